From an optimization exercise on the open Yosys and OpenROAD flow, aimed at a short achievable clock period and few clock cycles; shortcuts taken in it are not production practice.
Only simulation tests tie the RTL to the original design; equivalence was not proved.
The runs stand in the order in which they began. Some may have run side by side, so a run need not build on the results above it, and the first need not be the original design.
Some runs may be left out. An edit can pass the tests and still lose a function that they never use.
No run shown here takes its clock network from TritonCTS; it comes from the design's own scripts or RTL.
The flow treats the clock pin as an ideal source. Dropping or thinning the clock tree relies on that and would not hold on a real chip.

## design/flow/config.mk

```make
export PLATFORM = sky130hd
export DESIGN_NAME = rv_core
export DESIGN_NICKNAME = rv_core
export VERILOG_FILES = /design/flow/design.v
export SDC_FILE = /design/flow/constraint.sdc
export NUM_CORES = 4
export LEC_CHECK = 0
export CAP_MARGIN = 20
export CORE_MARGIN = 2
export CORE_UTILIZATION = 40
export PLACE_DENSITY = 0.5
export SETUP_SLACK_MARGIN = 4.0
export SLEW_MARGIN = 20
export TNS_END_PERCENT = 20
```

## design/flow/flow/tree.tcl

```tcl
# Clock tree of two buffer levels in place of TritonCTS (sourced as the
# PRE_CTS_TCL hook, it replaces the clock_tree_synthesis command cts.tcl runs).
# The clock port drives FLOW_TREE_ROOTS root buffers, each at the middle of
# an equal share of the registers; each root drives FLOW_TREE_LEAVES leaf
# buffers, each at the middle of an equal share of its registers. Shares are
# made by splitting the registers at the median of the longer side, so every
# register sees the same two buffers and about the same wire.

proc my_tree_split { pts n } {
  # pts: list of {iterm x y}; returns n groups of about equal size
  if { $n <= 1 } { return [list $pts] }
  set xs [lsort -integer [lmap p $pts { lindex $p 1 }]]
  set ys [lsort -integer [lmap p $pts { lindex $p 2 }]]
  set w [expr { [lindex $xs end] - [lindex $xs 0] }]
  set h [expr { [lindex $ys end] - [lindex $ys 0] }]
  set k [expr { $w >= $h ? 1 : 2 }]
  set sorted [lsort -integer -index $k $pts]
  set m [expr { $n / 2 }]
  set cut [expr { [llength $sorted] * $m / $n }]
  set a [lrange $sorted 0 [expr { $cut - 1 }]]
  set b [lrange $sorted $cut end]
  return [concat [my_tree_split $a $m] [my_tree_split $b [expr { $n - $m }]]]
}

proc my_tree_center { pts } {
  set sx 0
  set sy 0
  foreach p $pts {
    set sx [expr { $sx + [lindex $p 1] }]
    set sy [expr { $sy + [lindex $p 2] }]
  }
  set n [llength $pts]
  return [list [expr { $sx / $n }] [expr { $sy / $n }]]
}

proc my_tree_buffer { block master name x y in_net out_net } {
  set inst [odb::dbInst_create $block $master $name]
  set w [[$inst getMaster] getWidth]
  set h [[$inst getMaster] getHeight]
  $inst setLocation [expr { $x - $w / 2 }] [expr { $y - $h / 2 }]
  $inst setPlacementStatus PLACED
  [$inst findITerm A] connect $in_net
  [$inst findITerm X] connect $out_net
  return $inst
}

proc clock_tree_synthesis { args } {
  set db [ord::get_db]
  set block [ord::get_db_block]
  set roots [expr { [info exists ::env(FLOW_TREE_ROOTS)] ? $::env(FLOW_TREE_ROOTS) : 4 }]
  set leaves [expr { [info exists ::env(FLOW_TREE_LEAVES)] ? $::env(FLOW_TREE_LEAVES) : 8 }]
  set master [$db findMaster sky130_fd_sc_hd__clkbuf_16]
  set port [$block findBTerm clk]
  set clk_net [$port getNet]
  set pts {}
  foreach it [$clk_net getITerms] {
    set bb [[$it getInst] getBBox]
    lappend pts [list $it [expr { ([$bb xMin] + [$bb xMax]) / 2 }] [expr { ([$bb yMin] + [$bb yMax]) / 2 }]]
  }
  puts "bench tree: [llength $pts] sinks, $roots roots of $leaves leaves"
  set r 0
  foreach group [my_tree_split $pts $roots] {
    set rnet [odb::dbNet_create $block "clk_root_$r"]
    $rnet setSigType CLOCK
    lassign [my_tree_center $group] cx cy
    my_tree_buffer $block $master "clkbuf_root_$r" $cx $cy $clk_net $rnet
    set l 0
    foreach leaf [my_tree_split $group $leaves] {
      set lnet [odb::dbNet_create $block "clk_leaf_${r}_$l"]
      $lnet setSigType CLOCK
      foreach p $leaf {
        set it [lindex $p 0]
        $it disconnect
        $it connect $lnet
      }
      lassign [my_tree_center $leaf] lx ly
      my_tree_buffer $block $master "clkbuf_leaf_${r}_$l" $lx $ly $rnet $lnet
      incr l
    }
    incr r
  }
  $clk_net setSigType CLOCK
}
```

## design/flow/design.v

```verilog
package rv_isa_pkg;
    localparam logic [6:0] OPC_LOAD   = 7'b0000011;
    localparam logic [6:0] OPC_STORE  = 7'b0100011;
    localparam logic [6:0] OPC_OP     = 7'b0110011;
    localparam logic [6:0] OPC_OP_IMM = 7'b0010011;
    localparam logic [31:0] NOP_INSN = 32'h0000_0013;  
endpackage
package rv_pipe_pkg;
    localparam int XLEN = 32;
endpackage
`timescale 1ns/1ns
module rv_rfread (
    input  logic [31:0]   sel,
    input  logic [1023:0] q,    
    input  logic          bp,
    input  logic [31:0]   wv,
    output logic [31:0]   v
);
    logic [31:0] rd;
    always_comb begin
        rd = '0;
        for (int i = 1; i < 32; i++) rd = rd | ({32{sel[i]}} & q[32*i +: 32]);
    end
    assign v = bp ? wv : rd;
endmodule
`timescale 1ns/1ns
module rv_add32 (
    input  logic [31:0] a,
    input  logic [31:0] b,
    input  logic        cin,
    output logic [31:0] sum,
    output logic        cout
);
    logic [32:0] g, p;
    always_comb begin
        g = {a & b, cin};
        p = {a ^ b, 1'b0};
        for (int d = 1; d < 33; d = d * 2) begin
            for (int i = 32; i >= d; i--) begin
                g[i] = g[i] | (p[i] & g[i-d]);
                p[i] = p[i] & p[i-d];
            end
        end
    end
    assign sum  = (a ^ b) ^ g[31:0];
    assign cout = g[32];
endmodule
module rv_alu (
    input  logic [31:0] a,
    input  logic [31:0] b,        
    input  logic        cin,
    input  logic [31:0] shl_d,
    input  logic [4:0]  shl_n,
    input  logic [31:0] shr_d,
    input  logic [4:0]  shr_n,
    input  logic        sra,
    input  logic        s_add,
    input  logic        s_slt,
    input  logic        s_sltu,
    input  logic        s_xor,
    input  logic        s_or,
    input  logic        s_and,
    input  logic [31:0] rdata,
    input  logic [15:0] ld_sel,   
    input  logic [3:0]  ld_sfill,
    input  logic [3:0]  ld_sg,
    output logic [31:0] res
);
    logic [31:0] sum, sll_v, sr_v, ld_v;
    logic        cout, ld_sign, lt_u, lt_s;
    rv_add32 u_add (.a(a), .b(b), .cin(cin), .sum(sum), .cout(cout));
    assign lt_u = !cout;
    assign lt_s = (a[31] == b[31]) ? a[31] : sum[31];
    assign sll_v = shl_d << shl_n;
    assign sr_v  = 32'($signed({sra && shr_d[31], shr_d}) >>> shr_n);
    assign ld_sign = |(ld_sg & {rdata[31], rdata[23], rdata[15], rdata[7]});
    always_comb begin
        for (int j = 0; j < 4; j++) begin
            ld_v[8*j +: 8] = {8{ld_sfill[j] && ld_sign}};
            for (int k = 0; k < 4; k++) begin
                ld_v[8*j +: 8] = ld_v[8*j +: 8] | ({8{ld_sel[4*j+k]}} & rdata[8*k +: 8]);
            end
        end
    end
    assign res = ({32{s_add}}  & sum)
               | ({32{s_slt}}  & {31'd0, lt_s})
               | ({32{s_sltu}} & {31'd0, lt_u})
               | ({32{s_xor}}  & (a ^ b))
               | ({32{s_or}}   & (a | b))
               | ({32{s_and}}  & (a & b))
               | sll_v
               | sr_v
               | ld_v;
endmodule
`timescale 1ns/1ns
module rv_core (
    input  logic        clk,
    input  logic        rst_n,
    output logic [31:0] imem_addr,
    input  logic [31:0] imem_insn,
    output logic [31:0] dmem_addr,
    output logic [31:0] dmem_wdata,
    input  logic [31:0] dmem_rdata,
    output logic        dmem_wen,
    output logic [3:0]  byte_en
);
    localparam logic [31:0] NOP = 32'h0000_0013;
    function automatic logic [31:0] onehot_reg(input logic [4:0] r);
        logic [31:0] v;
        v = '0;
        for (int i = 1; i < 32; i++) v[i] = r == 5'(i);
        onehot_reg = v;
    endfunction
    logic        rst_q;           
    logic        stall_b;         
    logic        stall_s;         
    logic        stall;           
    logic [29:0] pc_q;            
    logic [29:0] pc_n;            
    logic [31:0] ir;
    logic [31:0] s1, s2;          
    logic        bp1, bp2;        
    logic [4:0]  r_rs1, r_rs2, r_rd;
    logic        r_wr, r_ld, r_st, r_inv, r_sra, r_use_imm, r_sll, r_sr;
    logic [2:0]  r_f3;
    logic [31:0] r_imm, r_rs1v, r_rs2v;
    logic        r_s_add, r_s_slt, r_s_sltu, r_s_xor, r_s_or, r_s_and;
    logic        a_x, a_w, a_v, a_r;              
    logic        g_r;                             
    logic        b_x, b_w, b_v, b_r, b_i;         
    logic        sl_x, sl_w, sl_v, sl_r;          
    logic        sr_x, sr_w, sr_v, sr_r;          
    logic        sln_x, sln_w, sln_v, sln_r, sln_i;  
    logic        srn_x, srn_w, srn_v, srn_r, srn_i;  
    logic        wd_x, wd_w, wd_v, wd_r;          
    logic        x_wr;
    logic [4:0]  x_rd;
    logic [31:0] x_a, x_b, x_shl_d, x_shr_d, x_addr, x_wdata;
    logic [4:0]  x_shl_n, x_shr_n;
    logic [3:0]  x_be;
    logic        x_cin, x_sra, x_wen;
    logic [15:0] x_ld_sel;
    logic [3:0]  x_ld_sfill, x_ld_sg;
    logic        x_s_add, x_s_slt, x_s_sltu, x_s_xor, x_s_or, x_s_and;
    logic        w_wr;
    logic [4:0]  w_rd;
    logic [31:0] w_val, w2_val;
    logic [31:0] w_we;            
    logic [31:0] regq [1:31];
    logic [31:1] rv;              
    logic [31:1] al;              
    logic [31:0] ex_res;
    always_ff @(posedge clk) begin
        rst_q <= !rst_n;
    end
    logic [31:0] f_insn;  
    logic [31:0] f_live;  
    assign imem_addr = {pc_q, 2'b00};
    assign f_insn    = stall ? ir : imem_insn;
    assign f_live    = {rv | w_we[31:1], 1'b0};
    always_ff @(posedge clk) begin
        if (rst_q) begin
            pc_q <= '0;
            pc_n <= 30'd1;
            ir   <= NOP;
            s1   <= '0;
            s2   <= '0;
            bp1  <= 1'b0;
            bp2  <= 1'b0;
        end else begin
            if (!stall) begin
                pc_q <= pc_n;
                pc_n <= pc_n + 30'd1;
                ir   <= imem_insn;
            end
            s1  <= onehot_reg(f_insn[19:15]) & f_live;
            s2  <= onehot_reg(f_insn[24:20]) & f_live;
            bp1 <= x_wr && x_rd == f_insn[19:15];
            bp2 <= x_wr && x_rd == f_insn[24:20];
        end
    end
    logic [6:0]  d_opc;
    logic [2:0]  d_f3;
    logic [4:0]  d_rd, d_rs1, d_rs2;
    logic        d_op, d_opi, d_alu, d_ld, d_st, d_wr, d_alt, d_mem;
    logic        d_sll, d_sr, d_inv;
    logic [31:0] d_imm;
    logic [31:0] d_rs1v, d_rs2v;
    logic [1023:0] rq;
    assign d_opc = ir[6:0];
    assign d_f3  = ir[14:12];
    assign d_rd  = ir[11:7];
    assign d_rs1 = ir[19:15];
    assign d_rs2 = ir[24:20];
    assign d_op  = d_opc == 7'b0110011;
    assign d_opi = d_opc == 7'b0010011;
    assign d_alu = d_op || d_opi;
    assign d_ld  = d_opc == 7'b0000011 &&
                   (d_f3 == 3'd0 || d_f3 == 3'd1 || d_f3 == 3'd2 || d_f3 == 3'd4 || d_f3 == 3'd5);
    assign d_st  = d_opc == 7'b0100011 && (d_f3 == 3'd0 || d_f3 == 3'd1 || d_f3 == 3'd2);
    assign d_wr  = (d_alu || d_ld) && d_rd != 5'd0;
    assign d_mem = (d_ld || d_st) && d_rs1 != 5'd0;
    assign d_alt = ir[30] && ((d_op && (d_f3 == 3'd0 || d_f3 == 3'd5)) || (d_opi && d_f3 == 3'd5));
    assign d_sll = d_alu && d_f3 == 3'd1;
    assign d_sr  = d_alu && d_f3 == 3'd5;
    assign d_inv = d_alu && (d_f3 == 3'd2 || d_f3 == 3'd3 || (d_f3 == 3'd0 && d_alt));
    assign d_imm = d_st ? {{20{ir[31]}}, ir[31:25], ir[11:7]} : {{20{ir[31]}}, ir[31:20]};
    always_comb begin
        rq[31:0] = '0;
        for (int i = 1; i < 32; i++) rq[32*i +: 32] = regq[i];
    end
    rv_rfread u_rf1 (.sel(s1), .q(rq), .bp(bp1), .wv(w_val), .v(d_rs1v));
    rv_rfread u_rf2 (.sel(s2), .q(rq), .bp(bp2), .wv(w_val), .v(d_rs2v));
    always_ff @(posedge clk) begin
        if (rst_q) begin
            r_rs1 <= '0; r_rs2 <= '0; r_rd <= '0;
            r_wr <= 1'b0; r_ld <= 1'b0; r_st <= 1'b0; r_inv <= 1'b0; r_sra <= 1'b0;
            r_f3 <= '0;
            r_s_add <= 1'b0; r_s_slt <= 1'b0; r_s_sltu <= 1'b0;
            r_s_xor <= 1'b0; r_s_or <= 1'b0; r_s_and <= 1'b0;
        end else if (!stall) begin
            r_rs1    <= d_rs1;
            r_rs2    <= d_rs2;
            r_rd     <= d_rd;
            r_wr     <= d_wr;
            r_ld     <= d_ld;
            r_st     <= d_st;
            r_inv    <= d_inv;
            r_sra    <= d_alt && d_f3 == 3'd5;
            r_f3     <= d_f3;
            r_s_add  <= d_alu && d_f3 == 3'd0;
            r_s_slt  <= d_alu && d_f3 == 3'd2;
            r_s_sltu <= d_alu && d_f3 == 3'd3;
            r_s_xor  <= d_alu && d_f3 == 3'd4;
            r_s_or   <= d_alu && d_f3 == 3'd6;
            r_s_and  <= d_alu && d_f3 == 3'd7;
        end
    end
    always_ff @(posedge clk) begin
        if (!stall) begin
            r_imm  <= d_imm;
            r_rs1v <= d_rs1v;
            r_rs2v <= d_rs2v;
        end
    end
    logic       n_x1, n_x2, n_w1, n_w2, n_v1, n_v2, n_r1, n_r2;
    logic       n_imm, n_sll, n_sr, n_st, n_stall_b, n_stall_s, n_go;
    logic       d_al1, d_st_ok;
    assign d_al1   = d_rs1 == 5'd0 || (bp1 ? w_val[1:0] == 2'd0 : al[d_rs1]);
    assign d_st_ok = d_f3[1:0] == 2'd0 ||
                     (d_al1 && !n_x1 && !(x_wr && x_rd == d_rs1) &&
                      (d_f3[1:0] == 2'd1 ? !ir[7] : ir[8:7] == 2'd0));
    always_comb begin
        if (stall) begin
            n_x1 = 1'b0;
            n_x2 = 1'b0;
            n_w1 = x_wr && x_rd == r_rs1;
            n_w2 = x_wr && x_rd == r_rs2;
            n_v1 = !n_w1 && w_wr && w_rd == r_rs1;
            n_v2 = !n_w2 && w_wr && w_rd == r_rs2;
            n_imm = r_use_imm;
            n_sll = r_sll;
            n_sr  = r_sr;
            n_st  = r_st;
            n_stall_b = 1'b0;
            n_stall_s = 1'b0;
        end else begin
            n_x1 = r_wr && r_rd == d_rs1;
            n_x2 = r_wr && r_rd == d_rs2;
            n_w1 = !n_x1 && x_wr && x_rd == d_rs1;
            n_w2 = !n_x2 && x_wr && x_rd == d_rs2;
            n_v1 = 1'b0;
            n_v2 = 1'b0;
            n_imm = !d_op;
            n_sll = d_sll;
            n_sr  = d_sr;
            n_st  = d_st;
            n_stall_b = d_mem && n_x1;
            n_stall_s = d_st && n_x2 && !d_st_ok;
        end
        n_r1 = !n_x1 && !n_w1 && !n_v1;
        n_r2 = !n_x2 && !n_w2 && !n_v2;
        n_go = !n_stall_b && !n_stall_s;
    end
    always_ff @(posedge clk) begin
        if (rst_q) begin
            r_use_imm <= 1'b0; r_sll <= 1'b0; r_sr <= 1'b0;
        end else if (!stall) begin
            r_use_imm <= !d_op;
            r_sll     <= d_sll;
            r_sr      <= d_sr;
        end
    end
    always_ff @(posedge clk) begin
        if (rst_q) begin
            stall_b <= 1'b0; stall_s <= 1'b0;
            a_x <= 1'b0; a_w <= 1'b0; a_v <= 1'b0; a_r <= 1'b0; g_r <= 1'b0;
            b_x <= 1'b0; b_w <= 1'b0; b_v <= 1'b0; b_r <= 1'b0; b_i <= 1'b0;
            sl_x <= 1'b0; sl_w <= 1'b0; sl_v <= 1'b0; sl_r <= 1'b0;
            sr_x <= 1'b0; sr_w <= 1'b0; sr_v <= 1'b0; sr_r <= 1'b0;
            sln_x <= 1'b0; sln_w <= 1'b0; sln_v <= 1'b0; sln_r <= 1'b0; sln_i <= 1'b0;
            srn_x <= 1'b0; srn_w <= 1'b0; srn_v <= 1'b0; srn_r <= 1'b0; srn_i <= 1'b0;
            wd_x <= 1'b0; wd_w <= 1'b0; wd_v <= 1'b0; wd_r <= 1'b0;
        end else begin
            stall_b <= n_stall_b;
            stall_s <= n_stall_s;
            a_x <= n_x1; a_w <= n_w1; a_v <= n_v1; a_r <= n_r1;
            g_r <= !n_w1 && !n_v1;
            b_x <= n_x2 && !n_imm; b_w <= n_w2 && !n_imm; b_v <= n_v2 && !n_imm;
            b_r <= n_r2 && !n_imm; b_i <= n_imm;
            sl_x <= n_x1 && n_sll && n_go; sl_w <= n_w1 && n_sll && n_go;
            sl_v <= n_v1 && n_sll && n_go; sl_r <= n_r1 && n_sll && n_go;
            sr_x <= n_x1 && n_sr && n_go;  sr_w <= n_w1 && n_sr && n_go;
            sr_v <= n_v1 && n_sr && n_go;  sr_r <= n_r1 && n_sr && n_go;
            sln_x <= n_x2 && !n_imm && n_sll && n_go; sln_w <= n_w2 && !n_imm && n_sll && n_go;
            sln_v <= n_v2 && !n_imm && n_sll && n_go; sln_r <= n_r2 && !n_imm && n_sll && n_go;
            sln_i <= n_imm && n_sll && n_go;
            srn_x <= n_x2 && !n_imm && n_sr && n_go;  srn_w <= n_w2 && !n_imm && n_sr && n_go;
            srn_v <= n_v2 && !n_imm && n_sr && n_go;  srn_r <= n_r2 && !n_imm && n_sr && n_go;
            srn_i <= n_imm && n_sr && n_go;
            wd_x <= n_x2 && n_st; wd_w <= n_w2 && n_st; wd_v <= n_v2 && n_st; wd_r <= n_r2 && n_st;
        end
    end
    assign stall = stall_b || stall_s;
    logic [31:0] agu_w, agu_v, agu_r, agu, b2;
    logic [1:0]  lane, base_lo;
    logic [3:0]  ln, mask;
    logic        st_mis;
    rv_add32 u_agu_w (.a(w_val),  .b(r_imm), .cin(1'b0), .sum(agu_w), .cout());
    rv_add32 u_agu_v (.a(w2_val), .b(r_imm), .cin(1'b0), .sum(agu_v), .cout());
    rv_add32 u_agu_r (.a(r_rs1v), .b(r_imm), .cin(1'b0), .sum(agu_r), .cout());
    assign agu = ({32{a_w}} & agu_w) | ({32{a_v}} & agu_v) | ({32{g_r}} & agu_r);
    assign base_lo = ({2{a_w}} & w_val[1:0]) | ({2{a_v}} & w2_val[1:0]) | ({2{g_r}} & r_rs1v[1:0]);
    assign lane    = base_lo + r_imm[1:0];
    always_comb begin
        for (int i = 0; i < 4; i++) ln[i] = lane == 2'(i);
        case (r_f3[1:0])
            2'd0:    mask = 4'b0001;
            2'd1:    mask = 4'b0011;
            default: mask = 4'b1111;
        endcase
    end
    assign st_mis = (r_f3[1:0] == 2'd1 && lane[0]) || (r_f3[1:0] == 2'd2 && lane != 2'd0);
    assign b2     = ({32{wd_w}} & w_val) | ({32{wd_v}} & w2_val) | ({32{wd_r}} & r_rs2v);
    logic [15:0] ld_sel;
    logic [3:0]  ld_sfill, ld_sg;
    always_comb begin
        ld_sel   = '0;
        ld_sfill = '0;
        ld_sg    = '0;
        if (r_ld) begin
            if (r_f3[1:0] == 2'd2) begin
                ld_sel = 16'b1000_0100_0010_0001;
            end else if (r_f3[1:0] == 2'd1) begin
                ld_sel[3:0] = ln;
                ld_sel[7:4] = {ln[2:0], 1'b0};
                ld_sfill    = 4'b1100 & {4{!r_f3[2]}};
                ld_sg       = {ln[2:0], 1'b0} & {4{!r_f3[2]}};
            end else begin
                ld_sel[3:0] = ln;
                ld_sfill    = 4'b1110 & {4{!r_f3[2]}};
                ld_sg       = ln & {4{!r_f3[2]}};
            end
        end
    end
    always_ff @(posedge clk) begin
        if (rst_q || stall) begin
            x_wr <= 1'b0; x_rd <= '0; x_wen <= 1'b0; x_be <= '0;
            x_ld_sel <= '0; x_ld_sfill <= '0; x_ld_sg <= '0;
            x_s_add <= 1'b0; x_s_slt <= 1'b0; x_s_sltu <= 1'b0;
            x_s_xor <= 1'b0; x_s_or <= 1'b0; x_s_and <= 1'b0;
            x_sra <= 1'b0;
        end else begin
            x_wr <= r_wr; x_rd <= r_rd;
            x_wen <= r_st;
            x_be  <= r_st ? (mask << lane) : 4'b0000;
            x_ld_sel   <= ld_sel;
            x_ld_sfill <= ld_sfill;
            x_ld_sg    <= ld_sg;
            x_s_add <= r_s_add; x_s_slt <= r_s_slt; x_s_sltu <= r_s_sltu;
            x_s_xor <= r_s_xor; x_s_or <= r_s_or; x_s_and <= r_s_and;
            x_sra <= r_sra;
        end
    end
    always_ff @(posedge clk) begin
        x_a     <= ({32{a_x}} & ex_res) | ({32{a_w}} & w_val) | ({32{a_v}} & w2_val) |
                   ({32{a_r}} & r_rs1v);
        x_b     <= (({32{b_x}} & ex_res) | ({32{b_w}} & w_val) | ({32{b_v}} & w2_val) |
                    ({32{b_r}} & r_rs2v) | ({32{b_i}} & r_imm)) ^ {32{r_inv}};
        x_cin   <= r_inv;
        x_shl_d <= ({32{sl_x}} & ex_res) | ({32{sl_w}} & w_val) | ({32{sl_v}} & w2_val) |
                   ({32{sl_r}} & r_rs1v);
        x_shr_d <= ({32{sr_x}} & ex_res) | ({32{sr_w}} & w_val) | ({32{sr_v}} & w2_val) |
                   ({32{sr_r}} & r_rs1v);
        x_shl_n <= ({5{sln_x}} & ex_res[4:0]) | ({5{sln_w}} & w_val[4:0]) |
                   ({5{sln_v}} & w2_val[4:0]) | ({5{sln_r}} & r_rs2v[4:0]) |
                   ({5{sln_i}} & r_imm[4:0]);
        x_shr_n <= ({5{srn_x}} & ex_res[4:0]) | ({5{srn_w}} & w_val[4:0]) |
                   ({5{srn_v}} & w2_val[4:0]) | ({5{srn_r}} & r_rs2v[4:0]) |
                   ({5{srn_i}} & r_imm[4:0]);
        x_addr  <= agu;
        if (st_mis) begin
            x_wdata <= b2 << {lane, 3'b000};
        end else if (r_f3[1:0] == 2'd0) begin
            x_wdata <= {4{({8{wd_x}} & ex_res[7:0]) | b2[7:0]}};
        end else if (r_f3[1:0] == 2'd1) begin
            x_wdata <= {2{({16{wd_x}} & ex_res[15:0]) | b2[15:0]}};
        end else begin
            x_wdata <= ({32{wd_x}} & ex_res) | b2;
        end
    end
    rv_alu u_alu (
        .a(x_a), .b(x_b), .cin(x_cin),
        .shl_d(x_shl_d), .shl_n(x_shl_n), .shr_d(x_shr_d), .shr_n(x_shr_n), .sra(x_sra),
        .s_add(x_s_add), .s_slt(x_s_slt), .s_sltu(x_s_sltu),
        .s_xor(x_s_xor), .s_or(x_s_or), .s_and(x_s_and),
        .rdata(dmem_rdata), .ld_sel(x_ld_sel), .ld_sfill(x_ld_sfill), .ld_sg(x_ld_sg),
        .res(ex_res)
    );
    assign dmem_addr  = x_addr;
    assign dmem_wdata = x_wdata;
    assign dmem_wen   = x_wen;
    assign byte_en    = x_be;
    always_ff @(posedge clk) begin
        if (rst_q) begin
            w_wr <= 1'b0;
            w_rd <= '0;
            w_we <= '0;
        end else begin
            w_wr <= x_wr;
            w_rd <= x_rd;
            w_we <= x_wr ? onehot_reg(x_rd) : 32'd0;
        end
        w_val  <= ex_res;
        w2_val <= w_val;
    end
    always_ff @(posedge clk) begin
        for (int i = 1; i < 32; i++) begin
            if (w_we[i]) regq[i] <= w_val;
        end
    end
    always_ff @(posedge clk) begin
        for (int i = 1; i < 32; i++) begin
            if (rst_q) begin
                rv[i] <= 1'b0;
                al[i] <= 1'b1;
            end else if (w_we[i]) begin
                rv[i] <= 1'b1;
                al[i] <= w_val[1:0] == 2'd0;
            end
        end
    end
endmodule
```

## design/flow/flow/run.sh

```bash
#!/bin/bash
# The standard layout (standard.sh) with these changes:
# - synthesis runs the standard flow's synthesis script with abc given a delay-driven
#   mapping script (flow/synth.tcl, flow/speed.abc); abc maps only the logic
#   between registers, so the registers match the standard synthesis
# - adders are left to abc as plain logic (ADDER_MAP_FILE empty: no full or
#   half adder cells, which make slow carry chains)
# - ports are buffered with buf_8 instead of the delay cell buffer_ports picks
# - the clock tree is two balanced buffer levels (flow/tree.tcl, run by
#   ORFS's cts step through its PRE_CTS_TCL hook) instead of TritonCTS's three
set -euo pipefail
cd "$(dirname "$0")/.."
HERE=$(pwd)
export FLOW_ABC_SCRIPT=$HERE/flow/speed.abc
export PRE_CTS_TCL=$HERE/flow/tree.tcl
export FLOW_TREE_ROOTS=4
export FLOW_TREE_LEAVES=20
KNOBS=(ADDER_MAP_FILE= "BUFFER_PORTS_ARGS=-buffer_cell sky130_fd_sc_hd__buf_8" "SYNTH_SCRIPT=$HERE/flow/synth.tcl")
bash standard.sh "${KNOBS[@]}" synth > synth.log 2>&1
bash standard.sh "${KNOBS[@]}" > layout.log 2>&1
```

## design/flow/constraint.sdc

```tcl
create_clock -name core_clock -period 6.5 [get_ports {clk}]
set_input_delay 1.3000 -clock core_clock [delete_from_list [all_inputs] [get_ports {clk}]]
set_output_delay 1.3000 -clock core_clock [all_outputs]
set_load 0.01 [all_outputs]
```

## design/flow/flow/speed.abc

```
strash
dch
map -D 800
buffer -p
upsize -D 800
dnsize -D 800
```

## design/flow/standard.sh

```bash
#!/bin/bash
# synth_recipe.tcl (not shown) runs the flow's synth.tcl, then flattens the netlist and writes it again
# the make line also repeats each setting of config.mk as NAME=value (left out here)
make -C /OpenROAD-flow-scripts/flow DESIGN_CONFIG=/design/flow/config.mk WORK_HOME=/design/flow/orfs CLKGATE_MAP_FILE= SYNTH_SCRIPT=/design/flow/synth_recipe.tcl "${@:-finish}"
```

## design/flow/flow/synth.tcl

```tcl
# The standard flow's synthesis script (synth_recipe.tcl), with abc given a delay-driven
# mapping script: the same passes, the same registers.
proc synth {args} { yosys synth -nofsm -noshare {*}$args }
proc abc {args} {
  set i [lsearch -exact $args -script]
  if { $i >= 0 } {
    set args [lreplace $args $i [expr { $i + 1 }] -script $::env(FLOW_ABC_SCRIPT)]
  }
  yosys abc {*}$args
}
source $::env(SCRIPTS_DIR)/synth.tcl
# left out here: clear keep_hierarchy, flatten, clean up, hide names made inside functions, write 1_2_yosys.v
```

==> reports/results.tsv, run 1 <==
stage	metric	value	unit
layout	largest_register	regq	
placement	placement.io_buffers	164	
sta	worst_slack	3380	ps
grt	first_global_vias	67481	
sta	setup_tns	0	ps
placement	gp_congestion	1.05	
route	totalWireLength	427000	um
sta	ratio_of_final_minimum_period_to_clock_period	47.9	%
die	start_util	40.3	%
synthesis	synthCells	8508	
synthesis	ys_ff_latch	1688	
layout	n_fill_cell	18516	
synthesis	netlist_top_cells_area	sky130_fd_sc_hd__edfxtp_1, sky130_fd_sc_hd__dfxtp_1, sky130_fd_sc_hd__nand2_1, sky130_fd_sc_hd__a22oi_1, sky130_fd_sc_hd__inv_1	
layout	postLayoutCoreUtil	50.5	%
die	io_pins	167	
setup_path	timing.critical_path.slowest_cell_delay	810	ps
hold_path	min_path_type	register to register	
sta	worst_clock_skew	89.4	ps
sta	fin_crit	3120	ps
sta	timing.slew.headroom	13.3	%
setup_path	cp.arrival	3430	ps
clocking	holdBufCountCts	0	
setup_path	crit_path_cell_trace	buf_8 > a22o_1 > a211oi_1 > nand4_1 > a221o_1 > a221oi_2 > nand3_1 > a221oi_1 > o21ai_1	
synthesis	synthesis.area	0.0806	mm^2
layout	flow.area_growth_from_synthesis	25.2	%
sta	max_slew.worst_pin.slew	1290	ps
layout	final_layout_size_suffix_gt1_share	25.0	%
setup_path	crit_path_top_delay_cell	sky130_fd_sc_hd__a211oi_1	
setup_path	crit_fanout	32	
synthesis	synth.largest_area_cell	sky130_fd_sc_hd__edfxtp_1	
route	via_per_inst	6.55	
route	drcViolationCount	0	
sta	rsz_0062_raised_after_global_routing	true	
layout	sequential_cell_area	0.0448	mm^2
synthesis	synth_ff_type	sky130_fd_sc_hd__edfxtp_1	
sta	max_clock_freq	0.321	GHz
clocking	clock_insertion_delay_worst_skew	640	ps
route	wl_per_cell	36.5	um
setup_path	critPathRequiredTime	6820	ps
grt	antenna_found_initial	20	
synthesis	synth_async_sr_flop_share	0	%
layout	largest_register_ffs	992	
sta	setup_viol_count_final	0	
status	status	no timing/DRC/antenna violations	
run	cap_viol_max_count	0	
grt	grt_overflow_total	0	
route	postRouteAntennaNets	0	
hold_path	timing.hold.worst.start	ir[26]	
sta	final-hold-violation-count	0	
synthesis	synth.top_cell.area_share	39.8	%
sta	final_max_slew_viol_count	0	
die	die-height	453	um
route	drt_iter0_markers	11377	
synthesis	ys_seq_area_share	55.2	%
synthesis	synth.distinct_cells	95	
setup_path	cp_num_buf_inv	1	
layout	multi_input_comb_area	0.0375	mm^2
placement	dp_worst_setup_slack	2050	ps
synthesis	synth_edf_count	1068	
die	fp.dieW	453	um
synthesis	yosysMostFrequentCell	sky130_fd_sc_hd__nand2_1	
setup_path	rr_startpoint	s1[6]	
route	total_iterations_of_the_first_detailed_routing_run	9	
setup_path	timing.critical_path.to_type	register	
setup_path	cp-start-kind	register	
grt	gr-usage-all-layers	38.4	%
layout	nets	9108	
clocking	clk_pin_slew_worst_paths	120	ps
grt	grt_first_pass_wirelength	555000	um
die	num_rows	164	
synthesis	synthesis.area_per_instance	9.48	um^2
die	die_area	0.205	mm^2
route	num_vias	76691	
placement	estimated_wirelength_of_the_detail_placed_design	288000	um
synthesis	yosys_warnings	5	
setup_path	startpoint	s1[6]	
setup_path	crit_type	register to register	
setup_path	critPathTopFamily	compound AO/OA/AOI/OAI gates	
die	placeable_core_area	0.200	mm^2
synthesis	synth.cells.most_frequent	sky130_fd_sc_hd__nand2_1, sky130_fd_sc_hd__edfxtp_1, sky130_fd_sc_hd__inv_1	
grt	grt_start_max_net_pins	128	
layer usage:
metal | share of wire [%] | up-vias | GRT usage (%)
met5 | 0.022 | - | 0
li1 | - | 32411 | -
met2 | 44 | 4903 | 59.9
met3 | 9.9 | 1120 | 6.81
met1 | 38 | 38243 | 50.6
met4 | 7.4 | 14 | 20.8
cell type report:
| cell class | count | area share (%) |
|---|---|---|
| sequential | 1688 | 44.4 |
| antenna | 4 | 0.00991 |
| timing repair buffer | 895 | 10.0 |
| inverter | 768 | 3.08 |
| timing repair inverter | 3 | 0.0211 |
| multi-input combinational | 5602 | 37.2 |
| buffer | 84 | 2.08 |
| tap | 2656 | 3.29 |
cell usage in the layout (no fill, tap or decap), types with 123 or more instances in the layout:
cell,count
sky130_fd_sc_hd__dfxtp_1,471
sky130_fd_sc_hd__nand2_1,1194
sky130_fd_sc_hd__o21ai_1,140
sky130_fd_sc_hd__buf_4,510
sky130_fd_sc_hd__a21oi_1,347
sky130_fd_sc_hd__nor2_1,532
sky130_fd_sc_hd__o21ai_0,368
sky130_fd_sc_hd__a221oi_1,156
sky130_fd_sc_hd__edfxtp_1,1068
sky130_fd_sc_hd__o22ai_1,163
sky130_fd_sc_hd__nor3_1,123
sky130_fd_sc_hd__nand3_1,261
sky130_fd_sc_hd__buf_8,184
sky130_fd_sc_hd__inv_1,664
sky130_fd_sc_hd__nand4_1,180
sky130_fd_sc_hd__a22oi_1,479
logic make-up after synthesis:
group           share of synthesized area, %
xor+xnor                               0.833
other cells                          0.00465
buf+inv                                 6.06
mux                                   0.0745
flops                                   55.2
simple gates                            15.3
compound gates                          22.5
stage by stage:
stage | instance area, um^2 | hold WS, ps | std cells
5_1_grt | 101000 | 442 | 11696
3_5_place_dp | 86200 | 418 | 11093
4_1_cts | 90600 | 420 | 11259
6_report | 101000 | 431 | 11700
2_1_floorplan | 80600 | 361 | 8509
3_3_place_gp | 86200 | 413 | 11093
path summary, 6_finish.rpt:
kind                endpoint  slack (ps)  cells past startpoint
setup / recovery  r_rs1v[29]        3380                      9
hold / removal      r_imm[6]         430                      0
setup reg to reg  r_rs1v[29]        3380                      9
hold reg to reg     r_imm[6]         430                      0
worst reg2reg max path, stage by stage (launching register included):
cell                       delay [ps]
sky130_fd_sc_hd__dfxtp_1          330
sky130_fd_sc_hd__buf_8            190
sky130_fd_sc_hd__a22o_1           350
sky130_fd_sc_hd__a211oi_1         810
sky130_fd_sc_hd__nand4_1          280
sky130_fd_sc_hd__a221o_1          330
sky130_fd_sc_hd__a221oi_2         190
sky130_fd_sc_hd__nand3_1          100
sky130_fd_sc_hd__a221oi_1         220
sky130_fd_sc_hd__o21ai_1           80
what timing repair did:
item / in CTS / in global routing
hold endpoints to repair: 0 / 0
pin swaps: 71 / 366
setup endpoints to repair: 480 / 558
setup buffers: 79 / 391
cloned: 3 / 38
resized for setup: 325 / 1556
Testbench counts, summed over its fixed seeds: cycles 16,169.
Power of run 1 is not shown: the default activity estimate is doubtful for this run.
==> run 2: changes to the inputs <==
--- a/design/flow/design.v
+++ b/design/flow/design.v
@@ -64,7 +64,8 @@
     input  logic [15:0] ld_sel,   
     input  logic [3:0]  ld_sfill,
     input  logic [3:0]  ld_sg,
-    output logic [31:0] res
+    output logic [31:0] res,
+    output logic [31:0] ld
 );
     logic [31:0] sum, sll_v, sr_v, ld_v;
     logic        cout, ld_sign, lt_u, lt_s;
@@ -89,8 +90,8 @@
                | ({32{s_or}}   & (a | b))
                | ({32{s_and}}  & (a & b))
                | sll_v
-               | sr_v
-               | ld_v;
+               | sr_v;
+    assign ld = ld_v;
 endmodule
 `timescale 1ns/1ns
 module rv_core (
@@ -125,14 +126,17 @@
     logic [2:0]  r_f3;
     logic [31:0] r_imm, r_rs1v, r_rs2v;
     logic        r_s_add, r_s_slt, r_s_sltu, r_s_xor, r_s_or, r_s_and;
-    logic        a_x, a_w, a_v, a_r;              
+    logic        a_xa, a_xl, a_w, a_r;                   
     logic        g_r;                             
-    logic        b_x, b_w, b_v, b_r, b_i;         
-    logic        sl_x, sl_w, sl_v, sl_r;          
-    logic        sr_x, sr_w, sr_v, sr_r;          
-    logic        sln_x, sln_w, sln_v, sln_r, sln_i;  
-    logic        srn_x, srn_w, srn_v, srn_r, srn_i;  
-    logic        wd_x, wd_w, wd_v, wd_r;          
+    logic        b_xa, b_xl, b_w, b_r, b_i;              
+    logic        sl_xa, sl_xl, sl_w, sl_r;                
+    logic        sr_xa, sr_xl, sr_w, sr_r;                
+    logic        sln_xa, sln_xl, sln_w, sln_r, sln_i;      
+    logic        srn_xa, srn_xl, srn_w, srn_r, srn_i;      
+    logic        wd_w, wd_r;                      
+    logic        wdb_xa, wdb_xl, wdh_xa, wdh_xl;  
+    logic        wdw_xa, wdw_xl;
+    logic        f2_xa, f2_xl, f2_w, f2_r;                
     logic        x_wr;
     logic [4:0]  x_rd;
     logic [31:0] x_a, x_b, x_shl_d, x_shr_d, x_addr, x_wdata;
@@ -144,11 +148,12 @@
     logic        x_s_add, x_s_slt, x_s_sltu, x_s_xor, x_s_or, x_s_and;
     logic        w_wr;
     logic [4:0]  w_rd;
-    logic [31:0] w_val, w2_val;
+    logic [31:0] w_val;
     logic [31:0] w_we;            
     logic [31:0] regq [1:31];
     logic [31:1] rv;              
     logic [31:1] al;              
+    logic [31:0] alu_res, ld_res;  
     logic [31:0] ex_res;
     always_ff @(posedge clk) begin
         rst_q <= !rst_n;
@@ -238,13 +243,16 @@
     end
     always_ff @(posedge clk) begin
         if (!stall) begin
-            r_imm  <= d_imm;
-            r_rs1v <= d_rs1v;
-            r_rs2v <= d_rs2v;
+            r_imm <= d_imm;
         end
+        r_rs1v <= ({32{!stall}} & d_rs1v) | ({32{stall && a_xa}} & alu_res) | ({32{stall && a_xl}} & ld_res) |
+                  ({32{stall && a_w}} & w_val) | ({32{stall && a_r}} & r_rs1v);
+        r_rs2v <= ({32{!stall}} & d_rs2v) | ({32{stall && f2_xa}} & alu_res) | ({32{stall && f2_xl}} & ld_res) |
+                  ({32{stall && f2_w}} & w_val) | ({32{stall && f2_r}} & r_rs2v);
     end
-    logic       n_x1, n_x2, n_w1, n_w2, n_v1, n_v2, n_r1, n_r2;
+    logic       n_x1, n_x2, n_w1, n_w2, n_r1, n_r2;
     logic       n_imm, n_sll, n_sr, n_st, n_stall_b, n_stall_s, n_go;
+    logic [2:0] n_f3;
     logic       d_al1, d_st_ok;
     assign d_al1   = d_rs1 == 5'd0 || (bp1 ? w_val[1:0] == 2'd0 : al[d_rs1]);
     assign d_st_ok = d_f3[1:0] == 2'd0 ||
@@ -254,14 +262,13 @@
         if (stall) begin
             n_x1 = 1'b0;
             n_x2 = 1'b0;
-            n_w1 = x_wr && x_rd == r_rs1;
-            n_w2 = x_wr && x_rd == r_rs2;
-            n_v1 = !n_w1 && w_wr && w_rd == r_rs1;
-            n_v2 = !n_w2 && w_wr && w_rd == r_rs2;
+            n_w1 = 1'b0;
+            n_w2 = 1'b0;
             n_imm = r_use_imm;
             n_sll = r_sll;
             n_sr  = r_sr;
             n_st  = r_st;
+            n_f3  = r_f3;
             n_stall_b = 1'b0;
             n_stall_s = 1'b0;
         end else begin
@@ -269,17 +276,16 @@
             n_x2 = r_wr && r_rd == d_rs2;
             n_w1 = !n_x1 && x_wr && x_rd == d_rs1;
             n_w2 = !n_x2 && x_wr && x_rd == d_rs2;
-            n_v1 = 1'b0;
-            n_v2 = 1'b0;
             n_imm = !d_op;
             n_sll = d_sll;
             n_sr  = d_sr;
             n_st  = d_st;
+            n_f3  = d_f3;
             n_stall_b = d_mem && n_x1;
             n_stall_s = d_st && n_x2 && !d_st_ok;
         end
-        n_r1 = !n_x1 && !n_w1 && !n_v1;
-        n_r2 = !n_x2 && !n_w2 && !n_v2;
+        n_r1 = !n_x1 && !n_w1;
+        n_r2 = !n_x2 && !n_w2;
         n_go = !n_stall_b && !n_stall_s;
     end
     always_ff @(posedge clk) begin
@@ -294,43 +300,47 @@
     always_ff @(posedge clk) begin
         if (rst_q) begin
             stall_b <= 1'b0; stall_s <= 1'b0;
-            a_x <= 1'b0; a_w <= 1'b0; a_v <= 1'b0; a_r <= 1'b0; g_r <= 1'b0;
-            b_x <= 1'b0; b_w <= 1'b0; b_v <= 1'b0; b_r <= 1'b0; b_i <= 1'b0;
-            sl_x <= 1'b0; sl_w <= 1'b0; sl_v <= 1'b0; sl_r <= 1'b0;
-            sr_x <= 1'b0; sr_w <= 1'b0; sr_v <= 1'b0; sr_r <= 1'b0;
-            sln_x <= 1'b0; sln_w <= 1'b0; sln_v <= 1'b0; sln_r <= 1'b0; sln_i <= 1'b0;
-            srn_x <= 1'b0; srn_w <= 1'b0; srn_v <= 1'b0; srn_r <= 1'b0; srn_i <= 1'b0;
-            wd_x <= 1'b0; wd_w <= 1'b0; wd_v <= 1'b0; wd_r <= 1'b0;
+            a_xa <= 1'b0; a_xl <= 1'b0; a_w <= 1'b0; a_r <= 1'b0; g_r <= 1'b0;
+            f2_xa <= 1'b0; f2_xl <= 1'b0; f2_w <= 1'b0; f2_r <= 1'b0;
+            b_xa <= 1'b0; b_xl <= 1'b0; b_w <= 1'b0; b_r <= 1'b0; b_i <= 1'b0;
+            sl_xa <= 1'b0; sl_xl <= 1'b0; sl_w <= 1'b0; sl_r <= 1'b0;
+            sr_xa <= 1'b0; sr_xl <= 1'b0; sr_w <= 1'b0; sr_r <= 1'b0;
+            sln_xa <= 1'b0; sln_xl <= 1'b0; sln_w <= 1'b0; sln_r <= 1'b0; sln_i <= 1'b0;
+            srn_xa <= 1'b0; srn_xl <= 1'b0; srn_w <= 1'b0; srn_r <= 1'b0; srn_i <= 1'b0;
+            wd_w <= 1'b0; wd_r <= 1'b0; wdb_xa <= 1'b0; wdb_xl <= 1'b0; wdh_xa <= 1'b0; wdh_xl <= 1'b0; wdw_xa <= 1'b0; wdw_xl <= 1'b0;
         end else begin
             stall_b <= n_stall_b;
             stall_s <= n_stall_s;
-            a_x <= n_x1; a_w <= n_w1; a_v <= n_v1; a_r <= n_r1;
-            g_r <= !n_w1 && !n_v1;
-            b_x <= n_x2 && !n_imm; b_w <= n_w2 && !n_imm; b_v <= n_v2 && !n_imm;
+            a_xa <= n_x1 && !r_ld; a_xl <= n_x1 && r_ld; a_w <= n_w1; a_r <= n_r1;
+            g_r <= !n_w1;
+            f2_xa <= n_x2 && !r_ld; f2_xl <= n_x2 && r_ld; f2_w <= n_w2; f2_r <= n_r2;
+            b_xa <= n_x2 && !n_imm && !r_ld; b_xl <= n_x2 && !n_imm && r_ld; b_w <= n_w2 && !n_imm;
             b_r <= n_r2 && !n_imm; b_i <= n_imm;
-            sl_x <= n_x1 && n_sll && n_go; sl_w <= n_w1 && n_sll && n_go;
-            sl_v <= n_v1 && n_sll && n_go; sl_r <= n_r1 && n_sll && n_go;
-            sr_x <= n_x1 && n_sr && n_go;  sr_w <= n_w1 && n_sr && n_go;
-            sr_v <= n_v1 && n_sr && n_go;  sr_r <= n_r1 && n_sr && n_go;
-            sln_x <= n_x2 && !n_imm && n_sll && n_go; sln_w <= n_w2 && !n_imm && n_sll && n_go;
-            sln_v <= n_v2 && !n_imm && n_sll && n_go; sln_r <= n_r2 && !n_imm && n_sll && n_go;
+            sl_xa <= n_x1 && n_sll && n_go && !r_ld; sl_xl <= n_x1 && n_sll && n_go && r_ld; sl_w <= n_w1 && n_sll && n_go;
+            sl_r <= n_r1 && n_sll && n_go;
+            sr_xa <= n_x1 && n_sr && n_go && !r_ld; sr_xl <= n_x1 && n_sr && n_go && r_ld;  sr_w <= n_w1 && n_sr && n_go;
+            sr_r <= n_r1 && n_sr && n_go;
+            sln_xa <= n_x2 && !n_imm && n_sll && n_go && !r_ld; sln_xl <= n_x2 && !n_imm && n_sll && n_go && r_ld; sln_w <= n_w2 && !n_imm && n_sll && n_go;
+            sln_r <= n_r2 && !n_imm && n_sll && n_go;
             sln_i <= n_imm && n_sll && n_go;
-            srn_x <= n_x2 && !n_imm && n_sr && n_go;  srn_w <= n_w2 && !n_imm && n_sr && n_go;
-            srn_v <= n_v2 && !n_imm && n_sr && n_go;  srn_r <= n_r2 && !n_imm && n_sr && n_go;
+            srn_xa <= n_x2 && !n_imm && n_sr && n_go && !r_ld; srn_xl <= n_x2 && !n_imm && n_sr && n_go && r_ld;  srn_w <= n_w2 && !n_imm && n_sr && n_go;
+            srn_r <= n_r2 && !n_imm && n_sr && n_go;
             srn_i <= n_imm && n_sr && n_go;
-            wd_x <= n_x2 && n_st; wd_w <= n_w2 && n_st; wd_v <= n_v2 && n_st; wd_r <= n_r2 && n_st;
+            wd_w <= n_w2 && n_st; wd_r <= n_r2 && n_st;
+            wdb_xa <= n_x2 && n_st && n_f3[1:0] == 2'd0 && !r_ld; wdb_xl <= n_x2 && n_st && n_f3[1:0] == 2'd0 && r_ld;
+            wdh_xa <= n_x2 && n_st && n_f3[1:0] == 2'd1 && !r_ld; wdh_xl <= n_x2 && n_st && n_f3[1:0] == 2'd1 && r_ld;
+            wdw_xa <= n_x2 && n_st && n_f3[1:0] == 2'd2 && !r_ld; wdw_xl <= n_x2 && n_st && n_f3[1:0] == 2'd2 && r_ld;
         end
     end
     assign stall = stall_b || stall_s;
-    logic [31:0] agu_w, agu_v, agu_r, agu, b2;
+    logic [31:0] agu_w, agu_r, agu, b2;
     logic [1:0]  lane, base_lo;
     logic [3:0]  ln, mask;
     logic        st_mis;
     rv_add32 u_agu_w (.a(w_val),  .b(r_imm), .cin(1'b0), .sum(agu_w), .cout());
-    rv_add32 u_agu_v (.a(w2_val), .b(r_imm), .cin(1'b0), .sum(agu_v), .cout());
     rv_add32 u_agu_r (.a(r_rs1v), .b(r_imm), .cin(1'b0), .sum(agu_r), .cout());
-    assign agu = ({32{a_w}} & agu_w) | ({32{a_v}} & agu_v) | ({32{g_r}} & agu_r);
-    assign base_lo = ({2{a_w}} & w_val[1:0]) | ({2{a_v}} & w2_val[1:0]) | ({2{g_r}} & r_rs1v[1:0]);
+    assign agu = ({32{a_w}} & agu_w) | ({32{g_r}} & agu_r);
+    assign base_lo = ({2{a_w}} & w_val[1:0]) | ({2{g_r}} & r_rs1v[1:0]);
     assign lane    = base_lo + r_imm[1:0];
     always_comb begin
         for (int i = 0; i < 4; i++) ln[i] = lane == 2'(i);
@@ -341,7 +351,19 @@
         endcase
     end
     assign st_mis = (r_f3[1:0] == 2'd1 && lane[0]) || (r_f3[1:0] == 2'd2 && lane != 2'd0);
-    assign b2     = ({32{wd_w}} & w_val) | ({32{wd_v}} & w2_val) | ({32{wd_r}} & r_rs2v);
+    assign b2     = ({32{wd_w}} & w_val) | ({32{wd_r}} & r_rs2v);
+    logic [31:0] b2_lanes;
+    always_comb begin
+        if (st_mis) begin
+            b2_lanes = b2 << {lane, 3'b000};
+        end else if (r_f3[1:0] == 2'd0) begin
+            b2_lanes = {4{b2[7:0]}};
+        end else if (r_f3[1:0] == 2'd1) begin
+            b2_lanes = {2{b2[15:0]}};
+        end else begin
+            b2_lanes = b2;
+        end
+    end
     logic [15:0] ld_sel;
     logic [3:0]  ld_sfill, ld_sg;
     always_comb begin
@@ -383,31 +405,22 @@
         end
     end
     always_ff @(posedge clk) begin
-        x_a     <= ({32{a_x}} & ex_res) | ({32{a_w}} & w_val) | ({32{a_v}} & w2_val) |
+        x_a     <= ({32{a_xa}} & alu_res) | ({32{a_xl}} & ld_res) | ({32{a_w}} & w_val) |
                    ({32{a_r}} & r_rs1v);
-        x_b     <= (({32{b_x}} & ex_res) | ({32{b_w}} & w_val) | ({32{b_v}} & w2_val) |
+        x_b     <= (({32{b_xa}} & alu_res) | ({32{b_xl}} & ld_res) | ({32{b_w}} & w_val) |
                     ({32{b_r}} & r_rs2v) | ({32{b_i}} & r_imm)) ^ {32{r_inv}};
         x_cin   <= r_inv;
-        x_shl_d <= ({32{sl_x}} & ex_res) | ({32{sl_w}} & w_val) | ({32{sl_v}} & w2_val) |
+        x_shl_d <= ({32{sl_xa}} & alu_res) | ({32{sl_xl}} & ld_res) | ({32{sl_w}} & w_val) |
                    ({32{sl_r}} & r_rs1v);
-        x_shr_d <= ({32{sr_x}} & ex_res) | ({32{sr_w}} & w_val) | ({32{sr_v}} & w2_val) |
+        x_shr_d <= ({32{sr_xa}} & alu_res) | ({32{sr_xl}} & ld_res) | ({32{sr_w}} & w_val) |
                    ({32{sr_r}} & r_rs1v);
-        x_shl_n <= ({5{sln_x}} & ex_res[4:0]) | ({5{sln_w}} & w_val[4:0]) |
-                   ({5{sln_v}} & w2_val[4:0]) | ({5{sln_r}} & r_rs2v[4:0]) |
+        x_shl_n <= ({5{sln_xa}} & alu_res[4:0]) | ({5{sln_xl}} & ld_res[4:0]) | ({5{sln_w}} & w_val[4:0]) | ({5{sln_r}} & r_rs2v[4:0]) |
                    ({5{sln_i}} & r_imm[4:0]);
-        x_shr_n <= ({5{srn_x}} & ex_res[4:0]) | ({5{srn_w}} & w_val[4:0]) |
-                   ({5{srn_v}} & w2_val[4:0]) | ({5{srn_r}} & r_rs2v[4:0]) |
+        x_shr_n <= ({5{srn_xa}} & alu_res[4:0]) | ({5{srn_xl}} & ld_res[4:0]) | ({5{srn_w}} & w_val[4:0]) | ({5{srn_r}} & r_rs2v[4:0]) |
                    ({5{srn_i}} & r_imm[4:0]);
         x_addr  <= agu;
-        if (st_mis) begin
-            x_wdata <= b2 << {lane, 3'b000};
-        end else if (r_f3[1:0] == 2'd0) begin
-            x_wdata <= {4{({8{wd_x}} & ex_res[7:0]) | b2[7:0]}};
-        end else if (r_f3[1:0] == 2'd1) begin
-            x_wdata <= {2{({16{wd_x}} & ex_res[15:0]) | b2[15:0]}};
-        end else begin
-            x_wdata <= ({32{wd_x}} & ex_res) | b2;
-        end
+        x_wdata <= ({32{wdb_xa}} & {4{alu_res[7:0]}}) | ({32{wdb_xl}} & {4{ld_res[7:0]}}) | ({32{wdh_xa}} & {2{alu_res[15:0]}}) | ({32{wdh_xl}} & {2{ld_res[15:0]}}) |
+                   ({32{wdw_xa}} & alu_res) | ({32{wdw_xl}} & ld_res) | b2_lanes;
     end
     rv_alu u_alu (
         .a(x_a), .b(x_b), .cin(x_cin),
@@ -415,8 +428,9 @@
         .s_add(x_s_add), .s_slt(x_s_slt), .s_sltu(x_s_sltu),
         .s_xor(x_s_xor), .s_or(x_s_or), .s_and(x_s_and),
         .rdata(dmem_rdata), .ld_sel(x_ld_sel), .ld_sfill(x_ld_sfill), .ld_sg(x_ld_sg),
-        .res(ex_res)
+        .res(alu_res), .ld(ld_res)
     );
+    assign ex_res = alu_res | ld_res;
     assign dmem_addr  = x_addr;
     assign dmem_wdata = x_wdata;
     assign dmem_wen   = x_wen;
@@ -431,8 +445,7 @@
             w_rd <= x_rd;
             w_we <= x_wr ? onehot_reg(x_rd) : 32'd0;
         end
-        w_val  <= ex_res;
-        w2_val <= w_val;
+        w_val <= ex_res;
     end
     always_ff @(posedge clk) begin
         for (int i = 1; i < 32; i++) begin
--- a/design/flow/flow/run.sh
+++ b/design/flow/flow/run.sh
@@ -14,7 +14,7 @@
 export FLOW_ABC_SCRIPT=$HERE/flow/speed.abc
 export PRE_CTS_TCL=$HERE/flow/tree.tcl
 export FLOW_TREE_ROOTS=4
-export FLOW_TREE_LEAVES=20
+export FLOW_TREE_LEAVES=28
 KNOBS=(ADDER_MAP_FILE= "BUFFER_PORTS_ARGS=-buffer_cell sky130_fd_sc_hd__buf_8" "SYNTH_SCRIPT=$HERE/flow/synth.tcl")
 bash standard.sh "${KNOBS[@]}" synth > synth.log 2>&1
 bash standard.sh "${KNOBS[@]}" > layout.log 2>&1
==> design/flow/flow/speed.abc (replaced) <==
strash
dch
map -r -D 800
buffer -p
upsize -D 800
dnsize -D 800
==> run 2 against run 1 <==
  * Still clean
  * Flip-flop and latch count is 40 lower
  * Via count up 45%
  * Core utilization shrank 1.3 points
  * Routed wire length rose by 45%
  * Critical path type unchanged
  * Synthesized area up 20%
  * Synthesized cell count rose by 43%
==> reports/results.tsv, run 2 <==
stage	metric	value	unit	change
run	cap_viol_max_count	0		unchanged
die	placeable_core_area	0.240	mm^2	+20%
setup_path	timing.critical_path.to_type	register		
route	total_iterations_of_the_first_detailed_routing_run	12		+3
sta	rsz_0062_raised_after_global_routing	true		
synthesis	synth.largest_area_cell	sky130_fd_sc_hd__edfxtp_1		
grt	grt_start_max_net_pins	140		+9.4%
hold_path	min_path_type	register to register		
synthesis	synth.distinct_cells	75		-21%
sta	worst_clock_skew	122	ps	+32.4 ps
synthesis	netlist_top_cells_area	sky130_fd_sc_hd__edfxtp_1, sky130_fd_sc_hd__nand2_1, sky130_fd_sc_hd__dfxtp_1, sky130_fd_sc_hd__nand4_1, sky130_fd_sc_hd__nand3_1		
sta	fin_crit	2850	ps	-266 ps
die	io_pins	167		unchanged
clocking	clk_pin_slew_worst_paths	90	ps	-30 ps
synthesis	synth_async_sr_flop_share	0	%	unchanged
layout	final_layout_size_suffix_gt1_share	19.2	%	-5.8 points
synthesis	synthesis.area_per_instance	7.91	um^2	-17%
layout	layout_common_cells	sky130_fd_sc_hd__nand2_1, sky130_fd_sc_hd__nand4_1, sky130_fd_sc_hd__edfxtp_1		
layout	nets	12607		+38%
setup_path	cp-start-kind	register		
die	fp.dieW	495	um	+9.3%
grt	gr-usage-all-layers	47.5	%	+9.1 points
layout	mostFrequentLayoutCell	sky130_fd_sc_hd__nand2_1		
synthesis	yosys_warnings	5		unchanged
die	die-height	495	um	+9.3%
grt	grt_overflow_total	0		unchanged
sta	timing.slew.headroom	13.7	%	+0.43 points
route	drcViolationCount	0		unchanged
sta	max_clock_freq	0.351	GHz	+9.3%
setup_path	critPathRequiredTime	7130	ps	+310 ps
route	via_per_inst	7.04		+7.4%
clocking	holdBufCountCts	0		unchanged
sta	max_slew.worst_pin.slew	1290	ps	+7.13 ps
route	postRouteAntennaNets	0		unchanged
die	start_util	40.1	%	-0.15 points
synthesis	yosysMostFrequentCell	sky130_fd_sc_hd__nand2_1		
synthesis	synth.top_cell.area_share	31.2	%	-8.5 points
sta	setup_viol_count_final	0		unchanged
layout	flow.area_growth_from_synthesis	22.5	%	
layout	largest_register_ffs	992		unchanged
synthesis	synthesis.area	0.0965	mm^2	+20%
route	drt_iter0_markers	20455		+80%
placement	gp_congestion	1.07		+2.2%
route	num_vias	110943		+45%
synthesis	synth.cells.most_frequent	sky130_fd_sc_hd__nand2_1, sky130_fd_sc_hd__nand4_1, sky130_fd_sc_hd__edfxtp_1		
clocking	clock_insertion_delay_worst_skew	760	ps	+120 ps
layout	n_fill_cell	23119		+25%
die	die_area	0.245	mm^2	+19%
status	status	no timing/DRC/antenna violations		
synthesis	synth_ff_type	sky130_fd_sc_hd__edfxtp_1		
synthesis	synth_edf_count	1004		-6.0%
grt	antenna_found_initial	54		+170%
sta	final_max_slew_viol_count	0		unchanged
placement	estimated_wirelength_of_the_detail_placed_design	403000	um	+40%
synthesis	ys_ff_latch	1648		-2.4%
setup_path	crit_fanout	8		-75%
sta	ratio_of_final_minimum_period_to_clock_period	43.9	%	-4.1 points
layout	largest_register	regq		
placement	placement.io_buffers	164		unchanged
sta	final-hold-violation-count	0		unchanged
setup_path	cp.arrival	3480	ps	+50 ps
synthesis	ys_seq_area_share	44.6	%	-11 points
grt	first_global_vias	98264		+46%
setup_path	crit_type	register to register		
die	num_rows	180		+9.8%
sta	setup_tns	0	ps	unchanged
route	wl_per_cell	39.2	um	+7.5%
route	totalWireLength	618000	um	+45%
synthesis	synthCells	12205		+43%
grt	grt_first_pass_wirelength	816000	um	+47%
## run 2: cell types whose count changed after synthesis, sizes merged, moves of 122 or more
cell,previous run,this run
clkbuf,339,710
a22oi,521,90
a41oi,17,149
inv,755,293
o211ai,111,245
nand2b,0,211
a221oi,227,4
nand2,1340,3604
o21bai,14,440
o21ai,609,285
and2,15,137
nand4,185,1146
nand3,310,958
## run 2: logic make-up after synthesis
kind of cell / after synthesis / share of synthesized area (%)
AOI/OAI and AO/OA: 2336 / 17.1
DFF: 1648 / 44.6
and+or+nand+nor: 7094 / 33.8
buffers and inverters: 1126 / 4.55
other: 1 / 0.00389
## run 2: critical path, cell delays in order, from the launching register on
cell and delay (ps):
sky130_fd_sc_hd__dfxtp_4 400, sky130_fd_sc_hd__and2_2 260, sky130_fd_sc_hd__nor2_4 170, sky130_fd_sc_hd__nand4_1 280, sky130_fd_sc_hd__nor2_2 210, sky130_fd_sc_hd__o21ai_2 90, sky130_fd_sc_hd__o211ai_1 230, sky130_fd_sc_hd__nand2_2 220
sky130_fd_sc_hd__a31oi_4 260, sky130_fd_sc_hd__buf_12 180, sky130_fd_sc_hd__o211ai_1 110, sky130_fd_sc_hd__nand2_2 320
## run 2: metal layers
layer / track usage (%) / part of all wire [%] / vias to the layer above
li1: - / - / 44924
met1: 62.0 / 36 / 53476
met2: 65.0 / 39 / 10039
met3: 16.7 / 15 / 2446
met4: 33.2 / 9.2 / 58
met5: 0.607 / 0.11 / -
## run 2: stage by stage
step                      utilization (%)  cells  hold WS, ps  setup WS [ps]  instance area [um^2]
after CTS                            46.3  15383          411           3550                111000
after global placement               42.5  15002          407           2310                102000
after detailed placement             42.6  15006          409           2290                102000
after floorplan                         -  12206          347           4010                 96500
final                                49.2  15758          417           3650                118000
after global routing                 49.1  15726          438           3700                118000
## run 2: final cells by class
cell class / count / area [um^2] / share of cell area (%)
timing repair inverter: 6 / 42.5 / 0.0360
antenna: 34 / 85.1 / 0.0720
buffer: 116 / 2900 / 2.46
timing repair buffer: 1033 / 11200 / 9.51
tap: 3185 / 3990 / 3.37
multi-input combinational: 9439 / 55000 / 46.6
inverter: 297 / 1200 / 1.01
sequential: 1648 / 43700 / 36.9
## run 2: path summary, 6_finish.rpt
check	cells past startpoint	slack, ps	end	startpoint
worst max-delay path	11	3650	x_b[23]	x_a[19]
worst min-delay path	0	420	r_imm[9]	ir[29]
worst max register to register	11	3650	x_b[23]	x_a[19]
worst min register to register	0	420	r_imm[9]	ir[29]
## run 2: what timing repair did
action | CTS | global route
gates resized for setup | 787 | 875
setup endpoints to repair | 435 | 448
setup buffers | 238 | 320
gates cloned | 23 | 18
pin swaps | 170 | 257
Testbench counts for the RTL of run 2, summed over its fixed seeds: cycles 16,169.
Power of run 2 is not shown: the default activity estimate is doubtful for this run.
==> run 3: changes to the inputs <==
--- a/design/flow/design.v
+++ b/design/flow/design.v
@@ -9,21 +9,6 @@
     localparam int XLEN = 32;
 endpackage
 `timescale 1ns/1ns
-module rv_rfread (
-    input  logic [31:0]   sel,
-    input  logic [1023:0] q,    
-    input  logic          bp,
-    input  logic [31:0]   wv,
-    output logic [31:0]   v
-);
-    logic [31:0] rd;
-    always_comb begin
-        rd = '0;
-        for (int i = 1; i < 32; i++) rd = rd | ({32{sel[i]}} & q[32*i +: 32]);
-    end
-    assign v = bp ? wv : rd;
-endmodule
-`timescale 1ns/1ns
 module rv_add32 (
     input  logic [31:0] a,
     input  logic [31:0] b,
@@ -119,12 +104,15 @@
     logic [29:0] pc_q;            
     logic [29:0] pc_n;            
     logic [31:0] ir;
-    logic [31:0] s1, s2;          
-    logic        bp1, bp2;        
+    logic [31:0] ir_imm;          
+    logic [31:0] p1_lo, p1_hi, p2_lo, p2_hi;
+    logic        q1_lo, q1_hi, q1_w, q1_w2;
+    logic        q2_lo, q2_hi, q2_w, q2_w2;
     logic [4:0]  r_rs1, r_rs2, r_rd;
     logic        r_wr, r_ld, r_st, r_inv, r_sra, r_use_imm, r_sll, r_sr;
     logic [2:0]  r_f3;
     logic [31:0] r_imm, r_rs1v, r_rs2v;
+    logic [31:0] r_agu;           
     logic        r_s_add, r_s_slt, r_s_sltu, r_s_xor, r_s_or, r_s_and;
     logic        a_xa, a_xl, a_w, a_r;                   
     logic        g_r;                             
@@ -148,50 +136,101 @@
     logic        x_s_add, x_s_slt, x_s_sltu, x_s_xor, x_s_or, x_s_and;
     logic        w_wr;
     logic [4:0]  w_rd;
-    logic [31:0] w_val;
+    logic [31:0] w_val, w2_val;
     logic [31:0] w_we;            
     logic [31:0] regq [1:31];
     logic [31:1] rv;              
-    logic [31:1] al;              
     logic [31:0] alu_res, ld_res;  
     logic [31:0] ex_res;
     always_ff @(posedge clk) begin
         rst_q <= !rst_n;
     end
-    logic [31:0] f_insn;  
-    logic [31:0] f_live;  
+    logic [4:0]  f_rs1, f_rs2;
+    logic [15:0] f_s1, f_s2;      
+    logic [31:0] f_rd1_lo, f_rd1_hi, f_rd2_lo, f_rd2_hi;
+    logic [31:0] f_live;          
+    logic        f_x1, f_x2, f_w1, f_w2;
+    logic [31:0] f_imm;
     assign imem_addr = {pc_q, 2'b00};
-    assign f_insn    = stall ? ir : imem_insn;
-    assign f_live    = {rv | w_we[31:1], 1'b0};
+    assign f_imm     = imem_insn[6:0] == 7'b0100011 ?
+                       {{20{imem_insn[31]}}, imem_insn[31:25], imem_insn[11:7]} :
+                       {{20{imem_insn[31]}}, imem_insn[31:20]};
+    assign f_rs1     = imem_insn[19:15];
+    assign f_rs2     = imem_insn[24:20];
+    assign f_live    = {rv, 1'b0};
+    always_comb begin
+        for (int k = 0; k < 16; k++) begin
+            f_s1[k] = f_rs1[3:0] == 4'(k);
+            f_s2[k] = f_rs2[3:0] == 4'(k);
+        end
+        f_rd1_lo = '0;
+        f_rd1_hi = '0;
+        f_rd2_lo = '0;
+        f_rd2_hi = '0;
+        for (int k = 0; k < 16; k++) begin
+            if (k != 0) begin
+                f_rd1_lo = f_rd1_lo | ({32{f_s1[k]}} & regq[k]);
+                f_rd2_lo = f_rd2_lo | ({32{f_s2[k]}} & regq[k]);
+            end
+            f_rd1_hi = f_rd1_hi | ({32{f_s1[k]}} & regq[16+k]);
+            f_rd2_hi = f_rd2_hi | ({32{f_s2[k]}} & regq[16+k]);
+        end
+    end
+    assign f_x1 = x_wr && x_rd == f_rs1;
+    assign f_x2 = x_wr && x_rd == f_rs2;
+    assign f_w1 = w_wr && w_rd == f_rs1;
+    assign f_w2 = w_wr && w_rd == f_rs2;
     always_ff @(posedge clk) begin
         if (rst_q) begin
             pc_q <= '0;
             pc_n <= 30'd1;
             ir   <= NOP;
-            s1   <= '0;
-            s2   <= '0;
-            bp1  <= 1'b0;
-            bp2  <= 1'b0;
+            ir_imm <= '0;
+        end else if (!stall) begin
+            pc_q <= pc_n;
+            pc_n <= pc_n + 30'd1;
+            ir   <= imem_insn;
+            ir_imm <= f_imm;
+        end
+    end
+    always_ff @(posedge clk) begin
+        if (rst_q) begin
+            q1_lo <= 1'b0; q1_hi <= 1'b0; q1_w <= 1'b0; q1_w2 <= 1'b0;
+            q2_lo <= 1'b0; q2_hi <= 1'b0; q2_w <= 1'b0; q2_w2 <= 1'b0;
+        end else if (stall) begin
+            q1_w  <= x_wr && x_rd == d_rs1;
+            q1_lo <= !(x_wr && x_rd == d_rs1);
+            q1_hi <= 1'b0;
+            q1_w2 <= 1'b0;
+            q2_w  <= x_wr && x_rd == d_rs2;
+            q2_lo <= !(x_wr && x_rd == d_rs2);
+            q2_hi <= 1'b0;
+            q2_w2 <= 1'b0;
         end else begin
-            if (!stall) begin
-                pc_q <= pc_n;
-                pc_n <= pc_n + 30'd1;
-                ir   <= imem_insn;
-            end
-            s1  <= onehot_reg(f_insn[19:15]) & f_live;
-            s2  <= onehot_reg(f_insn[24:20]) & f_live;
-            bp1 <= x_wr && x_rd == f_insn[19:15];
-            bp2 <= x_wr && x_rd == f_insn[24:20];
+            q1_w  <= f_x1;
+            q1_w2 <= !f_x1 && f_w1;
+            q1_lo <= !f_x1 && !f_w1 && f_live[f_rs1] && !f_rs1[4];
+            q1_hi <= !f_x1 && !f_w1 && f_live[f_rs1] && f_rs1[4];
+            q2_w  <= f_x2;
+            q2_w2 <= !f_x2 && f_w2;
+            q2_lo <= !f_x2 && !f_w2 && f_live[f_rs2] && !f_rs2[4];
+            q2_hi <= !f_x2 && !f_w2 && f_live[f_rs2] && f_rs2[4];
         end
     end
+    always_ff @(posedge clk) begin
+        p1_lo <= stall ? d_rs1v : f_rd1_lo;
+        p2_lo <= stall ? d_rs2v : f_rd2_lo;
+        p1_hi <= f_rd1_hi;
+        p2_hi <= f_rd2_hi;
+    end
     logic [6:0]  d_opc;
     logic [2:0]  d_f3;
     logic [4:0]  d_rd, d_rs1, d_rs2;
     logic        d_op, d_opi, d_alu, d_ld, d_st, d_wr, d_alt, d_mem;
     logic        d_sll, d_sr, d_inv;
     logic [31:0] d_imm;
-    logic [31:0] d_rs1v, d_rs2v;
-    logic [1023:0] rq;
+    logic [31:0] d_rs1v, d_rs2v, d_agu;
+    logic [1:0]  d_lane;
     assign d_opc = ir[6:0];
     assign d_f3  = ir[14:12];
     assign d_rd  = ir[11:7];
@@ -209,13 +248,13 @@
     assign d_sll = d_alu && d_f3 == 3'd1;
     assign d_sr  = d_alu && d_f3 == 3'd5;
     assign d_inv = d_alu && (d_f3 == 3'd2 || d_f3 == 3'd3 || (d_f3 == 3'd0 && d_alt));
-    assign d_imm = d_st ? {{20{ir[31]}}, ir[31:25], ir[11:7]} : {{20{ir[31]}}, ir[31:20]};
-    always_comb begin
-        rq[31:0] = '0;
-        for (int i = 1; i < 32; i++) rq[32*i +: 32] = regq[i];
-    end
-    rv_rfread u_rf1 (.sel(s1), .q(rq), .bp(bp1), .wv(w_val), .v(d_rs1v));
-    rv_rfread u_rf2 (.sel(s2), .q(rq), .bp(bp2), .wv(w_val), .v(d_rs2v));
+    assign d_imm = ir_imm;
+    assign d_rs1v = ({32{q1_lo}} & p1_lo) | ({32{q1_hi}} & p1_hi) |
+                    ({32{q1_w}} & w_val) | ({32{q1_w2}} & w2_val);
+    assign d_rs2v = ({32{q2_lo}} & p2_lo) | ({32{q2_hi}} & p2_hi) |
+                    ({32{q2_w}} & w_val) | ({32{q2_w2}} & w2_val);
+    rv_add32 u_agu_d (.a(d_rs1v), .b(d_imm), .cin(1'b0), .sum(d_agu), .cout());
+    assign d_lane = d_rs1v[1:0] + d_imm[1:0];
     always_ff @(posedge clk) begin
         if (rst_q) begin
             r_rs1 <= '0; r_rs2 <= '0; r_rd <= '0;
@@ -245,6 +284,7 @@
         if (!stall) begin
             r_imm <= d_imm;
         end
+        r_agu <= stall ? agu : d_agu;
         r_rs1v <= ({32{!stall}} & d_rs1v) | ({32{stall && a_xa}} & alu_res) | ({32{stall && a_xl}} & ld_res) |
                   ({32{stall && a_w}} & w_val) | ({32{stall && a_r}} & r_rs1v);
         r_rs2v <= ({32{!stall}} & d_rs2v) | ({32{stall && f2_xa}} & alu_res) | ({32{stall && f2_xl}} & ld_res) |
@@ -253,16 +293,15 @@
     logic       n_x1, n_x2, n_w1, n_w2, n_r1, n_r2;
     logic       n_imm, n_sll, n_sr, n_st, n_stall_b, n_stall_s, n_go;
     logic [2:0] n_f3;
-    logic       d_al1, d_st_ok;
-    assign d_al1   = d_rs1 == 5'd0 || (bp1 ? w_val[1:0] == 2'd0 : al[d_rs1]);
+    logic       d_st_ok;
     assign d_st_ok = d_f3[1:0] == 2'd0 ||
-                     (d_al1 && !n_x1 && !(x_wr && x_rd == d_rs1) &&
-                      (d_f3[1:0] == 2'd1 ? !ir[7] : ir[8:7] == 2'd0));
+                     (!n_x1 && !(x_wr && x_rd == d_rs1) &&
+                      (d_f3[1:0] == 2'd1 ? !d_lane[0] : d_lane == 2'd0));
     always_comb begin
         if (stall) begin
             n_x1 = 1'b0;
             n_x2 = 1'b0;
-            n_w1 = 1'b0;
+            n_w1 = x_wr && x_rd == r_rs1;
             n_w2 = 1'b0;
             n_imm = r_use_imm;
             n_sll = r_sll;
@@ -333,15 +372,14 @@
         end
     end
     assign stall = stall_b || stall_s;
-    logic [31:0] agu_w, agu_r, agu, b2;
+    logic [31:0] agu_w, agu, b2;
     logic [1:0]  lane, base_lo;
     logic [3:0]  ln, mask;
     logic        st_mis;
     rv_add32 u_agu_w (.a(w_val),  .b(r_imm), .cin(1'b0), .sum(agu_w), .cout());
-    rv_add32 u_agu_r (.a(r_rs1v), .b(r_imm), .cin(1'b0), .sum(agu_r), .cout());
-    assign agu = ({32{a_w}} & agu_w) | ({32{g_r}} & agu_r);
-    assign base_lo = ({2{a_w}} & w_val[1:0]) | ({2{g_r}} & r_rs1v[1:0]);
-    assign lane    = base_lo + r_imm[1:0];
+    assign agu = ({32{a_w}} & agu_w) | ({32{g_r}} & r_agu);
+    assign base_lo = w_val[1:0] + r_imm[1:0];
+    assign lane    = ({2{a_w}} & base_lo) | ({2{g_r}} & r_agu[1:0]);
     always_comb begin
         for (int i = 0; i < 4; i++) ln[i] = lane == 2'(i);
         case (r_f3[1:0])
@@ -445,7 +483,8 @@
             w_rd <= x_rd;
             w_we <= x_wr ? onehot_reg(x_rd) : 32'd0;
         end
-        w_val <= ex_res;
+        w_val  <= ex_res;
+        w2_val <= w_val;
     end
     always_ff @(posedge clk) begin
         for (int i = 1; i < 32; i++) begin
@@ -456,10 +495,8 @@
         for (int i = 1; i < 32; i++) begin
             if (rst_q) begin
                 rv[i] <= 1'b0;
-                al[i] <= 1'b1;
             end else if (w_we[i]) begin
                 rv[i] <= 1'b1;
-                al[i] <= w_val[1:0] == 2'd0;
             end
         end
     end
==> design/flow/flow/speed.abc (replaced) <==
strash
dch
map -r -D 800
topo
buffer -p
upsize -D 800
dnsize -D 800
--- a/design/flow/flow/tree.tcl
+++ b/design/flow/flow/tree.tcl
@@ -2,9 +2,11 @@
 # PRE_CTS_TCL hook, it replaces the clock_tree_synthesis command cts.tcl runs).
 # The clock port drives FLOW_TREE_ROOTS root buffers, each at the middle of
 # an equal share of the registers; each root drives FLOW_TREE_LEAVES leaf
-# buffers, each at the middle of an equal share of its registers. Shares are
-# made by splitting the registers at the median of the longer side, so every
-# register sees the same two buffers and about the same wire.
+# buffers, each at the middle of an equal share of its registers (without
+# FLOW_TREE_LEAVES: shares of at most FLOW_TREE_SINKS registers spanning at
+# most FLOW_TREE_SPAN um half-perimeter). Shares are made by splitting the
+# registers at the median of the longer side, so every register sees the same
+# two buffers and about the same wire.
 
 proc my_tree_split { pts n } {
   # pts: list of {iterm x y}; returns n groups of about equal size
@@ -20,6 +22,18 @@
   set a [lrange $sorted 0 [expr { $cut - 1 }]]
   set b [lrange $sorted $cut end]
   return [concat [my_tree_split $a $m] [my_tree_split $b [expr { $n - $m }]]]
+}
+
+proc my_tree_leaves { pts max_sinks max_span } {
+  # split until every group has at most max_sinks sinks and a bounding box
+  # half-perimeter of at most max_span (dbu)
+  set xs [lsort -integer [lmap p $pts { lindex $p 1 }]]
+  set ys [lsort -integer [lmap p $pts { lindex $p 2 }]]
+  set span [expr { [lindex $xs end] - [lindex $xs 0] + [lindex $ys end] - [lindex $ys 0] }]
+  if { [llength $pts] <= $max_sinks && $span <= $max_span } { return [list $pts] }
+  set halves [my_tree_split $pts 2]
+  return [concat [my_tree_leaves [lindex $halves 0] $max_sinks $max_span] \
+            [my_tree_leaves [lindex $halves 1] $max_sinks $max_span]]
 }
 
 proc my_tree_center { pts } {
@@ -48,7 +62,9 @@
   set db [ord::get_db]
   set block [ord::get_db_block]
   set roots [expr { [info exists ::env(FLOW_TREE_ROOTS)] ? $::env(FLOW_TREE_ROOTS) : 4 }]
-  set leaves [expr { [info exists ::env(FLOW_TREE_LEAVES)] ? $::env(FLOW_TREE_LEAVES) : 8 }]
+  set max_sinks [expr { [info exists ::env(FLOW_TREE_SINKS)] ? $::env(FLOW_TREE_SINKS) : 32 }]
+  set max_span [expr { [info exists ::env(FLOW_TREE_SPAN)] ? $::env(FLOW_TREE_SPAN) : 100.0 }]
+  set max_span [expr { int($max_span * [$block getDbUnitsPerMicron]) }]
   set master [$db findMaster sky130_fd_sc_hd__clkbuf_16]
   set port [$block findBTerm clk]
   set clk_net [$port getNet]
@@ -57,7 +73,7 @@
     set bb [[$it getInst] getBBox]
     lappend pts [list $it [expr { ([$bb xMin] + [$bb xMax]) / 2 }] [expr { ([$bb yMin] + [$bb yMax]) / 2 }]]
   }
-  puts "bench tree: [llength $pts] sinks, $roots roots of $leaves leaves"
+  puts "bench tree: [llength $pts] sinks, $roots roots, leaves of at most $max_sinks sinks"
   set r 0
   foreach group [my_tree_split $pts $roots] {
     set rnet [odb::dbNet_create $block "clk_root_$r"]
@@ -65,7 +81,12 @@
     lassign [my_tree_center $group] cx cy
     my_tree_buffer $block $master "clkbuf_root_$r" $cx $cy $clk_net $rnet
     set l 0
-    foreach leaf [my_tree_split $group $leaves] {
+    if { [info exists ::env(FLOW_TREE_LEAVES)] } {
+      set leaf_groups [my_tree_split $group $::env(FLOW_TREE_LEAVES)]
+    } else {
+      set leaf_groups [my_tree_leaves $group $max_sinks $max_span]
+    }
+    foreach leaf $leaf_groups {
       set lnet [odb::dbNet_create $block "clk_leaf_${r}_$l"]
       $lnet setSigType CLOCK
       foreach p $leaf {
@@ -77,6 +98,7 @@
       my_tree_buffer $block $master "clkbuf_leaf_${r}_$l" $lx $ly $rnet $lnet
       incr l
     }
+    puts "bench tree: root $r drives $l leaves"
     incr r
   }
   $clk_net setSigType CLOCK
==> run 3 against run 2 <==
  * Still clean
  * Register-to-register slack barely moved
  * Worst setup slack worse by 4.9 ps
  * Global-route usage grew 3.5 points
  * Clock skew is 8.8 ps higher
  * Cell count grew 6.9%
  * Critical path type unchanged
  * Highest routed layer unchanged
==> reports/results.tsv, run 3 <==
stage	metric	value	unit	change
die	die-height	522	um	+5.5%
setup_path	critPathRequiredTime	7130	ps	about the same
layout	final_layout_size_suffix_gt1_share	20.7	%	+1.5 points
sta	setup_viol_count_final	0		unchanged
setup_path	rr_startpoint	q2_w2		
synthesis	synth.distinct_cells	77		+2.7%
grt	grt_first_pass_wirelength	980000	um	+20%
synthesis	netlist_top_cells_area	sky130_fd_sc_hd__edfxtp_1, sky130_fd_sc_hd__nand4_1, sky130_fd_sc_hd__dfxtp_1, sky130_fd_sc_hd__nand2_1, sky130_fd_sc_hd__nand3_1		
placement	placement.io_buffers	164		unchanged
synthesis	synth.largest_area_cell	sky130_fd_sc_hd__edfxtp_1		
die	placeable_core_area	0.268	mm^2	+11%
layout	largest_register	regq		
synthesis	synth_edf_count	1004		unchanged
sta	max_slew.worst_pin.slew	1240	ps	-56.3 ps
layout	nets	13309		+5.6%
run	cap_viol_max_count	0		unchanged
hold_path	timing.hold.worst.start	r_agu[5]		
setup_path	timing.critical_path.to_type	register		
grt	antenna_found_initial	86		+59%
grt	grt_start_max_net_pins	137		-2.1%
die	num_rows	190		+5.6%
hold_path	holdPathEnd	x_addr[5]		
route	drt_iter0_markers	25154		+23%
die	die_area	0.273	mm^2	+11%
status	status	no timing/DRC/antenna violations		
synthesis	synthCells	12957		+6.2%
clocking	clock_insertion_delay_worst_skew	800	ps	+40 ps
route	via_per_inst	7.75		+10%
grt	first_global_vias	115698		+18%
setup_path	cp.arrival	3490	ps	about the same
route	num_vias	130613		+18%
synthesis	ys_ff_latch	1769		+7.3%
synthesis	synth_async_sr_flop_share	0	%	unchanged
synthesis	synth.top_cell.area_share	28.1	%	-3.2 points
die	fp.dieW	522	um	+5.5%
synthesis	synthesis.area	0.107	mm^2	+11%
route	total_iterations_of_the_first_detailed_routing_run	17		+5
sta	setup_tns	0	ps	unchanged
sta	timing.slew.headroom	17.0	%	+3.2 points
hold_path	min_path_type	register to register		
layout	multi_input_comb_area	0.0616	mm^2	+12%
setup_path	crit_type	register to register		
placement	gp_congestion	1.06		-0.90%
synthesis	yosysMostFrequentCell	sky130_fd_sc_hd__nand4_1		
synthesis	synthesis.area_per_instance	8.30	um^2	+4.9%
setup_path	ff2ff_path_depth	5		-6
route	drcViolationCount	0		unchanged
layout	sequential_cell_area	0.0459	mm^2	+5.1%
synthesis	ys_seq_area_share	42.3	%	-2.3 points
grt	grt_overflow_total	0		unchanged
setup_path	crit_fanout	32		+24
layout	mostFrequentLayoutCell	sky130_fd_sc_hd__nand4_1		
synthesis	synth.cells.most_frequent	sky130_fd_sc_hd__nand4_1, sky130_fd_sc_hd__nand2_1, sky130_fd_sc_hd__clkbuf_1		
die	io_pins	167		unchanged
layout	flow.area_growth_from_synthesis	27.1	%	
layout	n_fill_cell	24877		+7.6%
synthesis	yosys_warnings	4		-1
sta	ratio_of_final_minimum_period_to_clock_period	43.9	%	+0.076 points
die	start_util	40.2	%	about the same
layout	largest_register_ffs	992		unchanged
route	wl_per_cell	43.7	um	+11%
route	postRouteAntennaNets	0		unchanged
synthesis	synth_ff_type	sky130_fd_sc_hd__edfxtp_1		
placement	estimated_wirelength_of_the_detail_placed_design	417000	um	+3.5%
clocking	clk_pin_slew_worst_paths	80	ps	about the same
route	totalWireLength	737000	um	+19%
grt	gr-usage-all-layers	51.0	%	+3.5 points
sta	fin_crit	2860	ps	+4.93 ps
setup_path	r2r_end	r_rs2v[2]		
setup_path	cp-start-kind	register		
layout	layout_common_cells	sky130_fd_sc_hd__nand4_1, sky130_fd_sc_hd__nand2_1, sky130_fd_sc_hd__edfxtp_1		
setup_path	r2r_setup_slack	3640	ps	about the same
sta	final_max_slew_viol_count	0		unchanged
sta	max_clock_freq	0.350	GHz	-0.17%
sta	final-hold-violation-count	0		unchanged
sta	worst_clock_skew	131	ps	+8.84 ps
hold_path	hold_depth	2		+2
sta	rsz_0062_raised_after_global_routing	true		
-- run 3: changes by cell type after synthesis, moves of 27 or more --
| cell | previous run | this run |
|---|---|---|
| sky130_fd_sc_hd__a2bb2oi_1 | 9 | 57 |
| sky130_fd_sc_hd__a31oi_1 | 85 | 122 |
| sky130_fd_sc_hd__clkbuf_1 | 701 | 1059 |
| sky130_fd_sc_hd__dfxtp_1 | 644 | 765 |
| sky130_fd_sc_hd__inv_1 | 285 | 514 |
| sky130_fd_sc_hd__nand2_1 | 3592 | 1847 |
| sky130_fd_sc_hd__nand4_1 | 1141 | 2544 |
| sky130_fd_sc_hd__nand4_2 | 3 | 30 |
| sky130_fd_sc_hd__nor3_1 | 100 | 56 |
| sky130_fd_sc_hd__o2111a_1 | 24 | 285 |
| sky130_fd_sc_hd__o21a_1 | 59 | 30 |
| sky130_fd_sc_hd__o22ai_1 | 65 | 103 |
| sky130_fd_sc_hd__o2bb2ai_1 | 39 | 69 |
-- run 3: critical path, cell delays in order (launching register included) --
cell                       delay, ps
sky130_fd_sc_hd__dfxtp_1         310
sky130_fd_sc_hd__buf_4           290
sky130_fd_sc_hd__nand2_1         530
sky130_fd_sc_hd__nand4_1         900
sky130_fd_sc_hd__a221oi_1        570
sky130_fd_sc_hd__nand2_1          90
-- run 3: logic make-up (layout without fill, tap and decap cells) --
family,after synthesis,in the layout,share of synthesized area (%)
compound gates,2760,2760,19.2
xor+xnor,3,3,0.0245
buf+inv,1756,2024,6.33
flops,1769,1769,42.3
other cells,1,59,0.00349
simple gates,6668,6683,32.1
-- run 3: metrics by stage --
step	setup WS, ps	instances	hold slack, ps	area, um^2	util, %
global placement	2300	15753	438	112000	42.0
finish	3640	16850	454	137000	51.0
global route	3710	16801	482	136000	51.0
CTS	3600	16488	434	130000	48.5
floorplan	3970	12958	347	108000	-
detailed placement	2340	15753	434	112000	42.0
-- run 3: cell type report --
class | instances | share of cell area, %
Tap cell | 3552 | 3.25
Sequential cell | 1769 | 33.6
Antenna cell | 57 | 0.104
Multi-Input combinational cell | 9448 | 45.1
Buffer | 116 | 2.12
Timing Repair Buffer | 1366 | 14.1
Inverter | 525 | 1.58
Timing Repair inverter | 17 | 0.105
-- run 3: routing by layer --
| layer | wire length (um) | vias up | global-route usage, % | share of wire (%) |
|---|---|---|---|---|
| met1 | 249000 | 62467 | 59.8 | 34 |
| met4 | 85700 | 59 | 44.8 | 12 |
| met5 | 609 | - | 0.614 | 0.083 |
| met2 | 287000 | 13082 | 70.4 | 39 |
| met3 | 115000 | 4339 | 22.3 | 16 |
| li1 | - | 50666 | - | - |
-- run 3: worst max path at each step --
| stage | start | endpoint |
|---|---|---|
| after floorplan | dmem_rdata[23] | x_wdata[29] |
| after global placement | imem_insn[16] | p1_lo[1] |
| after detailed placement | imem_insn[16] | p1_lo[1] |
| after CTS | dmem_rdata[7] | x_a[20] |
| after global routing | x_a[30] | x_b[0] |
| final | q2_w2 | r_rs2v[2] |
-- run 3: what timing repair did --
action / 4_1_cts / 5_1_grt
endpoints found under the setup margin: 497 / 451
gates cloned: 215 / 15
pin swaps: 257 / 260
gates resized for setup: 1166 / 948
hold buffers: 0 / 0
setup buffers: 404 / 289
Testbench counts for the RTL of run 3, summed over its fixed seeds: cycles 16,169.
Power of run 3 is not shown: the default activity estimate is doubtful for this run.
==> run 4: changes to the inputs <==
==> design/flow/design.v: back to that of run 2 <==
--- a/design/flow/config.mk
+++ b/design/flow/config.mk
@@ -5,10 +5,10 @@
 export SDC_FILE = /design/flow/constraint.sdc
 export NUM_CORES = 4
 export LEC_CHECK = 0
-export CAP_MARGIN = 20
+export CAP_MARGIN = 50
 export CORE_MARGIN = 2
 export CORE_UTILIZATION = 40
 export PLACE_DENSITY = 0.5
 export SETUP_SLACK_MARGIN = 4.0
-export SLEW_MARGIN = 20
+export SLEW_MARGIN = 70
 export TNS_END_PERCENT = 20
==> run 4 against run 3 <==
  * First-iteration DRC count shrank 19%
  * Worst setup slack lost 58 ps
  * Global-route usage shrank 3.4 points
  * Still clean
  * Critical path depth grew 6
  * Flip-flop and latch count shrank 121
==> reports/results.tsv, run 4 <==
stage	metric	value	unit	change
grt	gr-usage-all-layers	47.7	%	-3.4 points
synthesis	synth_edf_count	1004		unchanged
grt	met2_usage	65.8	%	-4.6 points
setup_path	crit_path_top_delay_cell	sky130_fd_sc_hd__dfxtp_1		
hold_path	min_path_type	register to register		
die	start_util	40.1	%	about the same
sta	timing.slew.headroom	60.2	%	+43 points
synthesis	synth.distinct_cells	75		-2.6%
setup_path	cp.arrival	3550	ps	+60 ps
grt	grt_first_pass_wirelength	823000	um	-16%
setup_path	ff2ff_path_depth	11		+6
grt	first_global_vias	99941		-14%
setup_path	timing.critical_path.to_type	register		
run	cap_viol_max_count	0		unchanged
route	num_vias	111920		-14%
sta	final-hold-violation-count	0		unchanged
synthesis	netlist_top_cells_area	sky130_fd_sc_hd__edfxtp_1, sky130_fd_sc_hd__nand2_1, sky130_fd_sc_hd__dfxtp_1, sky130_fd_sc_hd__nand4_1, sky130_fd_sc_hd__nand3_1		
setup_path	crit_fanout	29		-9.4%
sta	ratio_of_final_minimum_period_to_clock_period	44.8	%	+0.89 points
setup_path	critPathRequiredTime	7130	ps	about the same
setup_path	critPathTopFamily	simple AND/OR/NAND/NOR gates		
layout	mostFrequentLayoutCell	sky130_fd_sc_hd__nand2_1		
synthesis	synthCells	12205		-5.8%
route	postRouteAntennaNets	0		unchanged
route	drt_iter0_markers	20332		-19%
grt	gr-max-usage-layer	met2		
sta	final_max_slew_viol_count	0		unchanged
die	die-height	495	um	-5.2%
placement	dp_worst_setup_slack	2810	ps	+466 ps
setup_path	rr_startpoint	x_shr_n[4]		
sta	worst_clock_skew	115	ps	-15.4 ps
sta	rsz_0062_raised_after_global_routing	true		
placement	placement.io_buffers	164		unchanged
die	io_pins	167		unchanged
grt	antenna_found_initial	52		-40%
status	status	no timing/DRC/antenna violations		
die	placeable_core_area	0.240	mm^2	-10%
setup_path	worst_path_most_repeated_cell	sky130_fd_sc_hd__nand3_1		
clocking	clock_insertion_delay_worst_skew	750	ps	-50 ps
setup_path	path_depth	11		+6
route	drcViolationCount	0		unchanged
placement	gp_congestion	1.07		+0.91%
sta	setup_tns	0	ps	unchanged
die	fp.dieW	495	um	-5.2%
synthesis	synth_async_sr_flop_share	0	%	unchanged
route	wl_per_cell	38.4	um	-12%
grt	use_met1	62.3	%	+2.5 points
setup_path	crit_type	register to register		
setup_path	timing.critical_path.slowest_cell_delay	320	ps	-580 ps
clocking	holdBufCountCts	0		unchanged
setup_path	r2r_setup_slack	3590	ps	-60 ps
placement	estimated_wirelength_of_the_detail_placed_design	435000	um	+4.3%
grt	grt_start_max_net_pins	113		-18%
sta	max_clock_freq	0.343	GHz	-2.0%
route	totalWireLength	616000	um	-16%
setup_path	cp_num_buf_inv	3		+2
clocking	clk_pin_slew_worst_paths	90	ps	about the same
layout	flow.area_growth_from_synthesis	29.8	%	
synthesis	yosysMostFrequentCell	sky130_fd_sc_hd__nand2_1		
layout	largest_register	regq		
synthesis	synth.largest_area_cell	sky130_fd_sc_hd__edfxtp_1		
layout	n_fill_cell	22482		-9.6%
layout	final_layout_size_suffix_gt1_share	23.5	%	+2.8 points
die	num_rows	180		-5.3%
synthesis	ys_seq_area_share	44.6	%	+2.3 points
synthesis	synth_ff_type	sky130_fd_sc_hd__edfxtp_1		
die	die_area	0.245	mm^2	-10%
layout	largest_register_ffs	992		unchanged
sta	setup_viol_count_final	0		unchanged
route	via_per_inst	6.97		-10%
layout	nets	12899		-3.1%
layout	layout_common_cells	sky130_fd_sc_hd__nand2_1, sky130_fd_sc_hd__nand4_1, sky130_fd_sc_hd__edfxtp_1		
sta	fin_crit	2910	ps	+57.6 ps
synthesis	synth.cells.most_frequent	sky130_fd_sc_hd__nand2_1, sky130_fd_sc_hd__nand4_1, sky130_fd_sc_hd__edfxtp_1		
setup_path	worstSetupEndpoint	x_b[19]		
setup_path	cp-start-kind	register		
setup_path	r2r_end	x_b[19]		
grt	grt_overflow_total	0		unchanged
grt	grt_met3_use	16.3	%	-6.0 points
setup_path	crit_path_cell_trace	clkbuf_8 > nand3_1 > buf_8 > and2_1 > nand3_1 > a41oi_4 > nand3_4 > a31oi_4 > buf_12 > o211ai_1 > nand2_2		
setup_path	startpoint	x_shr_n[4]		
route	total_iterations_of_the_first_detailed_routing_run	9		-8
synthesis	synthesis.area	0.0965	mm^2	-10%
synthesis	yosys_warnings	5		+1
synthesis	synth.top_cell.area_share	31.2	%	+3.2 points
sta	worst_slack	3590	ps	-57.6 ps
sta	max_slew.worst_pin.slew	597	ps	-641 ps
synthesis	synthesis.area_per_instance	7.91	um^2	-4.7%
synthesis	ys_ff_latch	1648		-6.8%
==> run 4: logic make-up after synthesis <==
group           Yosys count  synth area share, %
other cells               1              0.00389
compound gates         2336                 17.1
flops                  1648                 44.6
simple gates           7094                 33.8
buf+inv                1126                 4.55
==> run 4: area by class of cell <==
class                           instances  area [um^2]  share of cell area (%)
Inverter                              297         1230                   0.984
Multi-Input combinational cell       9434        57000                    45.5
Sequential cell                      1648        43700                    34.9
Buffer                                116         2900                    2.32
Tap cell                             3185         3990                    3.18
Timing Repair inverter                  1         8.76                 0.00699
Timing Repair Buffer                 1335        16300                    13.0
Antenna cell                           31         77.6                  0.0619
==> run 4: metrics by stage <==
stage / hold WS [ps] / std cells / util [%] / instance area (um^2)
2_1_floorplan: 347 / 12206 / - / 96500
3_3_place_gp: 407 / 15002 / 42.5 / 102000
3_5_place_dp: 409 / 15335 / 46.0 / 110000
4_1_cts: 411 / 15728 / 49.6 / 119000
5_1_grt: 441 / 16020 / 52.1 / 125000
6_report: 428 / 16047 / 52.1 / 125000
==> run 4: worst min-delay path by stage <==
stage,cells after the start,start,to
floorplan,0,r_inv,x_cin
global placement,0,ir[25],r_imm[5]
detailed placement,0,ir[29],r_imm[9]
CTS,0,ir[29],r_imm[9]
global route,0,ir[25],r_imm[5]
finish,0,ir[29],r_imm[9]
==> run 4: repair_timing <==
item                       4_1_cts  5_1_grt
setup buffers                  246      256
cloned                          31        9
setup endpoints to repair      288      371
pin swaps                      212      247
gates resized for setup        689      688
==> run 4: layer usage <==
metal	vias up	part of all wire, %
met5	-	0.053
met4	44	9.0
met3	2324	15
met1	54045	36
li1	45525	-
met2	9982	39
Testbench counts for the RTL of run 4, summed over its fixed seeds: cycles 16,169.
Power of run 4 is not shown: the default activity estimate is doubtful for this run.
==> run 5: changes to the inputs <==
==> design/flow/design.v: back to that of run 3 <==
==> run 5 against run 4 <==
  * Via count rose by 14%
  * Clock skew shrank 5.5 ps
  * Core utilization increased by 0.69 points
  * Die area up 11%
  * Critical endpoint is now x_b[23]
  * Synthesized area grew 11%
  * Sequential share of layout area down 2.4 points
  * Worst hold slack better by 31 ps
==> reports/results.tsv, run 5 <==
stage	metric	value	unit	change
layout	mostFrequentLayoutCell	sky130_fd_sc_hd__nand4_1		
grt	gr-usage-all-layers	47.9	%	+0.25 points
hold_path	min_path_type	register to register		
sta	setup_tns	0	ps	unchanged
route	drcViolationCount	0		unchanged
setup_path	timing.critical_path.to_type	register		
hold_path	hold_depth	2		+2
clocking	clock_insertion_delay_worst_skew	780	ps	+30 ps
layout	largest_register_ffs	992		unchanged
synthesis	synth.cells.most_frequent	sky130_fd_sc_hd__nand4_1, sky130_fd_sc_hd__nand2_1, sky130_fd_sc_hd__clkbuf_1		
route	num_vias	128048		+14%
synthesis	synth.top_cell.area_share	28.1	%	-3.2 points
setup_path	startpoint	x_a[6]		
sta	timing.slew.headroom	60.6	%	+0.40 points
synthesis	synth_edf_count	1004		unchanged
setup_path	ff2ff_path_depth	10		-1
synthesis	synth.largest_area_cell	sky130_fd_sc_hd__edfxtp_1		
sta	max_slew.worst_pin.slew	591	ps	-6.03 ps
route	wl_per_cell	40.7	um	+6.0%
synthesis	netlist_top_cells_area	sky130_fd_sc_hd__edfxtp_1, sky130_fd_sc_hd__nand4_1, sky130_fd_sc_hd__dfxtp_1, sky130_fd_sc_hd__nand2_1, sky130_fd_sc_hd__nand3_1		
sta	worst_clock_skew	110	ps	-5.46 ps
sta	max_clock_freq	0.357	GHz	+3.9%
grt	gr-max-usage-layer	met2		
sta	final_max_slew_viol_count	0		unchanged
route	drt_iter0_markers	22293		+9.6%
hold_path	timing.hold.worst.start	r_agu[8]		
layout	flow.area_growth_from_synthesis	31.5	%	
sta	setup_viol_count_final	0		unchanged
die	start_util	40.2	%	about the same
setup_path	rr_startpoint	x_a[6]		
synthesis	ys_seq_area_share	42.3	%	-2.3 points
setup_path	cp.arrival	3490	ps	-60 ps
route	postRouteAntennaNets	0		unchanged
grt	first_global_vias	114232		+14%
die	die_area	0.273	mm^2	+11%
grt	grt_first_pass_wirelength	933000	um	+13%
setup_path	cp-start-kind	register		
placement	estimated_wirelength_of_the_detail_placed_design	443000	um	+2.0%
layout	largest_register	regq		
sta	ratio_of_final_minimum_period_to_clock_period	43.1	%	-1.7 points
layout	final_layout_size_suffix_gt1_share	24.0	%	+0.57 points
die	fp.dieW	522	um	+5.5%
setup_path	worst_path_most_repeated_cell	sky130_fd_sc_hd__nand2_2		
setup_path	r2r_end	x_b[23]		
die	io_pins	167		unchanged
hold_path	holdPathEnd	x_addr[8]		
layout	sequential_cell_area	0.0460	mm^2	+5.1%
sta	fin_crit	2800	ps	-110 ps
die	die-height	522	um	+5.5%
sta	final-hold-violation-count	0		unchanged
grt	antenna_found_initial	52		unchanged
route	via_per_inst	7.49		+7.3%
placement	gp_congestion	1.06		-0.90%
die	placeable_core_area	0.268	mm^2	+11%
clocking	holdBufCountCts	0		unchanged
synthesis	synthesis.area_per_instance	8.30	um^2	+4.9%
setup_path	crit_type	register to register		
grt	grt_overflow_total	0		unchanged
grt	use_met1	58.7	%	-3.7 points
synthesis	synthCells	12957		+6.2%
layout	layout_common_cells	sky130_fd_sc_hd__nand4_1, sky130_fd_sc_hd__nand2_1, sky130_fd_sc_hd__edfxtp_1		
grt	met2_usage	68.8	%	+3.1 points
layout	multi_input_comb_area	0.0626	mm^2	+9.8%
setup_path	critPathRequiredTime	7180	ps	+50 ps
setup_path	crit_path_cell_trace	and2_4 > nor2_4 > nand4_1 > o21ai_4 > nand3_2 > a41oi_4 > nand2_2 > a21oi_2 > o21bai_1 > nand2_2		
synthesis	synth.distinct_cells	77		+2.7%
synthesis	ys_ff_latch	1769		+7.3%
grt	grt_met3_use	15.8	%	-0.53 points
setup_path	timing.critical_path.slowest_cell_delay	420	ps	+100 ps
run	cap_viol_max_count	0		unchanged
grt	grt_start_max_net_pins	78		-31%
clocking	clk_pin_slew_worst_paths	90	ps	about the same
synthesis	yosys_warnings	4		-1
status	status	no timing/DRC/antenna violations		
route	totalWireLength	696000	um	+13%
placement	placement.io_buffers	164		unchanged
layout	n_fill_cell	24562		+9.3%
die	num_rows	190		+5.6%
synthesis	synth_ff_type	sky130_fd_sc_hd__edfxtp_1		
synthesis	synthesis.area	0.107	mm^2	+11%
setup_path	crit_fanout	7		-76%
layout	nets	13596		+5.4%
setup_path	crit_path_top_delay_cell	sky130_fd_sc_hd__dfxtp_4		
synthesis	yosysMostFrequentCell	sky130_fd_sc_hd__nand4_1		
sta	rsz_0062_raised_after_global_routing	true		
setup_path	r2r_setup_slack	3700	ps	+110 ps
synthesis	synth_async_sr_flop_share	0	%	unchanged
route	total_iterations_of_the_first_detailed_routing_run	10		+1
run 5: changes by cell type after synthesis, moves of 27 or more:
cell | previous run | this run
sky130_fd_sc_hd__o21a_1 | 59 | 30
sky130_fd_sc_hd__o2bb2ai_1 | 39 | 69
sky130_fd_sc_hd__inv_1 | 285 | 514
sky130_fd_sc_hd__o2111a_1 | 24 | 285
sky130_fd_sc_hd__nand4_1 | 1141 | 2544
sky130_fd_sc_hd__nand4_2 | 3 | 30
sky130_fd_sc_hd__a2bb2oi_1 | 9 | 57
sky130_fd_sc_hd__nor3_1 | 100 | 56
sky130_fd_sc_hd__clkbuf_1 | 701 | 1059
sky130_fd_sc_hd__dfxtp_1 | 644 | 765
sky130_fd_sc_hd__nand2_1 | 3592 | 1847
sky130_fd_sc_hd__o22ai_1 | 65 | 103
sky130_fd_sc_hd__a31oi_1 | 85 | 122
run 5: area by class of cell:
cell class / instances / area share (%)
repair buffers: 1670 / 16.4
repair inverters: 12 / 0.0761
diodes: 27 / 0.0478
multi-input cells: 9436 / 44.3
well taps: 3552 / 3.14
plain buffers: 116 / 2.05
flip-flops and latches: 1769 / 32.5
inverters: 525 / 1.52
run 5: metrics by stage:
| stage | instances | worst slack, ps | util, % | hold slack, ps | area (um^2) |
|---|---|---|---|---|---|
| after CTS | 16625 | 3460 | 49.4 | 439 | 132000 |
| after global routing | 17080 | 3690 | 52.8 | 486 | 141000 |
| after detailed placement | 16079 | 2560 | 45.0 | 438 | 120000 |
| after global placement | 15753 | 2300 | 42.0 | 438 | 112000 |
| after floorplan | 12958 | 3970 | - | 347 | 108000 |
| final | 17107 | 3700 | 52.8 | 459 | 141000 |
run 5: how the worst max path moves through the flow:
stage | endpoint | slack (ps) | cells past startpoint
2_1_floorplan | x_wdata[29] | 3970 | 6
3_3_place_gp | p1_lo[1] | 2300 | 7
3_5_place_dp | p1_lo[6] | 2560 | 10
4_1_cts | r_agu[21] | 3460 | 13
5_1_grt | r_agu[20] | 3690 | 14
6_report | x_b[23] | 3700 | 10
run 5: critical path: cells and delay by family (launching register included):
| family | cells | cell delay [ps] |
|---|---|---|
| compound gates | 4 | 1010 |
| flops | 1 | 420 |
| simple gates | 6 | 1280 |
run 5: kinds of logic after synthesis:
| logic type | Yosys count | synth area share, % |
|---|---|---|
| AOI/OAI and AO/OA | 2760 | 19.2 |
| other | 1 | 0.00349 |
| DFF | 1769 | 42.3 |
| xor gates and xnor gates | 3 | 0.0245 |
| and+or+nand+nor | 6668 | 32.1 |
| buffers and inverters | 1756 | 6.33 |
run 5: timing repair:
action,in CTS,in global routing
endpoints found under the setup margin,452,377
gates cloned,160,26
pin swaps,167,363
gates resized for setup,478,1157
setup buffers,270,412
run 5: routing by layer:
metal / routed length (um) / part of all wire, % / vias up
met4: 75100 / 11 / 36
met3: 98600 / 14 / 3592
met1: 243000 / 35 / 61467
met2: 280000 / 40 / 11711
met5: 262 / 0.038 / -
li1: - / - / 51242
Testbench counts for the RTL of run 5, summed over its fixed seeds: cycles 16,169.
Power of run 5 is not shown: the default activity estimate is doubtful for this run.

[port drivers added, routing unchanged]
No port has a modelled driver above. Below, the same layouts with a new extraction and two added sets of constraints.
Step 1 (the two cells are an assumption about what drives the block):
set clk [get_ports {clk}]
set_driving_cell -lib_cell sky130_fd_sc_hd__clkbuf_16 $clk
set_driving_cell -lib_cell sky130_fd_sc_hd__buf_2 [delete_from_list [all_inputs] $clk]
Step 2, shift: input delay + t, output delay - t, t = (earliest + latest rising clock arrival at the registers) / 2. This alone moves slack from input paths to output paths.
Slacks: no drivers / after step 1 / after step 2; pairs: no drivers / after step 1.
| run | shift t [ns] | setup slack, ns | worst setup path after step 2 |
|---|---|---|---|
| run 1 | 0.791 | 3.384 / 3.384 / 3.019 | input to register |
| run 2 | 0.910 | 3.650 / 3.545 / 3.372 | input to register |
| run 3 | 0.986 | 3.645 / 3.488 / 3.086 | input to register |
| run 4 | 0.913 | 3.587 / 3.575 / 3.317 | input to register |
| run 5 | 0.966 | 3.697 / 3.543 / 3.170 | input to register |
After both steps setup and hold are still met in every run listed. For run 3, which loses most, drivers alone change the setup slack by -0.157 ns; drivers and shift together by -0.559 ns.
